What follows belongs to an exercise in optimizing a design on an open flow for small area, a short achievable clock period and few clock cycles; a production flow would make more cautious choices.
RTL that was checked went through simulation tests only; none was proved equivalent to the original.
Order is by start time. A run may have started before the one above it ended, and the first run may already hold edits.
Some runs may be left out. An edit can pass the tests and still lose a function that they never use.
The RTL of run 3 was laid out without a check of its function.

<file path="run.sh">
#!/bin/bash
# synth_recipe.tcl (not shown) runs the flow's synth.tcl, then flattens the netlist and writes it again
# the make line also repeats each setting of config.mk as NAME=value (left out here)
make -C /OpenROAD-flow-scripts/flow DESIGN_CONFIG=/design/flow/config.mk WORK_HOME=/design/flow/orfs CLKGATE_MAP_FILE= SYNTH_SCRIPT=/design/flow/synth_recipe.tcl finish
</file>
<file path="design.v">
module speck_block_cipher_param #(
    parameter int WORD      = 32,
    parameter int KEY_WORDS = 4,
    parameter int ROUNDS    = 27,
    parameter int ALPHA     = 8,
    parameter int BETA      = 3
) (
    input  logic                      clk,
    input  logic                      reset,
    input  logic                      key_load,
    input  logic [WORD*KEY_WORDS-1:0] key,
    output logic                      key_ready,
    input  logic                      start,
    input  logic                      mode,
    input  logic [2*WORD-1:0]         din,
    output logic                      busy,
    output logic                      done,
    output logic [2*WORD-1:0]         dout
);
    localparam int CW = (ROUNDS > 2) ? $clog2(ROUNDS) : 1;
    localparam int LW = KEY_WORDS - 1;
    localparam logic [CW-1:0] LAST_ENC = CW'(ROUNDS - 1);
    localparam logic [CW-1:0] LAST_EXP = CW'(ROUNDS - 2);
    typedef enum logic [1:0] {IDLE, EXPAND, RUN, FINISH} state_t;
    state_t r_state;
    state_t w_next;
    logic [WORD-1:0]   r_x;
    logic [WORD-1:0]   r_y;
    logic [WORD-1:0]   r_rkc;
    logic [2*WORD-1:0] r_dout;
    logic [WORD-1:0]   r_l [LW];
    logic [WORD-1:0]   r_rk [ROUNDS];
    logic [CW-1:0]     r_cnt;
    logic              r_mode;
    logic              r_key_ready;
    logic              r_done;
    logic            w_accept;
    logic            w_key_acc;
    logic            w_start_acc;
    logic            w_exp_last;
    logic            w_run_last;
    logic            w_busy;
    logic [CW-1:0]   w_term;
    logic [CW-1:0]   w_cnt_inc;
    logic [WORD-1:0] w_k;
    logic [WORD-1:0] w_l_new;
    logic [WORD-1:0] w_rk_new;
    logic [WORD-1:0] w_ex;
    logic [WORD-1:0] w_ey;
    logic [WORD-1:0] w_dx;
    logic [WORD-1:0] w_dy;
    function automatic logic [WORD-1:0] ror(input logic [WORD-1:0] v, input int s);
        ror = (v >> s) | (v << (WORD - s));
    endfunction
    function automatic logic [WORD-1:0] rol(input logic [WORD-1:0] v, input int s);
        rol = (v << s) | (v >> (WORD - s));
    endfunction
    assign w_accept    = (r_state == IDLE) || (r_state == FINISH);
    assign w_key_acc   = w_accept && key_load;
    assign w_start_acc = w_accept && start && r_key_ready && !key_load;
    assign w_term     = r_mode ? '0 : LAST_ENC;
    assign w_run_last = (r_cnt == w_term);
    assign w_exp_last = (r_cnt == LAST_EXP);
    assign w_cnt_inc  = r_cnt + CW'(1);
    assign w_k      = r_rk[r_cnt];
    assign w_l_new  = (r_rkc + ror(r_l[0], ALPHA)) ^ WORD'(r_cnt);
    assign w_rk_new = rol(r_rkc, BETA) ^ w_l_new;
    assign w_ex     = (ror(r_x, ALPHA) + r_y) ^ w_k;
    assign w_ey     = rol(r_y, BETA) ^ w_ex;
    assign w_dy     = ror(r_x ^ r_y, BETA);
    assign w_dx     = rol((r_x ^ w_k) - w_dy, ALPHA);
    always_ff @(posedge clk or posedge reset) begin
        if (reset) begin
            r_state <= IDLE;
        end else begin
            r_state <= w_next;
        end
    end
    always_comb begin
        w_next = r_state;
        unique case (r_state)
            IDLE, FINISH: begin
                if (w_key_acc) begin
                    w_next = EXPAND;
                end else if (w_start_acc) begin
                    w_next = RUN;
                end else begin
                    w_next = IDLE;
                end
            end
            EXPAND: if (w_exp_last) w_next = IDLE;
            RUN:    if (w_run_last) w_next = FINISH;
            default: w_next = IDLE;
        endcase
    end
    always_comb begin
        w_busy = (r_state == EXPAND) || (r_state == RUN);
    end
    assign busy      = w_busy;
    assign key_ready = r_key_ready;
    assign done      = r_done;
    assign dout      = r_dout;
    always_ff @(posedge clk or posedge reset) begin
        if (reset) begin
            r_x         <= '0;
            r_y         <= '0;
            r_rkc       <= '0;
            r_dout      <= '0;
            r_cnt       <= '0;
            r_mode      <= 1'b0;
            r_key_ready <= 1'b0;
            r_done      <= 1'b0;
            for (int j = 0; j < LW; j++) r_l[j] <= '0;
        end else begin
            r_done <= 1'b0;
            if (r_state == FINISH) begin
                r_dout <= {r_x, r_y};
                r_done <= 1'b1;
            end
            if (w_key_acc) begin
                r_key_ready <= 1'b0;
                r_rkc       <= key[WORD-1:0];
                r_cnt       <= '0;
                for (int j = 0; j < LW; j++) begin
                    r_l[j] <= key[WORD*(j+1) +: WORD];
                end
            end else if (w_start_acc) begin
                r_x    <= din[2*WORD-1:WORD];
                r_y    <= din[WORD-1:0];
                r_mode <= mode;
                r_cnt  <= mode ? LAST_ENC : '0;
            end
            if (r_state == EXPAND) begin
                r_rkc <= w_rk_new;
                for (int j = 0; j < LW - 1; j++) r_l[j] <= r_l[j+1];
                r_l[LW-1] <= w_l_new;
                if (w_exp_last) begin
                    r_cnt       <= '0;
                    r_key_ready <= 1'b1;
                end else begin
                    r_cnt <= w_cnt_inc;
                end
            end
            if (r_state == RUN) begin
                r_x <= r_mode ? w_dx : w_ex;
                r_y <= r_mode ? w_dy : w_ey;
                if (!w_run_last) begin
                    r_cnt <= r_mode ? (r_cnt - CW'(1)) : w_cnt_inc;
                end
            end
        end
    end
    always_ff @(posedge clk) begin
        if (w_key_acc) begin
            r_rk[0] <= key[WORD-1:0];
        end else if (r_state == EXPAND) begin
            r_rk[w_cnt_inc] <= w_rk_new;
        end
    end
endmodule
</file>
<file path="constraint.sdc">
create_clock -name core_clock -period 7.0 [get_ports {clk}]
set_input_delay 1.4000 -clock core_clock [delete_from_list [all_inputs] [get_ports {clk}]]
set_output_delay 1.4000 -clock core_clock [all_outputs]
set_load 0.01 [all_outputs]
</file>
<file path="config.mk">
export PLATFORM = sky130hd
export DESIGN_NAME = speck_block_cipher_param
export DESIGN_NICKNAME = speck_block_cipher_param
export VERILOG_FILES = /design/flow/design.v
export SDC_FILE = /design/flow/constraint.sdc
export NUM_CORES = 4
export LEC_CHECK = 0
export CAP_MARGIN = 20
export CORE_MARGIN = 2
export CORE_UTILIZATION = 40
export SLEW_MARGIN = 20
</file>
==> run notes, run 1 <==
DIE WIDTH -> 364.4 µm
Area Overhead vs Synth -> 17.75%
mux cell area share after synthesis -> 14.83%
Syn Area/Cell -> 14.63 µm²
total wire length -> 163,000 µm
initial antenna violation count -> 7
status -> complete, no violations
post-synthesis xor/xnor area fraction -> 4.343%
Worst Path Arrival -> 6300 ps
Starting Density -> 40.24%
class of the worst hold path -> register to register
hold buffer count at CTS -> 0
Num CTS Buffers -> 117
Simple-Gate Fraction of Synth Area -> 5.244%
# clock sinks -> 1,130
critical path fanouts, max -> 36
Relative slew margins -> 25.90%
pin count of the biggest net entering global routing -> 180
Post-Synthesis Cells -> 3,553
Mapped Area -> 0.05197 mm²
nets@finish -> 4,162
Placed Cells incl. Taps -> 5,479
Tcrit/Tclk final -> 81.69%
required time worst endpoint -> 7580 ps
worst path cell trace -> buf_12 > buf_4 > mux4_2 > mux4_2 > mux2i_1 > xnor2_1 > ha_1 > o21ai_0 > a21boi_1 > o21ai_0 > and2_1 > a21o_1 > o21ai_0 > xor2_1 > a211oi_1 > a31oi_1
crit path from -> r_cnt[0]$_DFF_PP0_
Clock Tree Buf Depth -> 3
via count -> 32,740
RSZ-0062 raised after global routing -> no
row cnt -> 132
setup_tns -> 0 ps
PortBufs -> 263
maxcap violations -> 0
Achievable Freq -> 0.1749 GHz
CP endpoint -> r_x[27]$_DFFE_PP0P_
CTS root buf -> clkbuf_16
CTS tree -> done
Worst Path Buf+Inv -> 2
drc violations -> 0
# resized after CTS -> 0
post-synthesis compound-gate area fraction -> 8.061%
Crit. End Element -> register
sequential area share after synthesis -> 62.73%
R2R Path End -> r_x[27]$_DFFE_PP0P_
drt wl/cell -> 28.57 µm
Core ar. -> 0.1292 mm²
fin cells -> 5,705
max-slew violation count -> 0
slowest cell on the critical path -> dfrtp_4
Unique masters post-synth -> 78
Levels on crit path -> 16
CP most frequent cell -> o21ai_0
die area -> 0.1328 mm²
Reg clk slew, reported paths -> 60 ps
Worst path top cell family by delay -> compound AO/OA/AOI/OAI gates
Critical Path Source Type -> register
Seq cells post-synth -> 1,130
global-route wire length before repair -> 232,300 µm
Iter 0 DRT Violations -> 3,380
slowest cell delay on critical path -> 950 ps
largest family of logic cells by synthesized area -> multiplexers
H-tree Lvls -> 3
final hold violation count -> 0
post-synthesis adder-cell area fraction -> 2.668%
vias in the first global route -> 32,330
Syn Nets -> 3,859
overall routing resource usage -> 24.32%
Least-Margin Pin Slew -> 1104 ps
Vias/cell -> 5.738
Final ANT Viol Nets -> 0
Final Wtd Congestion -> 0.9428
I/O pins -> 264
YS warnings -> 2
share of layout cells above drive strength 1 -> 16.20%
FFs w/ async S/R, synth -> 23.54%
DIE HEIGHT -> 364.4 µm
total global routing overflow -> 0
Post-synth EDFFs -> 864
First-pass DRT Iterations -> 8
worst slack after detailed placement -> 1338 ps
Clock Latency Late Sink -> 760 ps
DP Wirelength -> 108,000 µm
Post-CTS Setup Bufs -> 0
ys flop type -> edfxtp_1
post-route minimum period -> 5718 ps
clock skew -> 44.11 ps
reg-to-reg setup timing slack -> 1280 ps
final setup violation count -> 0
worst setup margin -> 1282 ps
R2R cell count -> 16
Crit Path Category -> register to register
R2R Path Start -> r_cnt[0]$_DFF_PP0_
==> cell usage in the layout (no fill, tap or decap), types with 12 or more instances in the layout <==
master	count
a211oi_1	50
a21o_1	62
a21oi_1	164
a21oi_2	12
a31oi_1	38
and3_1	41
buf_12	14
buf_4	96
bufinv_16	15
clkbuf_1	15
clkbuf_16	118
clkdlybuf4s50_1	263
clkinv_1	28
clkinv_2	19
dfrtp_1	261
edfxtp_1	864
ha_1	103
inv_1	33
mux2_2	84
mux2i_1	242
mux4_2	190
nand2_1	280
nand3_1	28
nand4_1	16
nor2_1	148
nor2_4	27
nor2b_1	16
nor3_1	17
o211ai_1	33
o21a_1	12
o21ai_0	173
o21ai_1	46
o22ai_1	21
xnor2_1	190
xor2_1	64
==> logic make-up (layout without fill, tap and decap cells) <==
| family | count (synthesis) | count (layout) |
|---|---|---|
| xor gates and xnor gates | 256 | 256 |
| adders and majority gates | 109 | 109 |
| and+or+nand+nor | 621 | 621 |
| AOI/OAI and AO/OA | 690 | 690 |
| other | 0 | 5 |
| buffers and inverters | 227 | 632 |
| DFF | 1130 | 1130 |
| muxes | 520 | 520 |
==> registers in the layout, indices dropped and copies added, names as in the netlist <==
name / count
r_l: 96
r_dout: 64
r_state: 2
r_y: 32
r_x: 32
r_rkc: 32
r_mode: 1
r_rk: 864
r_key_ready: 1
r_done: 1
r_cnt: 5
==> Yosys cell counts (all sizes together), types with 4 or more instances <==
| cell type | number | share of area [%] |
|---|---|---|
| nor2 | 176 | 1.3 |
| mux2i | 245 | 4.8 |
| a222oi | 7 | 0.13 |
| or3 | 9 | 0.11 |
| o21a | 12 | 0.17 |
| a21oi | 183 | 1.8 |
| o31ai | 8 | 0.13 |
| o21ai | 219 | 2.1 |
| nand4 | 16 | 0.19 |
| mux2 | 85 | 1.8 |
| a31o | 4 | 0.067 |
| nand3 | 29 | 0.29 |
| nand2 | 282 | 2.0 |
| a21o | 62 | 0.90 |
| a221oi | 9 | 0.15 |
| o221ai | 5 | 0.084 |
| clkbuf | 109 | 0.79 |
| nor3 | 18 | 0.17 |
| o22ai | 21 | 0.25 |
| a31oi | 39 | 0.47 |
| o211ai | 33 | 0.48 |
| a211oi | 50 | 0.72 |
| xnor2 | 192 | 3.3 |
| dfrtp | 266 | 13 |
| and3 | 41 | 0.49 |
| and2 | 11 | 0.13 |
| buf | 80 | 1.1 |
| xor2 | 64 | 1.1 |
| nor2b | 16 | 0.19 |
| inv | 38 | 0.27 |
| nor4 | 6 | 0.13 |
| nand2b | 8 | 0.096 |
| ha | 106 | 2.6 |
| mux4 | 190 | 8.2 |
| edfxtp | 864 | 50 |
| a311oi | 5 | 0.084 |
| o21bai | 7 | 0.10 |
==> final cells by class <==
class	count	area, µm²
repair buffers	373	3633
flip-flops and latches	1130	32620
fillers	11240	67960
multi-input cells	2196	18640
clock inverters	82	873.3
clock buffers	139	3092
well taps	1742	2180
inverters	38	146.4
diodes	5	12.51
==> layer usage <==
layer	track usage, %	wire (µm)	up-vias
met5	0	23	-
met4	7.511	4540	4
met3	3.673	11160	239
met2	40.69	80520	1353
met1	32.71	66730	16870
li1	-	-	14280
==> tightest hold or removal path, cell delays in order, from the launching register on <==
cell and delay [ps]:
dfrtp_1 340, nand2_1 40, o21ai_0 60
==> worst min path at each step <==
stage	from	to	slack, ps	depth (start not counted)
floorplan	r_l[1][0]$_DFFE_PP0P_	r_l[0][0]$_DFFE_PP0P_	450	2
global placement	r_l[1][1]$_DFFE_PP0P_	r_l[0][1]$_DFFE_PP0P_	460	2
detailed placement	r_l[2][27]$_DFFE_PP0P_	r_l[1][27]$_DFFE_PP0P_	470	2
CTS	r_l[2][27]$_DFFE_PP0P_	r_l[1][27]$_DFFE_PP0P_	480	2
global route	r_l[2][8]$_DFFE_PP0P_	r_l[1][8]$_DFFE_PP0P_	500	2
finish	r_l[2][27]$_DFFE_PP0P_	r_l[1][27]$_DFFE_PP0P_	470	2
==> per-stage QoR <==
step | hold slack [ps] | utilization (%) | cell area [µm²]
finish | 474.9 | 47.38 | 61190
global route | 504.5 | 47.38 | 61190
floorplan | 449.6 | - | 51970
CTS | 477.7 | 47.36 | 61170
detailed placement | 466.3 | 44.29 | 57200
global placement | 456.9 | 44.26 | 57170
Testbench counts, summed over its fixed seeds: cycles 7,604.
Power of run 1 is not shown: the default activity estimate is doubtful for this run.
==> inputs of run 2 (changes only) <==
==> design.v (replaced) <==
module speck_block_cipher_param #(
    parameter int WORD      = 32,
    parameter int KEY_WORDS = 4,
    parameter int ROUNDS    = 27,
    parameter int ALPHA     = 8,
    parameter int BETA      = 3
) (
    input  logic                      clk,
    input  logic                      reset,
    input  logic                      key_load,
    input  logic [WORD*KEY_WORDS-1:0] key,
    output logic                      key_ready,
    input  logic                      start,
    input  logic                      mode,
    input  logic [2*WORD-1:0]         din,
    output logic                      busy,
    output logic                      done,
    output logic [2*WORD-1:0]         dout
);
    localparam int CW = 5;
    localparam logic [CW-1:0] LAST = CW'(ROUNDS - 1);   
    localparam logic [CW-1:0] LSTEP = CW'(ROUNDS - 2);  
    function automatic logic [WORD-1:0] ror(input logic [WORD-1:0] v, input int s);
        ror = (v >> s) | (v << (WORD - s));
    endfunction
    function automatic logic [WORD-1:0] rol(input logic [WORD-1:0] v, input int s);
        rol = (v << s) | (v >> (WORD - s));
    endfunction
    logic          r_run;      
    logic          r_exp;      
    logic          r_busy;
    logic          r_mode;
    logic [CW-1:0] r_cnt;      
    logic          r_wend;     
    logic          r_have_end; 
    logic          r_loaded;   
    logic          r_key_ready;
    logic          r_done;
    logic [WORD-1:0]   r_x, r_y;
    logic [WORD-1:0]   r_wk, r_w0, r_w1, r_w2;  
    logic [4*WORD-1:0] r_o;
    logic [2*WORD-1:0] r_dout;
    logic w_key_acc, w_start_acc, w_last, w_first, w_swap, w_need_exp, w_exp_last;
    logic [WORD-1:0] w_ex, w_ey, w_dx, w_dy, w_rx, w_ry;
    logic [WORD-1:0] w_fl, w_fk, w_bk, w_bl;
    logic [CW-1:0]   w_cm1;
    assign w_key_acc   = !r_busy && key_load;
    assign w_start_acc = !r_busy && start && !key_load && r_key_ready;
    assign w_last     = r_run && (r_cnt == (r_mode ? CW'(0) : LAST));
    assign w_first    = r_run && (r_cnt == (r_mode ? LAST : CW'(0)));
    assign w_exp_last = r_exp && (r_cnt == LSTEP);
    assign w_swap     = (r_wend != mode) && r_have_end;
    assign w_need_exp = (r_wend != mode) && !r_have_end;
    assign w_cm1      = r_cnt - CW'(1);
    assign w_ex = (ror(r_x, ALPHA) + r_y) ^ r_wk;
    assign w_ey = rol(r_y, BETA) ^ w_ex;
    assign w_dy = ror(r_x ^ r_y, BETA);
    assign w_dx = rol((r_x ^ r_wk) - w_dy, ALPHA);
    assign w_rx = r_mode ? w_dx : w_ex;
    assign w_ry = r_mode ? w_dy : w_ey;
    assign w_fl = (r_wk + ror(r_w0, ALPHA)) ^ WORD'(r_cnt);
    assign w_fk = rol(r_wk, BETA) ^ w_fl;
    assign w_bk = ror(r_wk ^ r_w2, BETA);
    assign w_bl = rol((r_w2 ^ WORD'(w_cm1)) - w_bk, ALPHA);
    assign busy      = r_busy;
    assign key_ready = r_key_ready;
    assign done      = r_done;
    assign dout      = r_dout;
    always_ff @(posedge clk or posedge reset) begin
        if (reset) begin
            r_run       <= 1'b0;
            r_exp       <= 1'b0;
            r_busy      <= 1'b0;
            r_mode      <= 1'b0;
            r_cnt       <= '0;
            r_wend      <= 1'b0;
            r_have_end  <= 1'b0;
            r_loaded    <= 1'b0;
            r_key_ready <= 1'b0;
            r_done      <= 1'b0;
            r_dout      <= '0;
        end else begin
            r_done      <= w_last;
            if (w_last) r_dout <= {w_rx, w_ry};
            r_key_ready <= r_loaded && !w_key_acc;
            if (w_key_acc) begin
                r_loaded   <= 1'b1;
                r_wend     <= 1'b0;
                r_have_end <= 1'b0;
            end
            if (w_exp_last) begin
                r_exp  <= 1'b0;
                r_run  <= 1'b1;
                r_cnt  <= LAST;
            end else if (r_exp) begin
                r_cnt  <= r_cnt + CW'(1);
            end else if (r_run && !w_last) begin
                r_cnt  <= r_mode ? w_cm1 : r_cnt + CW'(1);
            end
            if (w_last) r_run <= 1'b0;
            if (w_start_acc) begin
                r_mode     <= mode;
                r_wend     <= !mode;
                r_have_end <= 1'b1;
                r_run      <= !w_need_exp;
                r_exp      <= w_need_exp;
                r_cnt      <= (mode && !w_need_exp) ? LAST : CW'(0);
            end
            if (w_start_acc)
                r_busy <= 1'b1;
            else if ((r_run && !w_last && (r_mode ? (r_cnt == CW'(1)) : (r_cnt == LAST - CW'(1)))))
                r_busy <= 1'b0;
            else if (w_last)
                r_busy <= 1'b0;
        end
    end
    always_ff @(posedge clk) begin
        if (w_start_acc) begin
            r_x <= din[2*WORD-1:WORD];
            r_y <= din[WORD-1:0];
        end else if (r_run) begin
            r_x <= w_rx;
            r_y <= w_ry;
        end
        if (w_key_acc) begin
            {r_w2, r_w1, r_w0, r_wk} <= key;
        end else if (w_start_acc && w_swap) begin
            {r_w2, r_w1, r_w0, r_wk} <= r_o;
        end else if (r_exp || (r_run && !w_last)) begin
            if (r_mode && !r_exp) begin
                r_wk <= w_bk;
                r_w0 <= w_bl;
                r_w1 <= r_w0;
                r_w2 <= r_w1;
            end else begin
                r_wk <= w_fk;
                r_w0 <= r_w1;
                r_w1 <= r_w2;
                r_w2 <= w_fl;
            end
        end
        if (w_first) r_o <= {r_w2, r_w1, r_w0, r_wk};
    end
endmodule
==> run 2 against run 1 <==
Synthesized cell count decreased by 21%. Clock skew shrank 14 ps. Via count is 30% lower. Maximum frequency grew 22%. Wire length shrank 43%. Non-clock buffer count is 87 lower. Critical path depth decreased by 7. Global-route usage rose by 2.6 points. Critical endpoint is now r_w2[23]$_DFFE_PP_.
==> run notes, run 2 <==
status -> complete, no violations (unchanged)
I/O pins -> 264 (unchanged)
Post-Synthesis Cells -> 2,797 (was 3,553)
FFs w/ async S/R, synth -> 19.60% (was 23.54%)
Vias/cell -> 5.919 (was 5.738)
required time worst endpoint -> 7260 ps (was 7580 ps)
largest register by flop count -> r_o (was r_rk)
Least-Margin Pin Slew -> 1038 ps (was 1104 ps)
pin count of the biggest net entering global routing -> 173 (was 180)
die area -> 0.06717 mm² (was 0.1328 mm²)
share of layout cells above drive strength 1 -> 4.512% (was 16.20%)
overall routing resource usage -> 26.88% (was 24.32%)
First-pass DRT Iterations -> 6 (was 8)
Area Overhead vs Synth -> 19.34% (was 17.75%)
initial antenna violation count -> 1 (was 7)
Iter 0 DRT Violations -> 2,364 (was 3,380)
post-route minimum period -> 4690 ps (was 5718 ps)
Critical Path Source Type -> primary input (was register)
CTS tree -> done (unchanged)
most frequent cell after synthesis -> nand2_1 (was edfxtp_1)
Mapped Area -> 0.02604 mm² (was 0.05197 mm²)
vias in the first global route -> 21,820 (was 32,330)
Final ANT Viol Nets -> 0 (unchanged)
Unique masters post-synth -> 84 (was 78)
critical path fanouts, max -> 65 (was 36)
Syn Area/Cell -> 9.312 µm² (was 14.63 µm²)
ANT cells -> 0 (was 5)
Crit Path Category -> primary input to register (was register to register)
drt wl/cell -> 24.04 µm (was 28.57 µm)
worst path cell trace -> clkdlybuf4s50_1 > nand4bb_4 > buf_4 > nor2_1 > and2_4 > nor2_1 > buf_4 > nand2_4 > buf_12 (was buf_12 > buf_4 > mux4_2 > mux4_2 > mux2i_1 > xnor2_1 > ha_1 > o21ai_0 > a21boi_1 > o21ai_0 > and2_1 > a21o_1 > o21ai_0 > xor2_1 > a211oi_1 > a31oi_1)
drc violations -> 0 (unchanged)
total wire length -> 93,010 µm (was 163,000 µm)
Starting Density -> 40.40% (was 40.24%)
row cnt -> 93 (was 132)
DIE HEIGHT -> 259.2 µm (was 364.4 µm)
# clock sinks -> 398 (was 1,130)
hold buffer count at CTS -> 0 (unchanged)
most frequent cells after synthesis -> nand2_1 (391), a21oi_1 (329), edfxtp_1 (320) (was edfxtp_1 (864), nand2_1 (281), dfrtp_1 (266))
most common cell after layout, fill and taps aside -> nand2_1 (was edfxtp_1)
class of the worst hold path -> register to register (unchanged)
Reg clk slew, reported paths -> 60 ps (about the same)
# resized after CTS -> 0 (unchanged)
DIE WIDTH -> 259.2 µm (was 364.4 µm)
via count -> 22,900 (was 32,740)
total global routing overflow -> 0 (unchanged)
Clock Tree Buf Depth -> 3 (unchanged)
YS warnings -> 1 (was 2)
Post-CTS Setup Bufs -> 0 (unchanged)
Worst Path Arrival -> 4950 ps (was 6300 ps)
slowest cell on the critical path -> nand2_4 (was dfrtp_4)
ys flop type -> edfxtp_1 (unchanged)
Core ar. -> 0.06446 mm² (was 0.1292 mm²)
slowest cell delay on critical path -> 770 ps (was 950 ps)
Syn Nets -> 3,125 (was 3,859)
Clock Latency Late Sink -> 620 ps (was 760 ps)
DP Wirelength -> 68,600 µm (was 108,000 µm)
global-route wire length before repair -> 137,000 µm (was 232,300 µm)
sequential area share after synthesis -> 44.39% (was 62.73%)
setup_tns -> 0 ps (unchanged)
Final Wtd Congestion -> 0.9614 (was 0.9428)
Relative slew margins -> 30.80% (was 25.90%)
maxcap violations -> 0 (unchanged)
Post-synth EDFFs -> 320 (was 864)
max-slew violation count -> 0 (unchanged)
Synth top area share -> 36.89% (was 49.93%)
Num CTS Buffers -> 46 (was 117)
nets@finish -> 3,305 (was 4,162)
commonest cells after routing, fill and taps aside -> nand2_1 (388), a21oi_1 (329), edfxtp_1 (320) (was edfxtp_1 (864), nand2_1 (280), clkdlybuf4s50_1 (263))
Crit. End Element -> register (unchanged)
leading registers by flop count -> r_o (128), r_dout (64) (was r_rk (864), r_l (96), r_dout (64))
Synth area leaders -> edfxtp_1 (37%), dfrtp_1 (7.5%), xnor2_1 (6.5%), a21oi_1 (6.3%), ha_1 (6.1%) (was edfxtp_1 (50%), dfrtp_1 (13%), mux4_2 (8.2%), mux2i_1 (4.7%), xnor2_1 (3.2%))
final setup violation count -> 0 (unchanged)
Tcrit/Tclk final -> 67.01% (was 81.69%)
Seq cells post-synth -> 398 (was 1,130)
Yosys top cell by area -> edfxtp_1 (unchanged)
CTS root buf -> clkbuf_16 (unchanged)
Achievable Freq -> 0.2132 GHz (was 0.1749 GHz)
PortBufs -> 263 (unchanged)
final hold violation count -> 0 (unchanged)
clock skew -> 29.85 ps (was 44.11 ps)
max reg flops -> 128 (was 864)
RSZ-0062 raised after global routing -> no (unchanged)
H-tree Lvls -> 2 (was 3)
[run 2: cell types whose count changed in the layout (fill, tap and decap cells not counted), sizes merged, moves of 78 or more]
cell and delta:
a21oi +147, buf -87, clkbuf -78, dfrtp -188, edfxtp -544, mux2 -78
mux2i -225, mux4 -190, nand2 +109, o21ai +78
[run 2: layout make-up]
| cell class | count | area, µm² |
|---|---|---|
| Clock inverter | 24 | 306.5 |
| Fill cell | 6112 | 33380 |
| Sequential cell | 398 | 11560 |
| Timing Repair Buffer | 286 | 2859 |
| Multi-Input combinational cell | 2214 | 13880 |
| Inverter | 31 | 117.6 |
| Clock buffer | 61 | 1289 |
| Tap cell | 855 | 1070 |
[run 2: cell families after synthesis]
| family | synth area share [%] |
|---|---|
| AO/OA/AOI/OAI | 20.81 |
| XOR/XNOR | 10.61 |
| adder cells (fa/ha/maj) | 6.409 |
| buffers and inverters | 2.685 |
| flip-flops | 44.39 |
| multiplexers | 1.086 |
| AND/OR/NAND/NOR | 14.01 |
[run 2: stage by stage]
stage / hold WS (ps) / worst slack (ps) / area (µm²) / util, % / cells
after floorplan: 424.4 / 1197 / 26060 / - / 2797
after global placement: 442.6 / 1830 / 29480 / 45.74 / 3784
after CTS: 481.3 / 2352 / 31080 / 48.21 / 3869
after global routing: 498.8 / 2174 / 31080 / 48.22 / 3869
after detailed placement: 442.5 / 1718 / 29480 / 45.74 / 3784
final: 475.2 / 2310 / 31080 / 48.22 / 3869
[run 2: path summary, 6_finish.rpt]
kind,to,from,cells past startpoint,slack (ps)
setup reg to reg,r_w0[6]$_DFFE_PP_,r_wk[3]$_DFFE_PP_,13,2500
hold reg to reg,r_dout[47]$_DFFE_PP0P_,r_dout[47]$_DFFE_PP0P_,2,480
min in group asynchronous,r_loaded$_DFFE_PP0P_,reset,3,1340
setup / recovery,r_w2[23]$_DFFE_PP_,key_load,9,2310
max in group asynchronous,r_mode$_DFFE_PP0P_,reset,3,5100
hold / removal,r_dout[47]$_DFFE_PP0P_,r_dout[47]$_DFFE_PP0P_,2,480
[run 2: worst max-delay path, delay by kind of cell]
kind,cells,cell delay (ps)
buf+inv,4,1480
simple gates,5,1920
[run 2: per-layer routing]
layer  wire length, µm  vias to the layer above  global-route usage [%]  part of all wire [%]
met5                15                        -                       0                 0.016
met4              2891                        2                   8.301                   3.1
met3              7862                      134                   4.774                   8.5
met2             40350                      966                   39.97                    43
met1             41890                    11230                   39.67                    45
li1                  -                    10570                       -                     -
Testbench counts for the RTL of run 2, summed over its fixed seeds: cycles 7,156.
Power of run 2 is not shown: default switching activity piles up to over one toggle a cycle in this logic, so the estimate is an artifact.
==> inputs of run 3 (changes only) <==
--- a/design.v
+++ b/design.v
@@ -41,7 +41,7 @@
     logic [4*WORD-1:0] r_o;
     logic [2*WORD-1:0] r_dout;
     logic w_key_acc, w_start_acc, w_last, w_first, w_swap, w_need_exp, w_exp_last;
-    logic [WORD-1:0] w_ex, w_ey, w_dx, w_dy, w_rx, w_ry;
+    logic [WORD-1:0] w_rx, w_ry;
     logic [WORD-1:0] w_fl, w_fk, w_bk, w_bl;
     logic [CW-1:0]   w_cm1;
     assign w_key_acc   = !r_busy && key_load;
@@ -52,16 +52,24 @@
     assign w_swap     = (r_wend != mode) && r_have_end;
     assign w_need_exp = (r_wend != mode) && !r_have_end;
     assign w_cm1      = r_cnt - CW'(1);
-    assign w_ex = (ror(r_x, ALPHA) + r_y) ^ r_wk;
-    assign w_ey = rol(r_y, BETA) ^ w_ex;
-    assign w_dy = ror(r_x ^ r_y, BETA);
-    assign w_dx = rol((r_x ^ r_wk) - w_dy, ALPHA);
-    assign w_rx = r_mode ? w_dx : w_ex;
-    assign w_ry = r_mode ? w_dy : w_ey;
-    assign w_fl = (r_wk + ror(r_w0, ALPHA)) ^ WORD'(r_cnt);
-    assign w_fk = rol(r_wk, BETA) ^ w_fl;
-    assign w_bk = ror(r_wk ^ r_w2, BETA);
-    assign w_bl = rol((r_w2 ^ WORD'(w_cm1)) - w_bk, ALPHA);
+    logic [WORD-1:0] w_da, w_db, w_ds, w_dxy, w_ka, w_kb, w_ks, w_kxy, w_kc;
+    assign w_dxy = ror(r_x ^ r_y, BETA);
+    assign w_da  = r_mode ? (r_x ^ r_wk) : ror(r_x, ALPHA);
+    assign w_db  = r_mode ? ~w_dxy : r_y;
+    assign w_ds  = w_da + w_db + WORD'(r_mode);
+    assign w_rx  = r_mode ? rol(w_ds, ALPHA) : (w_ds ^ r_wk);
+    assign w_ry  = r_mode ? w_dxy : (rol(r_y, BETA) ^ w_ds ^ r_wk);
+    logic w_kdec;
+    assign w_kdec = r_mode && !r_exp;
+    assign w_kc  = WORD'(w_kdec ? w_cm1 : r_cnt);
+    assign w_kxy = ror(r_w2 ^ r_wk, BETA);
+    assign w_ka  = w_kdec ? (r_w2 ^ w_kc) : ror(r_w0, ALPHA);
+    assign w_kb  = w_kdec ? ~w_kxy : r_wk;
+    assign w_ks  = w_ka + w_kb + WORD'(w_kdec);
+    assign w_fl  = w_ks ^ w_kc;
+    assign w_fk  = rol(r_wk, BETA) ^ w_ks ^ w_kc;
+    assign w_bk  = w_kxy;
+    assign w_bl  = rol(w_ks, ALPHA);
     assign busy      = r_busy;
     assign key_ready = r_key_ready;
     assign done      = r_done;
--- a/config.mk
+++ b/config.mk
@@ -5,7 +5,9 @@
 export SDC_FILE = /design/flow/constraint.sdc
 export NUM_CORES = 4
 export LEC_CHECK = 0
+export ABC_CLOCK_PERIOD_IN_PS = 2500
 export CAP_MARGIN = 20
 export CORE_MARGIN = 2
 export CORE_UTILIZATION = 40
+export SETUP_SLACK_MARGIN = 3.5
 export SLEW_MARGIN = 20
==> run 3 against run 2 <==
Highest routed layer is now met4. Hold slack lost 16 ps. Core utilization grew 8.7 points. Design area grew 10%. Critical path depth grew 10. Synthesized cell count shrank 5.4%. Critical path type is now register to register. Flip-flop and latch count is the same. Via count shrank 2.2%. Critical endpoint is now r_wk[30]$_DFFE_PP_. Clock skew shrank 5.0 ps.
==> run notes, run 3 <==
status -> complete, no violations (unchanged)
clock skew -> 24.89 ps (was 29.85 ps)
Syn Area/Cell -> 9.164 µm² (was 9.312 µm²)
ys flop type -> edfxtp_1 (unchanged)
Seq cells post-synth -> 398 (unchanged)
Core ar. -> 0.06013 mm² (was 0.06446 mm²)
sequential area share after synthesis -> 47.70% (was 44.39%)
final setup violation count -> 0 (unchanged)
required time worst endpoint -> 7460 ps (was 7260 ps)
row cnt -> 90 (was 93)
Post-Synthesis Cells -> 2,645 (was 2,797)
Mapped Area -> 0.02424 mm² (was 0.02604 mm²)
maxcap violations -> 0 (unchanged)
Least-Margin Pin Slew -> 1019 ps (was 1038 ps)
Synth top area share -> 39.64% (was 36.89%)
die area -> 0.06259 mm² (was 0.06717 mm²)
Achievable Freq -> 0.2324 GHz (was 0.2132 GHz)
I/O pins -> 264 (unchanged)
largest register by flop count -> r_o (unchanged)
Reg clk slew, reported paths -> 60 ps (about the same)
leading registers by flop count -> r_o (128), r_dout (64) (unchanged)
Starting Density -> 40.31% (was 40.40%)
nets@finish -> 3,293 (was 3,305)
DP Wirelength -> 62,130 µm (was 68,600 µm)
Yosys top cell by area -> edfxtp_1 (unchanged)
RSZ-0062 raised after global routing -> yes (was no)
Post-synth EDFFs -> 320 (unchanged)
Placed Cells incl. Taps -> 3,522 (was 3,784)
Worst Path Arrival -> 4760 ps (was 4950 ps)
share of layout cells above drive strength 1 -> 24.89% (was 4.512%)
PortBufs -> 263 (unchanged)
reg-to-reg setup timing slack -> 2700 ps (was 2500 ps)
DIE HEIGHT -> 250.2 µm (was 259.2 µm)
total wire length -> 98,620 µm (was 93,010 µm)
Clock Tree Buf Depth -> 3 (unchanged)
class of the worst hold path -> register to register (unchanged)
Area Overhead vs Synth -> 41.17% (was 19.34%)
Relative slew margins -> 32.06% (was 30.80%)
# clock sinks -> 398 (unchanged)
Unique masters post-synth -> 78 (was 84)
Num CTS Buffers -> 44 (was 46)
DIE WIDTH -> 250.2 µm (was 259.2 µm)
drt wl/cell -> 25.68 µm (was 24.04 µm)
via count -> 22,400 (was 22,900)
Critical Path Source Type -> register (was primary input)
setup_tns -> 0 ps (unchanged)
fin cells -> 3,840 (was 3,869)
vias in the first global route -> 22,010 (was 21,820)
max-slew violation count -> 0 (unchanged)
Vias/cell -> 5.833 (was 5.919)
Final ANT Viol Nets -> 0 (unchanged)
most frequent cell after synthesis -> nand2_1 (unchanged)
CTS tree -> done (unchanged)
YS warnings -> 1 (unchanged)
final hold violation count -> 0 (unchanged)
CTS root buf -> clkbuf_16 (unchanged)
FFs w/ async S/R, synth -> 19.60% (unchanged)
max reg flops -> 128 (unchanged)
initial antenna violation count -> 1 (unchanged)
drc violations -> 0 (unchanged)
ANT cells -> 0 (unchanged)
Synth area leaders -> edfxtp_1 (40%), dfrtp_1 (8.1%), nand2_1 (8.0%), xnor2_1 (6.3%), o21ai_0 (6.2%) (was edfxtp_1 (37%), dfrtp_1 (7.5%), xnor2_1 (6.5%), a21oi_1 (6.3%), ha_1 (6.1%))
Syn Nets -> 2,911 (was 3,125)
pin count of the biggest net entering global routing -> 129 (was 173)
most frequent cells after synthesis -> nand2_1 (518), edfxtp_1 (320), o21ai_0 (301) (was nand2_1 (391), a21oi_1 (329), edfxtp_1 (320))
Final Wtd Congestion -> 0.9355 (was 0.9614)
Iter 0 DRT Violations -> 1,998 (was 2,364)
overall routing resource usage -> 29.79% (was 26.88%)
post-route minimum period -> 4303 ps (was 4690 ps)
total global routing overflow -> 0 (unchanged)
First-pass DRT Iterations -> 7 (was 6)
Crit. End Element -> register (unchanged)
Crit Path Category -> register to register (was primary input to register)
H-tree Lvls -> 2 (unchanged)
critical path fanouts, max -> 5 (was 65)
global-route wire length before repair -> 139,800 µm (was 137,000 µm)
Tcrit/Tclk final -> 61.46% (was 67.01%)
most common cell after layout, fill and taps aside -> nand2_1 (unchanged)
Clock Latency Late Sink -> 610 ps (was 620 ps)
commonest cells after routing, fill and taps aside -> nand2_1 (494), edfxtp_1 (320), clkdlybuf4s50_1 (263) (was nand2_1 (388), a21oi_1 (329), edfxtp_1 (320))
-- run 3: final timing paths --
check / to / cells after the start / startpoint
setup / recovery: r_wk[30]$_DFFE_PP_ / 19 / r_mode$_DFFE_PP0P_
hold / removal: r_loaded$_DFFE_PP0P_ / 1 / r_loaded$_DFFE_PP0P_
setup reg to reg: r_wk[30]$_DFFE_PP_ / 19 / r_mode$_DFFE_PP0P_
hold reg to reg: r_loaded$_DFFE_PP0P_ / 1 / r_loaded$_DFFE_PP0P_
max in group asynchronous: r_mode$_DFFE_PP0P_ / 3 / reset
min in group asynchronous: r_dout[37]$_DFFE_PP0P_ / 3 / reset
-- run 3: cell families (layout without fill, tap and decap cells) --
family	count (synthesis)	count (layout)	share of synthesized area, %
flip-flops	398	398	47.70
adder cells (fa/ha/maj)	69	69	3.686
AND/OR/NAND/NOR	829	832	14.07
XOR/XNOR	267	267	10.18
buffers and inverters	241	651	3.742
multiplexers	39	39	1.724
AO/OA/AOI/OAI	802	802	18.90
-- run 3: area by class of cell --
cell class / instances / area [µm²]
fillers: 5234 / 25910
multi-input cells: 2009 / 14590
flip-flops and latches: 398 / 11570
repair buffers: 524 / 5421
clock buffers: 58 / 1195
well taps: 782 / 978.4
inverters: 45 / 209.0
clock inverters: 19 / 190.2
repair inverters: 5 / 66.31
-- run 3: per-layer routing --
layer | GRT usage [%] | wire (µm) | share of wire [%]
met1 | 38.98 | 40220 | 41
met2 | 49.24 | 47490 | 48
met3 | 4.063 | 6049 | 6.1
met4 | 13.55 | 4855 | 4.9
met5 | 0 | 0 | 0
-- run 3: worst max-delay path, cell delays in order (launching register included) --
cell	delay [ps]
dfrtp_4	560
clkinv_16	70
nor2_4	40
buf_12	140
buf_8	130
clkinv_8	60
nand2_2	40
o21a_1	130
fa_2	380
fa_2	370
nand2b_4	170
a2111oi_4	400
a211oi_4	90
o21ai_4	170
a211oi_4	100
o31a_1	300
or4b_4	540
nand3_4	80
mux2_4	320
nor2_4	80
-- run 3: repair_timing --
item / in CTS / in global routing
cloned: 16 / 5
endpoints found under the setup margin: 320 / 288
pin swaps: 86 / 247
setup buffers: 114 / 106
gates resized for setup: 325 / 440
hold endpoints to repair: 0 / 0
hold buffers: 0 / 0
-- run 3: per-stage QoR --
step | cell area [µm²] | hold WS [ps] | util [%] | setup slack (ps)
after floorplan | 24340 | 424.4 | - | 1564
after global placement | 27510 | 440.2 | 45.75 | 1299
after detailed placement | 27510 | 444.2 | 45.75 | 1230
after CTS | 31660 | 462.1 | 52.66 | 2757
after global routing | 34220 | 478.8 | 56.90 | 2613
final | 34220 | 459.6 | 56.90 | 2697
Power of run 3 is left out for the same reason.
==> inputs of run 4 (changes only) <==
--- a/design.v
+++ b/design.v
@@ -41,7 +41,7 @@
     logic [4*WORD-1:0] r_o;
     logic [2*WORD-1:0] r_dout;
     logic w_key_acc, w_start_acc, w_last, w_first, w_swap, w_need_exp, w_exp_last;
-    logic [WORD-1:0] w_rx, w_ry;
+    logic [WORD-1:0] w_ex, w_ey, w_dx, w_dy, w_rx, w_ry;
     logic [WORD-1:0] w_fl, w_fk, w_bk, w_bl;
     logic [CW-1:0]   w_cm1;
     assign w_key_acc   = !r_busy && key_load;
@@ -52,24 +52,16 @@
     assign w_swap     = (r_wend != mode) && r_have_end;
     assign w_need_exp = (r_wend != mode) && !r_have_end;
     assign w_cm1      = r_cnt - CW'(1);
-    logic [WORD-1:0] w_da, w_db, w_ds, w_dxy, w_ka, w_kb, w_ks, w_kxy, w_kc;
-    assign w_dxy = ror(r_x ^ r_y, BETA);
-    assign w_da  = r_mode ? (r_x ^ r_wk) : ror(r_x, ALPHA);
-    assign w_db  = r_mode ? ~w_dxy : r_y;
-    assign w_ds  = w_da + w_db + WORD'(r_mode);
-    assign w_rx  = r_mode ? rol(w_ds, ALPHA) : (w_ds ^ r_wk);
-    assign w_ry  = r_mode ? w_dxy : (rol(r_y, BETA) ^ w_ds ^ r_wk);
-    logic w_kdec;
-    assign w_kdec = r_mode && !r_exp;
-    assign w_kc  = WORD'(w_kdec ? w_cm1 : r_cnt);
-    assign w_kxy = ror(r_w2 ^ r_wk, BETA);
-    assign w_ka  = w_kdec ? (r_w2 ^ w_kc) : ror(r_w0, ALPHA);
-    assign w_kb  = w_kdec ? ~w_kxy : r_wk;
-    assign w_ks  = w_ka + w_kb + WORD'(w_kdec);
-    assign w_fl  = w_ks ^ w_kc;
-    assign w_fk  = rol(r_wk, BETA) ^ w_ks ^ w_kc;
-    assign w_bk  = w_kxy;
-    assign w_bl  = rol(w_ks, ALPHA);
+    assign w_ex = (ror(r_x, ALPHA) + r_y) ^ r_wk;
+    assign w_ey = rol(r_y, BETA) ^ w_ex;
+    assign w_dy = ror(r_x ^ r_y, BETA);
+    assign w_dx = rol((r_x ^ r_wk) - w_dy, ALPHA);
+    assign w_rx = r_mode ? w_dx : w_ex;
+    assign w_ry = r_mode ? w_dy : w_ey;
+    assign w_fl = (r_wk + ror(r_w0, ALPHA)) ^ WORD'(r_cnt);
+    assign w_fk = rol(r_wk, BETA) ^ w_fl;
+    assign w_bk = ror(r_wk ^ r_w2, BETA);
+    assign w_bl = rol((r_w2 ^ WORD'(w_cm1)) - w_bk, ALPHA);
     assign busy      = r_busy;
     assign key_ready = r_key_ready;
     assign done      = r_done;
==> run 4 against run 3 <==
Wire length grew 0.14%. Flip-flop and latch count is the same. Final cell count grew 3.6%. Synthesized cell count grew 5.7%.
==> run notes, run 4 <==
status -> complete, no violations (unchanged)
Tcrit/Tclk final -> 50.54% (was 61.46%)
overall routing resource usage -> 28.50% (was 29.79%)
global-route wire length before repair -> 143,900 µm (was 139,800 µm)
Worst Path Arrival -> 3880 ps (was 4760 ps)
Crit Path Category -> register to register (unchanged)
via count -> 23,580 (was 22,400)
leading registers by flop count -> r_o (128), r_dout (64) (unchanged)
sequential area share after synthesis -> 44.39% (was 47.70%)
Unique masters post-synth -> 84 (was 78)
CP most frequent cell -> o31a_1
worst path cell trace -> xor2_2 > inv_1 > ha_1 > nor2b_1 > o31a_1 > o31a_1 > a2111oi_4 > o31a_1 > o211ai_1 > o21ai_2 > mux2i_1 > nor3_1 (was clkinv_16 > nor2_4 > buf_12 > buf_8 > clkinv_8 > nand2_2 > o21a_1 > fa_2 > fa_2 > nand2b_4 > a2111oi_4 > a211oi_4 > o21ai_4 > a211oi_4 > o31a_1 > or4b_4 > nand3_4 > mux2_4 > nor2_4)
Crit. End Element -> register (unchanged)
Synth top area share -> 36.89% (was 39.64%)
Post-synth EDFFs -> 320 (unchanged)
Clock Tree Buf Depth -> 3 (unchanged)
Seq cells post-synth -> 398 (unchanged)
Reg clk slew, reported paths -> 70 ps (was 60 ps)
total wire length -> 98,760 µm (was 98,620 µm)
I/O pins -> 264 (unchanged)
Relative slew margins -> 37.34% (was 32.06%)
Starting Density -> 40.40% (was 40.31%)
nets@finish -> 3,414 (was 3,293)
Final Wtd Congestion -> 0.9440 (was 0.9355)
Yosys top cell by area -> edfxtp_1 (unchanged)
drc violations -> 0 (unchanged)
H-tree Lvls -> 2 (unchanged)
Critical Path Source Type -> register (unchanged)
share of layout cells above drive strength 1 -> 12.17% (was 24.89%)
RSZ-0062 raised after global routing -> yes (unchanged)
DIE WIDTH -> 259.2 µm (was 250.2 µm)
Achievable Freq -> 0.2826 GHz (was 0.2324 GHz)
maxcap violations -> 0 (unchanged)
Final ANT Viol Nets -> 0 (unchanged)
Mapped Area -> 0.02604 mm² (was 0.02424 mm²)
Clock Latency Late Sink -> 610 ps (about the same)
most frequent cell after synthesis -> nand2_1 (unchanged)
fillcell total -> 6,011 (was 5,234)
ys flop type -> edfxtp_1 (unchanged)
total global routing overflow -> 0 (unchanged)
commonest cells after routing, fill and taps aside -> nand2_1 (385), edfxtp_1 (320), a21oi_1 (317) (was nand2_1 (494), edfxtp_1 (320), clkdlybuf4s50_1 (263))
Syn Nets -> 3,125 (was 2,911)
max-slew violation count -> 0 (unchanged)
YS warnings -> 1 (unchanged)
worst setup margin -> 3462 ps (was 2697 ps)
most frequent cells after synthesis -> nand2_1 (391), a21oi_1 (329), edfxtp_1 (320) (was nand2_1 (518), edfxtp_1 (320), o21ai_0 (301))
DIE HEIGHT -> 259.2 µm (was 250.2 µm)
pin count of the biggest net entering global routing -> 173 (was 129)
initial antenna violation count -> 3 (was 1)
max reg flops -> 128 (unchanged)
slowest cell delay on critical path -> 500 ps (was 560 ps)
slowest cell on the critical path -> edfxtp_1 (was dfrtp_4)
row cnt -> 93 (was 90)
most common cell after layout, fill and taps aside -> nand2_1 (unchanged)
DP Wirelength -> 68,560 µm (was 62,130 µm)
CTS root buf -> clkbuf_16 (unchanged)
# clock sinks -> 398 (unchanged)
post-route minimum period -> 3538 ps (was 4303 ps)
Iter 0 DRT Violations -> 2,481 (was 1,998)
clock skew -> 20.88 ps (was 24.89 ps)
FFs w/ async S/R, synth -> 19.60% (unchanged)
Post-Synthesis Cells -> 2,797 (was 2,645)
Area Overhead vs Synth -> 26.26% (was 41.17%)
required time worst endpoint -> 7340 ps (was 7460 ps)
Vias/cell -> 5.926 (was 5.833)
Syn Area/Cell -> 9.312 µm² (was 9.164 µm²)
CTS tree -> done (unchanged)
worst hold slack -> 480.8 ps (was 459.6 ps)
final hold violation count -> 0 (unchanged)
Synth area leaders -> edfxtp_1 (37%), dfrtp_1 (7.5%), xnor2_1 (6.5%), a21oi_1 (6.3%), ha_1 (6.1%) (was edfxtp_1 (40%), dfrtp_1 (8.1%), nand2_1 (8.0%), xnor2_1 (6.3%), o21ai_0 (6.2%))
vias in the first global route -> 22,440 (was 22,010)
worst slack after detailed placement -> 1575 ps (was 1230 ps)
die area -> 0.06717 mm² (was 0.06259 mm²)
critical path fanouts, max -> 5 (unchanged)
First-pass DRT Iterations -> 5 (was 7)
class of the worst hold path -> register to register (unchanged)
Least-Margin Pin Slew -> 940.0 ps (was 1019 ps)
drt wl/cell -> 24.82 µm (was 25.68 µm)
PortBufs -> 263 (unchanged)
Num CTS Buffers -> 45 (was 44)
final setup violation count -> 0 (unchanged)
Core ar. -> 0.06446 mm² (was 0.06013 mm²)
largest register by flop count -> r_o (unchanged)
setup_tns -> 0 ps (unchanged)
hold buffer count at CTS -> 0 (unchanged)
==> run 4: changes by cell type in the layout (fill, tap and decap cells not counted), sizes merged, moves of 18 or more <==
cell / change
a211oi: +26
a21o: +22
a21oi: +32
buf: -124
ha: +62
nand2: -125
nor2: +30
nor3: +34
xnor2: +18
xor2: +21
==> run 4: cell type report <==
type / instances / area (µm²) / share of cell area, %
multi-input combinational: 2220 / 14870 / 45.23
sequential: 398 / 11570 / 35.18
timing repair buffer: 390 / 3661 / 11.13
clock buffer: 52 / 1214 / 3.691
tap: 855 / 1070 / 3.253
clock inverter: 32 / 365.4 / 1.111
inverter: 31 / 131.4 / 0.3995
antenna: 1 / 2.502 / 0.007609
==> run 4: worst paths after layout <==
kind | startpoint | end | slack [ps] | depth (start not counted)
max | r_y[4]$_DFFE_PP_ | r_x[1]$_DFFE_PP_ | 3460 | 12
min in group asynchronous | reset | r_dout[0]$_DFFE_PP0P_ | 1350 | 3
max in group asynchronous | reset | r_cnt[1]$_DFFE_PP0P_ | 5090 | 3
max reg2reg | r_y[4]$_DFFE_PP_ | r_x[1]$_DFFE_PP_ | 3460 | 12
min | r_dout[21]$_DFFE_PP0P_ | r_dout[21]$_DFFE_PP0P_ | 480 | 2
min reg2reg | r_dout[21]$_DFFE_PP0P_ | r_dout[21]$_DFFE_PP0P_ | 480 | 2
==> run 4: logic make-up (layout without fill, tap and decap cells) <==
| family | after synthesis | after routing | share of synthesized area (%) |
|---|---|---|---|
| fa+ha+maj | 131 | 131 | 6.409 |
| compound gates | 918 | 918 | 20.81 |
| xor+xnor | 304 | 304 | 10.61 |
| simple gates | 834 | 840 | 14.01 |
| flops | 398 | 398 | 44.39 |
| other cells | 0 | 1 | 0 |
| mux | 27 | 27 | 1.086 |
| buf+inv | 185 | 505 | 2.685 |
==> run 4: through the flow <==
step           cells  util, %  cell area [µm²]
2_1_floorplan   2797        -            26150
3_3_place_gp    3779    45.73            29480
3_5_place_dp    3779    45.73            29480
4_1_cts         3924    49.58            31960
5_1_grt         3978    51.01            32880
6_report        3979    51.01            32890
==> run 4: per-layer routing <==
metal  routed length, µm  up-vias  GRT usage (%)
met5                  14        -              0
met4                3485        2          9.355
met3                8723      151          4.667
met2               42560     1048          41.81
met1               43970    11590          42.59
li1                    -    10790              -
==> run 4: repair_timing <==
action / in CTS / in global routing
endpoints found under the setup margin: 287 / 80
pin swaps: 32 / 38
setup buffers: 55 / 54
gates resized for setup: 83 / 98
cloned: 6 / 0
==> run 4: critical path, delay by kind of cell (launching register included) <==
kind	cells	cell delay, ps
multiplexers	1	260
adder cells (fa/ha/maj)	1	280
buffers and inverters	1	70
AND/OR/NAND/NOR	2	220
AO/OA/AOI/OAI	6	1720
flip-flops	1	500
XOR/XNOR	1	240
Testbench counts for the RTL of run 4, summed over its fixed seeds: cycles 7,156.
Power of run 4 is left out for the same reason.
==> inputs of run 5 (changes only) <==
==> flow/run.sh (new file) <==
#!/bin/bash
# The standard layout, with the smallest buffer (buf_1) on every input and
# output port instead of the default clkdlybuf4s50_1.
# make's output goes to standard.log; each ORFS step keeps its own log under
# orfs/logs/.
bash standard.sh "BUFFER_PORTS_ARGS=-buffer_cell sky130_fd_sc_hd__buf_1" finish > standard.log 2>&1
==> standard.sh (new file) <==
#!/bin/bash
# synth_recipe.tcl (not shown) runs the flow's synth.tcl, then flattens the netlist and writes it again
# the make line also repeats each setting of config.mk as NAME=value (left out here)
make -C /OpenROAD-flow-scripts/flow DESIGN_CONFIG=/design/flow/config.mk WORK_HOME=/design/flow/orfs CLKGATE_MAP_FILE= SYNTH_SCRIPT=/design/flow/synth_recipe.tcl "${@:-finish}"
removed: run.sh
==> run 5 against run 4 <==
Final cell count decreased by 0.35%. Design area is 5.3% lower. Maximum frequency fell by 2.0%. Still clean. Largest cell class unchanged. Non-clock buffer count shrank 11. Highest routed layer is now met4. Clock-buffer cell count grew 6. Core utilization decreased by 2.7 points. Critical path depth grew 3.
==> run notes, run 5 <==
Yosys top cell by area -> edfxtp_1 (unchanged)
Simple-Gate Fraction of Synth Area -> 14.01% (unchanged)
share of layout cells above drive strength 1 -> 11.80% (was 12.17%)
Worst Path Buf+Inv -> 2 (was 1)
Tcrit/Tclk final -> 51.55% (was 50.54%)
Crit Path Category -> register to register (unchanged)
class of the worst hold path -> register to register (unchanged)
Post-Synthesis Cells -> 2,797 (unchanged)
Relative slew margins -> 31.97% (was 37.34%)
most frequent cells after synthesis -> nand2_1 (391), a21oi_1 (329), edfxtp_1 (320) (unchanged)
worst path cell trace -> inv_2 > ha_4 > xnor2_4 > xnor2_4 > ha_4 > buf_6 > o21a_1 > o31a_1 > o31ai_4 > o31a_1 > o21ai_2 > a41oi_4 > o21bai_1 > xnor2_2 > a21oi_1 (was xor2_2 > inv_1 > ha_1 > nor2b_1 > o31a_1 > o31a_1 > a2111oi_4 > o31a_1 > o211ai_1 > o21ai_2 > mux2i_1 > nor3_1)
Starting Density -> 40.40% (unchanged)
RSZ-0062 raised after global routing -> yes (unchanged)
post-synthesis xor/xnor area fraction -> 10.61% (unchanged)
Unique masters post-synth -> 84 (unchanged)
row cnt -> 93 (unchanged)
DP Wirelength -> 67,070 µm (was 68,560 µm)
critical path fanouts, max -> 4 (was 5)
most common cell after layout, fill and taps aside -> nand2_1 (unchanged)
Worst path top cell family by delay -> compound AO/OA/AOI/OAI gates (unchanged)
final hold violation count -> 0 (unchanged)
max-slew violation count -> 0 (unchanged)
Syn Nets -> 3,125 (unchanged)
largest family of logic cells by synthesized area -> compound AO/OA/AOI/OAI gates (unchanged)
total wire length -> 96,610 µm (was 98,760 µm)
hold buffer count at CTS -> 0 (unchanged)
overall routing resource usage -> 27.63% (was 28.50%)
status -> complete, no violations (unchanged)
ys flop type -> edfxtp_1 (unchanged)
Final ANT Viol Nets -> 0 (unchanged)
max reg flops -> 128 (unchanged)
post-route minimum period -> 3608 ps (was 3538 ps)
drt wl/cell -> 24.36 µm (was 24.82 µm)
slowest cell delay on critical path -> 410 ps (was 500 ps)
YS warnings -> 1 (unchanged)
Clock Latency Late Sink -> 610 ps (about the same)
Seq cells post-synth -> 398 (unchanged)
drc violations -> 0 (unchanged)
Syn Area/Cell -> 9.312 µm² (unchanged)
most frequent cell after synthesis -> nand2_1 (unchanged)
total global routing overflow -> 0 (unchanged)
die area -> 0.06717 mm² (unchanged)
Mapped Area -> 0.02604 mm² (unchanged)
# clock sinks -> 398 (unchanged)
dpl cell area -> 0.02785 mm² (was 0.02948 mm²)
Crit. End Element -> register (unchanged)
Num CTS Buffers -> 45 (unchanged)
sequential area share after synthesis -> 44.39% (unchanged)
nets@finish -> 3,401 (was 3,414)
Area Overhead vs Synth -> 19.58% (was 26.26%)
Final Wtd Congestion -> 0.9397 (was 0.9440)
required time worst endpoint -> 7340 ps (about the same)
ANT cells -> 0 (was 1)
mux cell area share after synthesis -> 1.086% (unchanged)
Post-synth EDFFs -> 320 (unchanged)
commonest cells after routing, fill and taps aside -> nand2_1 (386), edfxtp_1 (320), a21oi_1 (311) (was nand2_1 (385), edfxtp_1 (320), a21oi_1 (317))
Synth area leaders -> edfxtp_1 (37%), dfrtp_1 (7.5%), xnor2_1 (6.5%), a21oi_1 (6.3%), ha_1 (6.1%) (unchanged)
final setup violation count -> 0 (unchanged)
vias in the first global route -> 22,070 (was 22,440)
clock skew -> 34.03 ps (was 20.88 ps)
DIE HEIGHT -> 259.2 µm (unchanged)
CTS root buf -> clkbuf_16 (unchanged)
fin cells -> 3,965 (was 3,979)
global-route wire length before repair -> 140,400 µm (was 143,900 µm)
First-pass DRT Iterations -> 5 (unchanged)
Reg clk slew, reported paths -> 60 ps (was 70 ps)
Iter 0 DRT Violations -> 2,612 (was 2,481)
initial antenna violation count -> 0 (was 3)
setup_tns -> 0 ps (unchanged)
Clock Tree Buf Depth -> 3 (unchanged)
CTS tree -> done (unchanged)
Core ar. -> 0.06446 mm² (unchanged)
slowest cell on the critical path -> dfrtp_2 (was edfxtp_1)
largest register by flop count -> r_o (unchanged)
Least-Margin Pin Slew -> 1020 ps (was 940.0 ps)
H-tree Lvls -> 2 (unchanged)
design area -> 0.03114 mm² (was 0.03289 mm²)
post-synthesis adder-cell area fraction -> 6.409% (unchanged)
DIE WIDTH -> 259.2 µm (unchanged)
Vias/cell -> 5.931 (was 5.926)
Worst Path Arrival -> 3950 ps (was 3880 ps)
PortBufs -> 263 (unchanged)
maxcap violations -> 0 (unchanged)
post-synthesis compound-gate area fraction -> 20.81% (unchanged)
via count -> 23,520 (was 23,580)
I/O pins -> 264 (unchanged)
Synth top area share -> 36.89% (unchanged)
FFs w/ async S/R, synth -> 19.60% (unchanged)
Placed Cells incl. Taps -> 3,780 (was 3,779)
Critical Path Source Type -> register (unchanged)
pin count of the biggest net entering global routing -> 174 (was 173)
leading registers by flop count -> r_o (128), r_dout (64) (unchanged)
Achievable Freq -> 0.2771 GHz (was 0.2826 GHz)
run 5: cell counts after synthesis:
No cell type changed its count.
run 5: path summary, 6_finish.rpt:
path	from	to	slack, ps	cells after the start
min reg2reg	r_w1[0]$_DFFE_PP_	r_o[64]$_DFFE_PP_	450	0
min in group asynchronous	reset	r_dout[6]$_DFFE_PP0P_	1000	3
min	r_w1[0]$_DFFE_PP_	r_o[64]$_DFFE_PP_	450	0
max	r_cnt[0]$_DFFE_PP0P_	r_w0[3]$_DFFE_PP_	3390	15
max reg2reg	r_cnt[0]$_DFFE_PP0P_	r_w0[3]$_DFFE_PP_	3390	15
max in group asynchronous	reset	r_cnt[0]$_DFFE_PP0P_	5440	3
run 5: through the flow:
stage | utilization, % | setup WS [ps] | hold WS (ps)
6_report | 48.31 | 3392 | 454.6
5_1_grt | 48.31 | 3291 | 479.7
4_1_cts | 46.81 | 3457 | 456.7
3_5_place_dp | 43.20 | 1923 | 441.4
3_3_place_gp | 43.20 | 2077 | 441.3
2_1_floorplan | - | 1595 | 424.4
run 5: logic make-up (layout without fill, tap and decap cells):
group,after synthesis,after routing
flops,398,398
simple gates,834,838
mux,27,27
buf+inv,185,494
fa+ha+maj,131,131
xor+xnor,304,304
compound gates,918,918
run 5: cell type report:
type	count	area, µm²
timing repair buffer	379	1998
clock buffer	58	1216
sequential	398	11570
multi-input combinational	2218	14890
fill	6166	33320
clock inverter	26	272.8
tap	855	1070
inverter	31	131.4
run 5: timing repair:
action,4_1_cts,5_1_grt
cloned,4,0
pin swaps,35,79
gates resized for setup,80,108
endpoints found under the setup margin,262,239
setup buffers,45,52
run 5: metal layers:
metal	GRT usage [%]	vias up	wire length, µm
met4	9.898	0	3575
li1	-	10740	-
met3	4.569	160	8279
met1	40.60	11530	42760
met5	0	-	0
met2	40.93	1087	42000
Power of run 5 is left out for the same reason.
==> inputs of run 6 (changes only) <==
--- a/config.mk
+++ b/config.mk
@@ -8,6 +8,6 @@
 export ABC_CLOCK_PERIOD_IN_PS = 2500
 export CAP_MARGIN = 20
 export CORE_MARGIN = 2
-export CORE_UTILIZATION = 40
+export CORE_UTILIZATION = 60
 export SETUP_SLACK_MARGIN = 3.5
 export SLEW_MARGIN = 20
==> run 6 against run 5 <==
Final cell count decreased by 6.7%. Clock-buffer cell count decreased by 6. Hold slack improved by 13 ps. Non-clock buffer count increased by 9. Clock skew decreased by 8.3 ps. Critical path depth decreased by 1.
==> run notes, run 6 <==
status -> complete, no violations (unchanged)
Clock Tree Buf Depth -> 3 (unchanged)
drt wl/cell -> 25.04 µm (was 24.36 µm)
setup_tns -> 0 ps (unchanged)
Hold Startpoint -> r_w1[0]$_DFFE_PP_ (unchanged)
initial antenna violation count -> 2 (was 0)
max reg flops -> 128 (unchanged)
Relative slew margins -> 25.50% (was 31.97%)
PortBufs -> 263 (unchanged)
total global routing overflow -> 0 (unchanged)
maxcap violations -> 0 (unchanged)
required time worst endpoint -> 7300 ps (was 7340 ps)
share of layout cells above drive strength 1 -> 11.42% (was 11.80%)
H-tree Lvls -> 2 (unchanged)
slowest cell on the critical path -> dfrtp_1 (was dfrtp_2)
leading registers by flop count -> r_o (128), r_dout (64) (unchanged)
# clock sinks -> 398 (unchanged)
CTS tree -> done (unchanged)
DIE HEIGHT -> 212.3 µm (was 259.2 µm)
most common cell after layout, fill and taps aside -> nand2_1 (unchanged)
final hold violation count -> 0 (unchanged)
Worst Path Arrival -> 3940 ps (was 3950 ps)
Starting Density -> 60.60% (was 40.40%)
Clock Latency Late Sink -> 610 ps (about the same)
worst path cell trace -> nor2_1 > nand2_1 > xnor2_2 > ha_4 > o21ai_4 > o211a_1 > or3_4 > a211o_4 > buf_6 > nand3b_1 > xnor2_2 > o211ai_1 > o21ai_1 > o21ai_1 (was inv_2 > ha_4 > xnor2_4 > xnor2_4 > ha_4 > buf_6 > o21a_1 > o31a_1 > o31ai_4 > o31a_1 > o21ai_2 > a41oi_4 > o21bai_1 > xnor2_2 > a21oi_1)
worst slack after detailed placement -> 2091 ps (was 1923 ps)
Mapped Area -> 0.02604 mm² (unchanged)
critical path fanouts, max -> 9 (was 4)
Unique masters post-synth -> 84 (unchanged)
Core ar. -> 0.04298 mm² (was 0.06446 mm²)
Crit. End Element -> register (unchanged)
ANT cells -> 0 (unchanged)
sequential area share after synthesis -> 44.39% (unchanged)
worst setup margin -> 3362 ps (was 3392 ps)
via count -> 24,110 (was 23,520)
Num CTS Buffers -> 43 (was 45)
Tcrit/Tclk final -> 51.98% (was 51.55%)
final setup violation count -> 0 (unchanged)
Least-Margin Pin Slew -> 1112 ps (was 1020 ps)
Vias/cell -> 6.514 (was 5.931)
die area -> 0.04509 mm² (was 0.06717 mm²)
Post-Synthesis Cells -> 2,797 (unchanged)
CTS root buf -> clkbuf_16 (unchanged)
FFs w/ async S/R, synth -> 19.60% (unchanged)
Final Wtd Congestion -> 0.9900 (was 0.9397)
register area -> 0.01157 mm² (about the same)
area of the multi-input gates -> 0.01481 mm² (was 0.01489 mm²)
total wire length -> 92,660 µm (was 96,610 µm)
Critical Path Source Type -> register (unchanged)
global-route wire length before repair -> 133,500 µm (was 140,400 µm)
post-route minimum period -> 3638 ps (was 3608 ps)
max-slew violation count -> 0 (unchanged)
slowest cell delay on critical path -> 520 ps (was 410 ps)
ys flop type -> edfxtp_1 (unchanged)
commonest cells after routing, fill and taps aside -> nand2_1 (386), edfxtp_1 (320), a21oi_1 (317) (was nand2_1 (386), edfxtp_1 (320), a21oi_1 (311))
Iter 0 DRT Violations -> 3,226 (was 2,612)
Syn Nets -> 3,125 (unchanged)
clock skew -> 25.76 ps (was 34.03 ps)
First-pass DRT Iterations -> 6 (was 5)
most frequent cells after synthesis -> nand2_1 (391), a21oi_1 (329), edfxtp_1 (320) (unchanged)
DP Wirelength -> 62,900 µm (was 67,070 µm)
most frequent cell after synthesis -> nand2_1 (unchanged)
fillcell total -> 3,343 (was 6,166)
nets@finish -> 3,410 (was 3,401)
Yosys top cell by area -> edfxtp_1 (unchanged)
crit path from -> r_cnt[3]$_DFFE_PP0P_ (was r_cnt[0]$_DFFE_PP0P_)
Final ANT Viol Nets -> 0 (unchanged)
vias in the first global route -> 22,030 (was 22,070)
largest register by flop count -> r_o (unchanged)
Post-synth EDFFs -> 320 (unchanged)
drc violations -> 0 (unchanged)
Synth area leaders -> edfxtp_1 (37%), dfrtp_1 (7.5%), xnor2_1 (6.5%), a21oi_1 (6.3%), ha_1 (6.1%) (unchanged)
I/O pins -> 264 (unchanged)
R2R Path Start -> r_cnt[3]$_DFFE_PP0P_ (was r_cnt[0]$_DFFE_PP0P_)
row cnt -> 76 (was 93)
Reg clk slew, reported paths -> 60 ps (about the same)
Seq cells post-synth -> 398 (unchanged)
RSZ-0062 raised after global routing -> yes (unchanged)
Synth top area share -> 36.89% (unchanged)
worst hold slack -> 467.9 ps (was 454.6 ps)
Crit Path Category -> register to register (unchanged)
overall routing resource usage -> 39.48% (was 27.63%)
YS warnings -> 1 (unchanged)
Area Overhead vs Synth -> 17.85% (was 19.58%)
DIE WIDTH -> 212.3 µm (was 259.2 µm)
Achievable Freq -> 0.2748 GHz (was 0.2771 GHz)
class of the worst hold path -> register to register (unchanged)
pin count of the biggest net entering global routing -> 131 (was 174)
Syn Area/Cell -> 9.312 µm² (unchanged)
run 6: cell counts after synthesis:
No cell type changed its count.
run 6: stage by stage:
| step | instances | util (%) | area, µm² |
|---|---|---|---|
| 3_5_place_dp | 3508 | 63.92 | 27470 |
| 2_1_floorplan | 2797 | - | 26150 |
| 5_1_grt | 3701 | 71.41 | 30690 |
| 4_1_cts | 3631 | 68.90 | 29610 |
| 3_3_place_gp | 3508 | 63.92 | 27470 |
| 6_report | 3701 | 71.41 | 30690 |
run 6: area by class of cell:
| cell class | instances | share of cell area (%) |
|---|---|---|
| well taps | 585 | 2.385 |
| multi-input cells | 2220 | 48.26 |
| inverters | 31 | 0.4158 |
| repair buffers | 388 | 6.518 |
| flip-flops and latches | 398 | 37.68 |
| clock buffers | 52 | 3.681 |
| clock inverters | 27 | 1.056 |
run 6: timing repair:
item	4_1_cts	5_1_grt
setup buffers	40	68
hold buffers	0	0
pin swaps	30	71
resized for setup	65	106
setup endpoints to repair	250	186
gates cloned	4	2
run 6: worst max-delay path: cells and delay by family (launching register included):
family / cells / cell delay [ps]
AO/OA/AOI/OAI: 6 / 1000
adder cells (fa/ha/maj): 1 / 320
AND/OR/NAND/NOR: 4 / 1010
buffers and inverters: 1 / 120
XOR/XNOR: 2 / 360
flip-flops: 1 / 520
run 6: final timing paths:
check / end / slack, ps / depth (start not counted)
hold reg to reg: r_o[64]$_DFFE_PP_ / 470 / 0
min in group asynchronous: r_dout[6]$_DFFE_PP0P_ / 990 / 3
max in group asynchronous: r_cnt[1]$_DFFE_PP0P_ / 5450 / 3
setup / recovery: r_w0[30]$_DFFE_PP_ / 3360 / 14
setup reg to reg: r_w0[30]$_DFFE_PP_ / 3360 / 14
hold / removal: r_o[64]$_DFFE_PP_ / 470 / 0
run 6: cell families (layout without fill, tap and decap cells):
kind of cell,Yosys count,after routing,synth area share (%)
and+or+nand+nor,834,840,14.01
adders and majority gates,131,131,6.409
xor gates and xnor gates,304,304,10.61
buffers and inverters,185,498,2.685
AOI/OAI and AO/OA,918,918,20.81
DFF,398,398,44.39
muxes,27,27,1.086
run 6: metal layers:
layer | share of wire (%) | track usage (%) | up-vias | wire length [µm]
met1 | 41 | 59.58 | 11530 | 38360
met5 | 0 | 0 | - | 0
met2 | 42 | 56.13 | 1595 | 38930
li1 | - | - | 10780 | -
met4 | 3.8 | 13.58 | 0 | 3539
met3 | 13 | 8.360 | 203 | 11830
Power of run 6 is left out for the same reason.
==> inputs of run 7 (changes only) <==
--- a/design.v
+++ b/design.v
@@ -20,6 +20,7 @@
     localparam int CW = 5;
     localparam logic [CW-1:0] LAST = CW'(ROUNDS - 1);   
     localparam logic [CW-1:0] LSTEP = CW'(ROUNDS - 2);  
+    localparam logic [CW-1:0] DEND  = '1;               
     function automatic logic [WORD-1:0] ror(input logic [WORD-1:0] v, input int s);
         ror = (v >> s) | (v << (WORD - s));
     endfunction
@@ -46,22 +47,22 @@
     logic [CW-1:0]   w_cm1;
     assign w_key_acc   = !r_busy && key_load;
     assign w_start_acc = !r_busy && start && !key_load && r_key_ready;
-    assign w_last     = r_run && (r_cnt == (r_mode ? CW'(0) : LAST));
-    assign w_first    = r_run && (r_cnt == (r_mode ? LAST : CW'(0)));
+    assign w_last     = r_run && (r_cnt == (r_mode ? DEND : LAST));
+    assign w_first    = r_run && (r_cnt == (r_mode ? LSTEP : CW'(0)));
     assign w_exp_last = r_exp && (r_cnt == LSTEP);
     assign w_swap     = (r_wend != mode) && r_have_end;
     assign w_need_exp = (r_wend != mode) && !r_have_end;
     assign w_cm1      = r_cnt - CW'(1);
     assign w_ex = (ror(r_x, ALPHA) + r_y) ^ r_wk;
-    assign w_ey = rol(r_y, BETA) ^ w_ex;
+    assign w_ey = (ror(r_x, ALPHA) + r_y) ^ (r_wk ^ rol(r_y, BETA));
     assign w_dy = ror(r_x ^ r_y, BETA);
     assign w_dx = rol((r_x ^ r_wk) - w_dy, ALPHA);
     assign w_rx = r_mode ? w_dx : w_ex;
     assign w_ry = r_mode ? w_dy : w_ey;
     assign w_fl = (r_wk + ror(r_w0, ALPHA)) ^ WORD'(r_cnt);
-    assign w_fk = rol(r_wk, BETA) ^ w_fl;
+    assign w_fk = (r_wk + ror(r_w0, ALPHA)) ^ (rol(r_wk, BETA) ^ WORD'(r_cnt));
     assign w_bk = ror(r_wk ^ r_w2, BETA);
-    assign w_bl = rol((r_w2 ^ WORD'(w_cm1)) - w_bk, ALPHA);
+    assign w_bl = rol((r_w2 ^ WORD'(r_cnt)) - w_bk, ALPHA);
     assign busy      = r_busy;
     assign key_ready = r_key_ready;
     assign done      = r_done;
@@ -91,7 +92,7 @@
             if (w_exp_last) begin
                 r_exp  <= 1'b0;
                 r_run  <= 1'b1;
-                r_cnt  <= LAST;
+                r_cnt  <= LSTEP;
             end else if (r_exp) begin
                 r_cnt  <= r_cnt + CW'(1);
             end else if (r_run && !w_last) begin
@@ -104,18 +105,18 @@
                 r_have_end <= 1'b1;
                 r_run      <= !w_need_exp;
                 r_exp      <= w_need_exp;
-                r_cnt      <= (mode && !w_need_exp) ? LAST : CW'(0);
+                r_cnt      <= (mode && !w_need_exp) ? LSTEP : CW'(0);
             end
             if (w_start_acc)
                 r_busy <= 1'b1;
-            else if ((r_run && !w_last && (r_mode ? (r_cnt == CW'(1)) : (r_cnt == LAST - CW'(1)))))
+            else if ((r_run && !w_last && (r_mode ? (r_cnt == CW'(0)) : (r_cnt == LSTEP))))
                 r_busy <= 1'b0;
             else if (w_last)
                 r_busy <= 1'b0;
         end
     end
     always_ff @(posedge clk) begin
-        if (w_start_acc) begin
+        if (!r_busy) begin
             r_x <= din[2*WORD-1:WORD];
             r_y <= din[WORD-1:0];
         end else if (r_run) begin
--- a/config.mk
+++ b/config.mk
@@ -8,6 +8,6 @@
 export ABC_CLOCK_PERIOD_IN_PS = 2500
 export CAP_MARGIN = 20
 export CORE_MARGIN = 2
-export CORE_UTILIZATION = 60
+export CORE_UTILIZATION = 40
 export SETUP_SLACK_MARGIN = 3.5
 export SLEW_MARGIN = 20
==> run 7 against run 6 <==
Critical path depth rose by 1. Clock skew rose by 15 ps. Synthesized area rose by 1.5%. Maximum frequency rose by 0.21%. Highest routed layer unchanged. Non-clock buffer count rose by 9. Core utilization fell by 23 points.
==> run notes, run 7 <==
status -> complete, no violations (unchanged)
CTS tree -> done (unchanged)
initial antenna violation count -> 0 (was 2)
Critical Path Source Type -> register (unchanged)
nets@finish -> 3,410 (unchanged)
Area Overhead vs Synth -> 20.56% (was 17.85%)
leading registers by flop count -> r_o (128), r_dout (64) (unchanged)
final hold violation count -> 0 (unchanged)
final setup violation count -> 0 (unchanged)
First-pass DRT Iterations -> 5 (was 6)
via count -> 23,940 (was 24,110)
most frequent cells after synthesis -> nand2_1 (363), edfxtp_1 (320), a21oi_1 (316) (was nand2_1 (391), a21oi_1 (329), edfxtp_1 (320))
Core ar. -> 0.06563 mm² (was 0.04298 mm²)
Synth top area share -> 36.34% (was 36.89%)
most common cell after layout, fill and taps aside -> nand2_1 (unchanged)
required time worst endpoint -> 7350 ps (was 7300 ps)
class of the worst hold path -> register to register (unchanged)
CTS root buf -> clkbuf_16 (unchanged)
Yosys top cell by area -> edfxtp_1 (unchanged)
Reg clk slew, reported paths -> 60 ps (about the same)
# clock sinks -> 398 (unchanged)
most frequent cell after synthesis -> nand2_1 (unchanged)
Tcrit/Tclk final -> 51.87% (was 51.98%)
RSZ-0062 raised after global routing -> yes (unchanged)
Syn Nets -> 3,120 (was 3,125)
Clock Latency Late Sink -> 630 ps (was 610 ps)
total wire length -> 102,400 µm (was 92,660 µm)
die area -> 0.06817 mm² (was 0.04509 mm²)
Mapped Area -> 0.02644 mm² (was 0.02604 mm²)
Crit. End Element -> register (unchanged)
DP Wirelength -> 72,380 µm (was 62,900 µm)
max-slew violation count -> 0 (unchanged)
Syn Area/Cell -> 9.422 µm² (was 9.312 µm²)
Crit Path Category -> register to register (unchanged)
ANT cells -> 0 (unchanged)
Final ANT Viol Nets -> 0 (unchanged)
hold buffer count at CTS -> 0 (unchanged)
I/O pins -> 264 (unchanged)
maxcap violations -> 0 (unchanged)
Worst Path Arrival -> 3980 ps (was 3940 ps)
vias in the first global route -> 22,260 (was 22,030)
commonest cells after routing, fill and taps aside -> nand2_1 (355), edfxtp_1 (320), a21oi_1 (293) (was nand2_1 (386), edfxtp_1 (320), a21oi_1 (317))
YS warnings -> 1 (unchanged)
DIE HEIGHT -> 261.1 µm (was 212.3 µm)
Post-synth EDFFs -> 320 (unchanged)
largest register by flop count -> r_o (unchanged)
Post-Synthesis Cells -> 2,806 (was 2,797)
row cnt -> 94 (was 76)
global-route wire length before repair -> 147,100 µm (was 133,500 µm)
Num CTS Buffers -> 48 (was 43)
DIE WIDTH -> 261.1 µm (was 212.3 µm)
ys flop type -> edfxtp_1 (unchanged)
Synth area leaders -> edfxtp_1 (36%), dfrtp_1 (7.4%), xnor2_1 (6.5%), a21oi_1 (6.0%), ha_1 (5.3%) (was edfxtp_1 (37%), dfrtp_1 (7.5%), xnor2_1 (6.5%), a21oi_1 (6.3%), ha_1 (6.1%))
drc violations -> 0 (unchanged)
Final Wtd Congestion -> 0.9786 (was 0.9900)
Vias/cell -> 5.985 (was 6.514)
Achievable Freq -> 0.2754 GHz (was 0.2748 GHz)
critical path fanouts, max -> 3 (was 9)
Unique masters post-synth -> 86 (was 84)
Least-Margin Pin Slew -> 1005 ps (was 1112 ps)
Relative slew margins -> 33.00% (was 25.50%)
Clock Tree Buf Depth -> 3 (unchanged)
clock skew -> 40.99 ps (was 25.76 ps)
FFs w/ async S/R, synth -> 19.60% (unchanged)
H-tree Lvls -> 2 (unchanged)
share of layout cells above drive strength 1 -> 14.23% (was 11.42%)
total global routing overflow -> 0 (unchanged)
post-route minimum period -> 3631 ps (was 3638 ps)
Starting Density -> 40.29% (was 60.60%)
Iter 0 DRT Violations -> 2,700 (was 3,226)
pin count of the biggest net entering global routing -> 129 (was 131)
setup_tns -> 0 ps (unchanged)
max reg flops -> 128 (unchanged)
Seq cells post-synth -> 398 (unchanged)
PortBufs -> 263 (unchanged)
sequential area share after synthesis -> 43.73% (was 44.39%)
overall routing resource usage -> 28.90% (was 39.48%)
drt wl/cell -> 25.60 µm (was 25.04 µm)
run 7: final cells by class:
| class | instances | area, µm² |
|---|---|---|
| fillers | 6176 | 33750 |
| multi-input cells | 2207 | 15320 |
| flip-flops and latches | 398 | 11570 |
| repair buffers | 397 | 2064 |
| clock buffers | 64 | 1344 |
| well taps | 864 | 1081 |
| clock inverters | 25 | 327.8 |
| inverters | 44 | 166.4 |
run 7: routing by layer:
layer	GRT usage [%]	wire (µm)	share of wire, %
met1	43.07	44910	44
met2	42.48	43900	43
met3	5.594	10280	10
met4	8.239	3276	3.2
met5	0	0	0
run 7: critical path, cell delays in order, from the launching register on:
cell and delay [ps]:
edfxtp_1 460, xor2_2 200, ha_2 210, inv_2 40, fa_2 380, a211oi_4 240
o21bai_1 110, maj3_2 350, a32oi_4 340, buf_4 180, buf_6 80, buf_4 130
maj3_1 200, a21oi_2 80, xnor2_2 260, a21oi_1 100
run 7: what timing repair did:
item,CTS,global route
setup endpoints to repair,264,116
pin swaps,33,54
gates cloned,5,0
setup buffers,55,51
gates resized for setup,96,126
run 7: kinds of logic after synthesis:
| logic type | count (synthesis) | share of synthesized area [%] |
|---|---|---|
| muxes | 45 | 1.775 |
| DFF | 398 | 43.73 |
| buffers and inverters | 206 | 3.000 |
| and+or+nand+nor | 802 | 13.29 |
| xor gates and xnor gates | 320 | 11.25 |
| AOI/OAI and AO/OA | 906 | 20.85 |
| adders and majority gates | 129 | 6.105 |
run 7: path summary, 6_finish.rpt:
check	startpoint	end	slack [ps]	cells past startpoint
worst min-delay path	r_w1[2]$_DFFE_PP_	r_o[66]$_DFFE_PP_	480	0
worst min register to register	r_w1[2]$_DFFE_PP_	r_o[66]$_DFFE_PP_	480	0
worst max register to register	r_w2[3]$_DFFE_PP_	r_w0[20]$_DFFE_PP_	3370	15
min in group asynchronous	reset	r_dout[1]$_DFFE_PP0P_	1000	3
max in group asynchronous	reset	r_busy$_DFFE_PP0P_	5400	3
worst max-delay path	r_w2[3]$_DFFE_PP_	r_w0[20]$_DFFE_PP_	3370	15
run 7: metrics by stage:
| step | hold WS (ps) | cells | area [µm²] | setup WS [ps] | utilization, % |
|---|---|---|---|---|---|
| final | 477.9 | 3999 | 31880 | 3369 | 48.57 |
| after global routing | 491.7 | 3999 | 31880 | 3243 | 48.57 |
| after CTS | 473.0 | 3948 | 30840 | 3328 | 46.99 |
| after detailed placement | 450.3 | 3799 | 28240 | 2439 | 43.04 |
| after global placement | 429.0 | 3799 | 28240 | 2530 | 43.03 |
| after floorplan | 420.6 | 2806 | 26550 | 3264 | - |
Testbench counts for the RTL of run 7, summed over its fixed seeds: cycles 7,156.
Power of run 7 is left out for the same reason.
==> inputs of run 8 (changes only) <==
==> design.v (replaced) <==
module speck_block_cipher_param #(
    parameter int WORD      = 32,
    parameter int KEY_WORDS = 4,
    parameter int ROUNDS    = 27,
    parameter int ALPHA     = 8,
    parameter int BETA      = 3
) (
    input  logic                      clk,
    input  logic                      reset,
    input  logic                      key_load,
    input  logic [WORD*KEY_WORDS-1:0] key,
    output logic                      key_ready,
    input  logic                      start,
    input  logic                      mode,
    input  logic [2*WORD-1:0]         din,
    output logic                      busy,
    output logic                      done,
    output logic [2*WORD-1:0]         dout
);
    localparam int CW = 5;
    localparam logic [CW-1:0] LAST  = CW'(ROUNDS - 1);   
    localparam logic [CW-1:0] LSTEP = CW'(ROUNDS - 2);   
    localparam logic [CW-1:0] DEND  = '1;                
    function automatic logic [WORD-1:0] ror(input logic [WORD-1:0] v, input int s);
        ror = (v >> s) | (v << (WORD - s));
    endfunction
    function automatic logic [WORD-1:0] rol(input logic [WORD-1:0] v, input int s);
        rol = (v << s) | (v >> (WORD - s));
    endfunction
    logic          r_run;      
    logic          r_exp;      
    logic          r_busy;
    logic          r_mode;
    logic [CW-1:0] r_cnt;      
    logic          r_wend;     
    logic          r_key_ready;
    logic          r_done;
    logic [WORD-1:0]   r_x, r_y;
    logic [WORD-1:0]   r_wk, r_w0, r_w1, r_w2;  
    logic [4*WORD-1:0] r_o;
    logic [2*WORD-1:0] r_dout;
    logic w_key_acc, w_start_acc, w_last, w_first, w_swap, w_exp_last, w_step, w_bwd;
    logic [WORD-1:0] w_ex, w_ey, w_dx, w_dy, w_rx, w_ry;
    logic [WORD-1:0] w_fl, w_fk, w_bk, w_bl;
    assign w_key_acc   = !r_busy && key_load;
    assign w_start_acc = !r_busy && start && !key_load && r_key_ready;
    assign w_last     = r_run && (r_cnt == (r_mode ? DEND : LAST));
    assign w_first    = (r_run && (r_cnt == (r_mode ? LSTEP : CW'(0)))) || (r_exp && (r_cnt == CW'(0)));
    assign w_exp_last = r_exp && (r_cnt == LSTEP);
    assign w_swap     = r_wend != mode;
    assign w_step     = r_exp || (r_run && !w_last);
    assign w_bwd      = r_mode && !r_exp;
    assign w_ex = (ror(r_x, ALPHA) + r_y) ^ r_wk;
    assign w_ey = (ror(r_x, ALPHA) + r_y) ^ (r_wk ^ rol(r_y, BETA));
    assign w_dy = ror(r_x ^ r_y, BETA);
    assign w_dx = rol((r_x ^ r_wk) - w_dy, ALPHA);
    assign w_rx = r_mode ? w_dx : w_ex;
    assign w_ry = r_mode ? w_dy : w_ey;
    assign w_fl = (r_wk + ror(r_w0, ALPHA)) ^ WORD'(r_cnt);
    assign w_fk = (r_wk + ror(r_w0, ALPHA)) ^ (rol(r_wk, BETA) ^ WORD'(r_cnt));
    assign w_bk = ror(r_wk ^ r_w2, BETA);
    assign w_bl = rol((r_w2 ^ WORD'(r_cnt)) - w_bk, ALPHA);
    assign busy      = r_busy;
    assign key_ready = r_key_ready;
    assign done      = r_done;
    assign dout      = r_dout;
    always_ff @(posedge clk or posedge reset) begin
        if (reset) begin
            r_run       <= 1'b0;
            r_exp       <= 1'b0;
            r_busy      <= 1'b0;
            r_mode      <= 1'b0;
            r_cnt       <= '0;
            r_wend      <= 1'b0;
            r_key_ready <= 1'b0;
            r_done      <= 1'b0;
            r_dout      <= '0;
        end else begin
            r_done <= w_last;
            if (w_last) r_dout <= {w_rx, w_ry};
            if (w_last) r_run <= 1'b0;
            if (w_step) r_cnt <= w_bwd ? r_cnt - CW'(1) : r_cnt + CW'(1);
            if (w_exp_last) begin
                r_exp       <= 1'b0;
                r_busy      <= 1'b0;
                r_key_ready <= 1'b1;
                r_wend      <= 1'b1;
            end
            if (r_run && !w_last && (r_mode ? (r_cnt == CW'(0)) : (r_cnt == LSTEP)))
                r_busy <= 1'b0;
            if (w_key_acc) begin
                r_exp       <= 1'b1;
                r_busy      <= 1'b1;
                r_key_ready <= 1'b0;
                r_cnt       <= '0;
            end else if (w_start_acc) begin
                r_run  <= 1'b1;
                r_busy <= 1'b1;
                r_mode <= mode;
                r_wend <= !mode;
                r_cnt  <= mode ? LSTEP : CW'(0);
            end
        end
    end
    always_ff @(posedge clk) begin
        if (!r_busy) begin
            r_x <= din[2*WORD-1:WORD];
            r_y <= din[WORD-1:0];
        end else begin
            r_x <= w_rx;
            r_y <= w_ry;
        end
        if (w_key_acc) begin
            {r_w2, r_w1, r_w0, r_wk} <= key;
        end else if (w_start_acc && w_swap) begin
            {r_w2, r_w1, r_w0, r_wk} <= r_o;
        end else if (w_step) begin
            if (w_bwd) begin
                r_wk <= w_bk;
                r_w0 <= w_bl;
                r_w1 <= r_w0;
                r_w2 <= r_w1;
            end else begin
                r_wk <= w_fk;
                r_w0 <= r_w1;
                r_w1 <= r_w2;
                r_w2 <= w_fl;
            end
        end
        if (w_first) r_o <= {r_w2, r_w1, r_w0, r_wk};
    end
endmodule
==> run 8 against run 7 <==
Die area fell by 5.3%. First-iteration DRC count fell by 27%. Global-route usage rose by 0.34 points.
==> run notes, run 8 <==
total global routing overflow -> 0 (unchanged)
Synth area leaders -> edfxtp_1 (31%), dfrtp_1 (7.6%), xnor2_1 (6.7%), a21oi_1 (6.0%), ha_1 (5.6%) (was edfxtp_1 (36%), dfrtp_1 (7.4%), xnor2_1 (6.5%), a21oi_1 (6.0%), ha_1 (5.3%))
Num CTS Buffers -> 48 (unchanged)
Final ANT Viol Nets -> 0 (unchanged)
Hold Startpoint -> r_dout[13]$_DFFE_PP0P_ (was r_w1[2]$_DFFE_PP_)
fin util -> 48.50% (was 48.57%)
hold buffer count at CTS -> 0 (unchanged)
sequential area share after synthesis -> 43.43% (was 43.73%)
crit path from -> r_w2[3]$_DFFE_PP_ (unchanged)
clock skew -> 15.22 ps (was 40.99 ps)
class of the worst hold path -> register to register (unchanged)
Worst Path Buf+Inv -> 1 (was 4)
Worst Hold Endpoint -> r_dout[13]$_DFFE_PP0P_ (was r_o[66]$_DFFE_PP_)
final hold violation count -> 0 (unchanged)
fillcell total -> 5,927 (was 6,176)
Seq cells post-synth -> 396 (was 398)
status -> complete, no violations (unchanged)
Tcrit/Tclk final -> 52.43% (was 51.87%)
required time worst endpoint -> 7450 ps (was 7350 ps)
Clock Latency Late Sink -> 610 ps (was 630 ps)
PortBufs -> 263 (unchanged)
H-tree Lvls -> 2 (unchanged)
Clock Tree Buf Depth -> 3 (unchanged)
Iter 0 DRT Violations -> 1,967 (was 2,700)
Post-Synthesis Cells -> 2,677 (was 2,806)
max reg flops -> 128 (unchanged)
commonest cells after routing, fill and taps aside -> nand2_1 (322), a21oi_1 (287), buf_1 (263) (was nand2_1 (355), edfxtp_1 (320), a21oi_1 (293))
ys flop type -> edfxtp_1 (unchanged)
via count -> 22,370 (was 23,940)
Starting Density -> 40.48% (was 40.29%)
Reg clk slew, reported paths -> 60 ps (about the same)
area of the multi-input gates -> 0.01427 mm² (was 0.01532 mm²)
R2R Path End -> r_w0[24]$_DFFE_PP_ (was r_w0[20]$_DFFE_PP_)
DIE HEIGHT -> 254.1 µm (was 261.1 µm)
reg-to-reg setup timing slack -> 3330 ps (was 3370 ps)
Crit Path Category -> register to register (unchanged)
First-pass DRT Iterations -> 6 (was 5)
Yosys top cell by area -> edfxtp_1 (unchanged)
Area Overhead vs Synth -> 19.80% (was 20.56%)
DP Wirelength -> 69,600 µm (was 72,380 µm)
die area -> 0.06459 mm² (was 0.06817 mm²)
RSZ-0062 raised after global routing -> yes (unchanged)
overall routing resource usage -> 29.24% (was 28.90%)
register area -> 0.01089 mm² (was 0.01157 mm²)
drc violations -> 0 (unchanged)
row cnt -> 91 (was 94)
ANT cells -> 0 (unchanged)
R2R Path Start -> r_w2[3]$_DFFE_PP_ (unchanged)
# clock sinks -> 396 (was 398)
YS warnings -> 1 (unchanged)
Vias/cell -> 5.844 (was 5.985)
vias in the first global route -> 21,630 (was 22,260)
most frequent cell after synthesis -> nand2_1 (unchanged)
final setup violation count -> 0 (unchanged)
Crit. End Element -> register (unchanged)
Synth top area share -> 30.72% (was 36.34%)
drt wl/cell -> 25.39 µm (was 25.60 µm)
most common cell after layout, fill and taps aside -> nand2_1 (unchanged)
Critical Path Source Type -> register (unchanged)
maxcap violations -> 0 (unchanged)
share of layout cells above drive strength 1 -> 12.74% (was 14.23%)
Mapped Area -> 0.02503 mm² (was 0.02644 mm²)
total wire length -> 97,190 µm (was 102,400 µm)
R2R cell count -> 14 (was 15)
Worst path top cell family by delay -> adder cells (unchanged)
max-slew violation count -> 0 (unchanged)
slowest cell on the critical path -> edfxtp_1 (unchanged)
CP most frequent cell -> maj3_2 (was buf_4)
largest register by flop count -> r_o (unchanged)
Placed Cells incl. Taps -> 3,651 (was 3,799)
DIE WIDTH -> 254.1 µm (was 261.1 µm)
critical path fanouts, max -> 4 (was 3)
global-route wire length before repair -> 140,400 µm (was 147,100 µm)
Least-Margin Pin Slew -> 1103 ps (was 1005 ps)
worst path cell trace -> xor2_2 > ha_2 > inv_2 > fa_2 > a211oi_2 > o21ai_1 > maj3_2 > a22oi_2 > o31ai_4 > maj3_2 > maj3_2 > xor2_2 > nand2_1 > a31oi_1 (was xor2_2 > ha_2 > inv_2 > fa_2 > a211oi_4 > o21bai_1 > maj3_2 > a32oi_4 > buf_4 > buf_6 > buf_4 > maj3_1 > a21oi_2 > xnor2_2 > a21oi_1)
CTS root buf -> clkbuf_16 (unchanged)
setup_tns -> 0 ps (unchanged)
post-route minimum period -> 3670 ps (was 3631 ps)
Final Wtd Congestion -> 0.9791 (was 0.9786)
fin cells -> 3,828 (was 3,999)
most frequent cells after synthesis -> nand2_1 (326), a21oi_1 (302), edfxtp_1 (256) (was nand2_1 (363), edfxtp_1 (320), a21oi_1 (316))
Unique masters post-synth -> 82 (was 86)
Syn Nets -> 2,991 (was 3,120)
Syn Area/Cell -> 9.349 µm² (was 9.422 µm²)
slowest cell delay on critical path -> 460 ps (about the same)
Worst Path Arrival -> 4120 ps (was 3980 ps)
Relative slew margins -> 26.46% (was 33.00%)
nets@finish -> 3,266 (was 3,410)
cell depth of the worst hold path -> 2 (was 0)
initial antenna violation count -> 1 (was 0)
CTS tree -> done (unchanged)
FFs w/ async S/R, synth -> 19.19% (was 19.60%)
pin count of the biggest net entering global routing -> 165 (was 129)
leading registers by flop count -> r_o (128), r_dout (64) (unchanged)
Core ar. -> 0.06183 mm² (was 0.06563 mm²)
Post-synth EDFFs -> 256 (was 320)
Achievable Freq -> 0.2725 GHz (was 0.2754 GHz)
I/O pins -> 264 (unchanged)
-- run 8: worst max-delay path by stage --
stage | cells after the start | slack (ps) | to
after detailed placement | 6 | 2510 | r_wk[28]$_DFFE_PP_
final | 14 | 3330 | r_w0[24]$_DFFE_PP_
after global routing | 14 | 3260 | r_w0[24]$_DFFE_PP_
after global placement | 6 | 2620 | r_wk[27]$_DFFE_PP_
after floorplan | 7 | 2470 | r_o[0]$_DFFE_PP_
after CTS | 14 | 3290 | r_w0[24]$_DFFE_PP_
-- run 8: what timing repair did --
| item | CTS | global route |
|---|---|---|
| cloned | 2 | 1 |
| setup endpoints to repair | 112 | 153 |
| resized for setup | 71 | 98 |
| setup buffers | 38 | 47 |
| pin swaps | 32 | 61 |
-- run 8: cell families (layout without fill, tap and decap cells) --
logic type	Yosys count	count (layout)	share of synthesized area, %
buf+inv	211	522	3.199
mux	63	63	2.635
simple gates	727	730	12.71
xor+xnor	322	322	11.75
compound gates	835	835	20.03
flops	396	396	43.43
fa+ha+maj	123	123	6.239
-- run 8: worst min-delay path: stages, from the launching register on --
cell     delay [ps]
dfrtp_1         340
nand2_1          40
o21ai_0          60
-- run 8: layer usage --
metal	up-vias	share of wire (%)	global-route usage, %
met5	-	0	0
met4	0	4.7	13.31
met3	217	7.3	3.593
met2	1029	47	48.20
met1	10910	41	38.51
li1	10210	-	-
-- run 8: area by class of cell --
class                      count  share of cell area (%)
tap                          837                   3.493
clock inverter                36                   1.365
sequential                   396                   36.33
inverter                      55                  0.7386
clock buffer                  53                   4.102
timing repair buffer         378                   6.380
multi-input combinational   2073                   47.60
-- run 8: stage by stage --
step / cell area, µm² / hold slack [ps] / setup WS, ps
final: 29980 / 477.0 / 3330
after global routing: 29980 / 505.5 / 3256
after CTS: 29190 / 482.9 / 3294
after detailed placement: 26860 / 468.9 / 2514
after global placement: 26860 / 462.4 / 2625
after floorplan: 25210 / 420.6 / 2465
Testbench counts for the RTL of run 8, summed over its fixed seeds: cycles 7,348.
Power of run 8 is left out for the same reason.

## static timing again, ports no longer ideal
Ports are ideal in the flow. The routed layouts listed here were re-timed in OpenROAD. Step 1 sets driving cells, clkbuf_16 on the clock port and buf_2 on the other inputs (assumed; they add their load-dependent delay and slew). Step 2, shift: input delay + t, output delay - t, t = (earliest + latest rising clock arrival at the registers) / 2. This alone moves slack from input paths to output paths. a / b / c = ideal ports / drivers / drivers and shift; a / b = the first two.
run | t, ns | slack for setup (ns) | slew at the worst register clock pin (ns)
run 1 | 0.822 | 1.282 / 1.282 / 1.282 | 0.07 / 0.07
run 2 | 0.663 | 2.310 / 2.348 / 1.685 | 0.06 / 0.06
run 3 | 0.661 | 2.697 / 2.697 / 2.697 | 0.07 / 0.07
run 4 | 0.656 | 3.462 / 3.462 / 3.027 | 0.07 / 0.07
run 5 | 0.647 | 3.392 / 3.392 / 3.016 | 0.07 / 0.07
run 6 | 0.655 | 3.362 / 3.362 / 2.856 | 0.07 / 0.07
run 7 | 0.670 | 3.369 / 3.369 / 3.033 | 0.07 / 0.07
run 8 | 0.664 | 3.330 / 3.330 / 2.921 | 0.07 / 0.07
After both steps every run listed still meets setup and hold. For run 2, which loses most, drivers alone change the setup slack by +0.038 ns; drivers and shift together by -0.625 ns.
